Context: an optimization exercise on an open-source flow, tuned for small area and a short achievable clock period. The choices shown serve that exercise and are no tape-out recipe. RTL that was checked went through simulation tests only; none was proved equivalent to the original. The runs stand in the order in which they began. Some may have run side by side, so a run need not build on the results above it, and the first need not be the original design. The series may have gaps, and a smaller design here may also do less where the tests do not look. Only the layout flow was run in run 7; the RTL was not checked for function there. Power figures rest on the tool's default switching activity, not on a simulated workload.

--- run.sh ---
#!/bin/bash
# synth_recipe.tcl (not shown) runs the flow's synth.tcl, then flattens the netlist and writes it again
# the make line also repeats each setting of config.mk as NAME=value (left out here)
make -C /OpenROAD-flow-scripts/flow DESIGN_CONFIG=/design/flow/config.mk WORK_HOME=/design/flow/orfs CLKGATE_MAP_FILE= SYNTH_SCRIPT=/design/flow/synth_recipe.tcl finish
--- config.mk ---
export PLATFORM = sky130hd
export DESIGN_NAME = instruction_buffer_nway
export DESIGN_NICKNAME = instruction_buffer_nway
export VERILOG_FILES = /design/flow/design.v
export SDC_FILE = /design/flow/constraint.sdc
export NUM_CORES = 4
export LEC_CHECK = 0
export CAP_MARGIN = 20
export CORE_MARGIN = 2
export CORE_UTILIZATION = 40
export SLEW_MARGIN = 20
--- constraint.sdc ---
create_clock -name core_clock -period 6.0 [get_ports {iCLOCK}]
set_input_delay 1.2000 -clock core_clock [delete_from_list [all_inputs] [get_ports {iCLOCK}]]
set_output_delay 1.2000 -clock core_clock [all_outputs]
set_load 0.01 [all_outputs]
--- design.v ---
module instruction_buffer_nway #(
    parameter int P_ENTRY_W  = 102,
    parameter int P_DEPTH    = 32,
    parameter int P_DEPTH_W  = 5,
    parameter int P_IN_WAYS  = 2,
    parameter int P_OUT_WAYS = 2,
    parameter int P_STOP_TH  = 26
) (
    input  logic                             iCLOCK,
    input  logic                             inRESET,
    input  logic                             iFREE_REFRESH,
    input  logic [P_IN_WAYS-1:0]             iPREVIOUS_VALID,
    input  logic [P_IN_WAYS*P_ENTRY_W-1:0]   iPREVIOUS_DATA,
    output logic                             oPREVIOUS_FETCH_STOP,
    output logic                             oPREVIOUS_LOCK,
    output logic [P_OUT_WAYS-1:0]            oNEXT_VALID,
    output logic [P_OUT_WAYS*P_ENTRY_W-1:0]  oNEXT_DATA,
    input  logic                             iNEXT_LOCK,
    output logic [P_DEPTH_W:0]               oCOUNT
);
    localparam int CW = P_DEPTH_W + 1;
    localparam logic [CW-1:0] DEPTH_C   = CW'(P_DEPTH);
    localparam logic [CW-1:0] IN_WAYS_C = CW'(P_IN_WAYS);
    localparam logic [CW-1:0] STOP_C    = CW'(P_STOP_TH);
    logic [P_ENTRY_W-1:0] mem_q [P_DEPTH];
    logic [P_DEPTH_W-1:0] wr_ptr_q, wr_ptr_d, rd_ptr_q, rd_ptr_d;
    logic [CW-1:0]        count_q, count_d;
    logic [CW-1:0]        wr_n_s, rd_n_s;
    logic                 lock_s, wr_acc_s;
    logic [P_IN_WAYS-1:0] wr_en_s;
    logic [P_DEPTH_W-1:0] wr_addr_s [P_IN_WAYS];
    always_comb begin
        lock_s               = (DEPTH_C - count_q) < IN_WAYS_C;
        oPREVIOUS_LOCK       = lock_s;
        oPREVIOUS_FETCH_STOP = count_q > STOP_C;
        oCOUNT               = count_q;
    end
    always_comb begin
        wr_acc_s = !lock_s && !iFREE_REFRESH;
        wr_n_s   = {CW{1'b0}};
        wr_en_s  = {P_IN_WAYS{1'b0}};
        for (int k = 0; k < P_IN_WAYS; k++) begin
            wr_addr_s[k] = wr_ptr_q + wr_n_s[P_DEPTH_W-1:0];
            wr_en_s[k]   = wr_acc_s && iPREVIOUS_VALID[k];
            if (wr_en_s[k]) begin
                wr_n_s = wr_n_s + CW'(1);
            end else begin
                wr_n_s = wr_n_s;
            end
        end
    end
    always_comb begin
        rd_n_s      = {CW{1'b0}};
        oNEXT_VALID = {P_OUT_WAYS{1'b0}};
        oNEXT_DATA  = {(P_OUT_WAYS*P_ENTRY_W){1'b0}};
        for (int k = 0; k < P_OUT_WAYS; k++) begin
            if (count_q > CW'(k)) begin
                oNEXT_DATA[k*P_ENTRY_W +: P_ENTRY_W] = mem_q[rd_ptr_q + P_DEPTH_W'(k)];
                oNEXT_VALID[k] = !iNEXT_LOCK && !iFREE_REFRESH;
            end else begin
                oNEXT_VALID[k] = 1'b0;
            end
            rd_n_s = rd_n_s + CW'(oNEXT_VALID[k]);
        end
    end
    always_comb begin
        wr_ptr_d = wr_ptr_q;
        rd_ptr_d = rd_ptr_q;
        count_d  = count_q;
        if (iFREE_REFRESH) begin
            wr_ptr_d = {P_DEPTH_W{1'b0}};
            rd_ptr_d = {P_DEPTH_W{1'b0}};
            count_d  = {CW{1'b0}};
        end else begin
            wr_ptr_d = wr_ptr_q + wr_n_s[P_DEPTH_W-1:0];
            rd_ptr_d = rd_ptr_q + rd_n_s[P_DEPTH_W-1:0];
            count_d  = count_q + wr_n_s - rd_n_s;
        end
    end
    always_ff @(posedge iCLOCK) begin
        if (!inRESET) begin
            wr_ptr_q <= {P_DEPTH_W{1'b0}};
            rd_ptr_q <= {P_DEPTH_W{1'b0}};
            count_q  <= {CW{1'b0}};
        end else begin
            wr_ptr_q <= wr_ptr_d;
            rd_ptr_q <= rd_ptr_d;
            count_q  <= count_d;
        end
    end
    always_ff @(posedge iCLOCK) begin
        for (int k = 0; k < P_IN_WAYS; k++) begin
            if (wr_en_s[k]) begin
                mem_q[wr_addr_s[k]] <= iPREVIOUS_DATA[k*P_ENTRY_W +: P_ENTRY_W];
            end
        end
    end
endmodule
==> results of run 1 <==
-- per-layer routing --
| metal | part of all wire (%) | track usage, % | vias to the layer above | wire length [um] |
|---|---|---|---|---|
| met5 | 0.12 | 0.500 | - | 843 |
| met4 | 4.6 | 11.4 | 72 | 32900 |
| met3 | 10 | 7.16 | 1622 | 71700 |
| met2 | 47 | 45.4 | 7045 | 333000 |
| met1 | 38 | 37.0 | 65297 | 271000 |
| li1 | - | - | 47287 | - |
-- cell families (layout without fill, tap and decap cells) --
| group | after synthesis | count (layout) | synth area share [%] |
|---|---|---|---|
| and+or+nand+nor | 647 | 648 | 1.43 |
| other | 0 | 14 | 0 |
| xor gates and xnor gates | 13 | 13 | 0.0592 |
| AOI/OAI and AO/OA | 681 | 682 | 2.67 |
| adders and majority gates | 29 | 29 | 0.204 |
| buffers and inverters | 1582 | 1700 | 3.60 |
| muxes | 5406 | 5406 | 40.9 |
| DFF | 3280 | 3280 | 51.1 |
-- layout make-up --
class                           count  area, um2
Fill cell                       41163     261000
Sequential cell                  3280      98300
Multi-Input combinational cell   6778      87900
Timing Repair Buffer              990      11600
Clock buffer                      478       9910
Tap cell                         6400       8010
Clock inverter                    211       2050
Inverter                           21       86.3
Antenna cell                       14       35.0
-- layout by cell type, fill, tap and decap left out, drive strengths merged, types with 5 or more instances in the layout --
master | Yosys | routed
nand2 | 526 | 526
clkinv | 0 | 165
clkinvlp | 0 | 10
buf | 599 | 708
clkdlybuf4s50 | 0 | 278
a221oi | 102 | 102
o21bai | 7 | 7
nor2b | 14 | 14
and2 | 6 | 6
xor2 | 5 | 5
clkbuf | 962 | 479
edfxtp | 3264 | 3264
bufinv | 0 | 27
mux4 | 1632 | 1632
ha | 25 | 25
dfxtp | 16 | 16
xnor2 | 8 | 8
a211o | 100 | 100
and3 | 11 | 11
a21oi | 111 | 111
o22ai | 107 | 107
inv | 21 | 30
mux2 | 3264 | 3264
nand3 | 36 | 36
nor2 | 23 | 23
o21ai | 33 | 33
nand2b | 8 | 9
o211a | 102 | 102
mux2i | 510 | 510
a22oi | 102 | 102
diode | 0 | 14
-- worst reg2reg max path, delay by kind of cell, from the launching register on --
family	cells	cell delay (ns)
AO/OA/AOI/OAI	2	0.46
XOR/XNOR	1	0.16
adder cells (fa/ha/maj)	3	0.87
buffers and inverters	4	1.29
flip-flops	1	0.48
multiplexers	1	0.55
AND/OR/NAND/NOR	4	1.44
-- state kept, by name, summed over array words and instances (netlist names) --
register and count:
mem_q 3264, count_q 6, rd_ptr_q 5, wr_ptr_q 5
-- worst paths after layout --
| path | startpoint | end | slack [ns] | depth (start not counted) |
|---|---|---|---|---|
| max | rd_ptr_q[0] | oNEXT_DATA[170] | 0.05 | 9 |
| min | wr_ptr_q[3] | wr_ptr_q[3] | 0.73 | 3 |
| max reg2reg | count_q[3] | mem_q[4][51] | 0.51 | 15 |
| min reg2reg | wr_ptr_q[3] | wr_ptr_q[3] | 0.73 | 3 |
-- report_power, final --
| part | internal [mW] | total, mW | switching, mW |
|---|---|---|---|
| logic | 11.1 | 25.4 | 14.4 |
| registers | 25.9 | 26.2 | 0.291 |
| clock network | 12.9 | 22.9 | 10.0 |
-- repair_timing --
item,CTS,global route
gates resized for setup,25,8
endpoints found under the hold margin,0,0
cloned,5,1
pin swaps,3,0
endpoints found under the setup margin,197,26
setup buffers,23,0
==> impl_metrics.tcl, run 1 <==
set metrics [dict create \
    area.growth.synth_to_final_pct 13.3 \
    path_cells "buf_4, nand2_1, or3b_2, a21o_4, buf_12, buf_12, a21oi_1, a211o_2, clkdlybuf4s50_1" \
    synthTopCellsByArea "edfxtp_1, mux4_2, mux2_2, mux2_1, mux2i_1" \
    cts_buffers 377 \
    grt_overflow_total 0 \
    final_area_um2 218000 \
    fp.dieH_um 697 \
    dp_cells 17438 \
    yosys.area.top_type "edfxtp_1" \
    synth-edff-count 3264 \
    end_kind "primary output" \
    p_leak_nw 69.0 \
    period_share_pct 99.2 \
    synth_nets 11877 \
    grt_pass1_wl_um 989000 \
    grt_max_degree 114 \
    cp.required_ns 4.80 \
    rsz0062_at_grt "false" \
    tightest_slew_ns 1.17 \
    synth_area_um2 192000 \
    postSynthAreaPerCell_um2 16.5 \
    drc 0 \
    report.final.setup_viol 0 \
    synth.most_common_cell "edfxtp_1" \
    crit_slowest_cell "or3b_2" \
    fmax_ghz 0.168 \
    gp_congestion 0.872 \
    holdBufCountCts 0 \
    slew_headroom_pct 21.8 \
    placed_area_um2 206000 \
    finalHoldViolations 0 \
    drv_cap 0 \
    die-width_um 697 \
    cts-htree-levels 5 \
    worstPathMaxFanout 26 \
    clock_sinks 3280 \
    yosys-top-cells-count "edfxtp_1, mux2_2, mux4_2" \
    fin_total_pwr_mw 74.5 \
    rows 254 \
    power.density_nw_per_um2 342 \
    setup_ws_ns 0.0464 \
    synthesis.instances 11638 \
    drt_iter0_markers 14967 \
    vias_per_cell 6.68 \
    netlist.area_leader.share_pct 51.0 \
    yosys_warnings 2 \
    vias 121323 \
    ys_seq_area_share_pct 51.1 \
    fp.dieArea_um2 486000 \
    hold_path_class "register to register" \
    wl_per_cell_um 39.0 \
    utilization_pct 45.5 \
    synth_top_flop_cell "edfxtp_1" \
    clock_path_buffers 4 \
    yosysUniqueCellTypes 57 \
    finClkSkew_ns 0.0481 \
    slew_violations 0 \
    fin_cells 18172 \
    drt_first_pass_iters 5 \
    setup_tns_ns 0 \
    status "no timing/DRC/antenna violations" \
    final_nets 11687 \
    cpMostUsedCell "buf_12" \
    place_ws_ns 0.424 \
    final_layout_size_suffix_gt1_share_pct 42.2 \
    synth.ff_latch_count 3280 \
    dpl.hpwl_um 422000 \
    grt_pass1_vias 125391 \
    cts_tree "built" \
    setup.worst_path.start_class "register" \
    placeableCoreArea_um2 479000 \
    max_stage_delay_ns 0.67 \
    ant_nets 0 \
    async_reset_ff_share_pct 0 \
    wirelength_um 709000 \
    holdWs_ns 0.732 \
    path_buf_inv 4 \
    crit_type "register to primary output" \
    ir_drop_v 0.000436 \
    layout_min_cycle_time_ns 5.95 \
    grt.total_usage_pct 28.4 \
    clk_latency_ns 1.02 \
    io_pins 424 \
    cts_root_buffer "clkbuf_16" \
    cp_top_family "buffers and inverters" \
    arrival_ns 4.75 \
    initial_core_util_pct 40.2 \
    cts.clk_slew.worst_paths_ns 0.06 \
    portBuffers 423 \
    antenna_found_initial 63 \
]
==> run 2: changes to the inputs <==
==> design.v (replaced) <==
module instruction_buffer_nway #(
    parameter int P_ENTRY_W  = 102,
    parameter int P_DEPTH    = 32,
    parameter int P_DEPTH_W  = 5,
    parameter int P_IN_WAYS  = 2,
    parameter int P_OUT_WAYS = 2,
    parameter int P_STOP_TH  = 26
) (
    input  logic                             iCLOCK,
    input  logic                             inRESET,
    input  logic                             iFREE_REFRESH,
    input  logic [P_IN_WAYS-1:0]             iPREVIOUS_VALID,
    input  logic [P_IN_WAYS*P_ENTRY_W-1:0]   iPREVIOUS_DATA,
    output logic                             oPREVIOUS_FETCH_STOP,
    output logic                             oPREVIOUS_LOCK,
    output logic [P_OUT_WAYS-1:0]            oNEXT_VALID,
    output logic [P_OUT_WAYS*P_ENTRY_W-1:0]  oNEXT_DATA,
    input  logic                             iNEXT_LOCK,
    output logic [P_DEPTH_W:0]               oCOUNT
);
    localparam int W  = P_ENTRY_W;
    localparam int NB = (P_DEPTH - 2) / 2;    
    localparam int CW = P_DEPTH_W + 1;
    logic [CW-1:0] count_q;
    logic z_q, e1_q, e3_q, ge2_q, ge3_q, ge4_q, lock_q, fstop_q;
    logic          rpar_q, wpar_q;
    logic [NB-1:0] re_q, ro_q, we_q, wo_q;
    logic [W-1:0] h0_q, h1_q;
    logic [W-1:0] ebank_q [NB];
    logic [W-1:0] obank_q [NB];
    logic [W-1:0] d0, d1;
    assign d0 = iPREVIOUS_DATA[0 +: W];
    assign d1 = iPREVIOUS_DATA[W +: W];
    logic rv, acc, a0, a1;
    assign rv  = !iNEXT_LOCK && !iFREE_REFRESH;
    assign acc = !lock_q && !iFREE_REFRESH;
    assign a0  = acc && iPREVIOUS_VALID[0];
    assign a1  = acc && iPREVIOUS_VALID[1];
    assign oCOUNT               = count_q;
    assign oPREVIOUS_LOCK       = lock_q;
    assign oPREVIOUS_FETCH_STOP = fstop_q;
    assign oNEXT_VALID          = {ge2_q && rv, !z_q && rv};
    assign oNEXT_DATA           = {h1_q, h0_q};
    logic [W-1:0] erd, ord_;
    always_comb begin
        erd  = '0;
        ord_ = '0;
        for (int i = 0; i < NB; i++) begin
            erd  = erd  | ({W{re_q[i]}} & ebank_q[i]);
            ord_ = ord_ | ({W{ro_q[i]}} & obank_q[i]);
        end
    end
    logic cp1, cp2;
    assign cp1 = rv ? e3_q  : e1_q;
    assign cp2 = rv ? ge4_q : ge2_q;
    logic pop1, pop2, push1, push2;
    assign pop1  = rv && e3_q;
    assign pop2  = rv && ge4_q;
    assign push2 = cp2 && a0 && a1;
    assign push1 = (cp2 && (a0 ^ a1)) || (cp1 && a0 && a1);
    logic h0_en, h0_r, h0_sE, h0_sO, h0_s0, h0_s1;
    assign h0_en = z_q || rv;
    assign h0_r  = rv && ge3_q;
    assign h0_sE = h0_r && !rpar_q;
    assign h0_sO = h0_r &&  rpar_q;
    assign h0_s0 = !h0_r &&  iPREVIOUS_VALID[0];
    assign h0_s1 = !h0_r && !iPREVIOUS_VALID[0];
    logic h1_en, h1_r, h1_sE, h1_sO, h1_s0, h1_s1;
    assign h1_en = rv || !ge2_q;
    assign h1_r  = rv && ge4_q;
    assign h1_sE = h1_r &&  rpar_q;
    assign h1_sO = h1_r && !rpar_q;
    assign h1_s0 = cp1 && iPREVIOUS_VALID[0];
    assign h1_s1 = !h1_r && !h1_s0;
    logic [W-1:0] h0_d, h1_d;
    assign h0_d = ({W{h0_sE}} & erd) | ({W{h0_sO}} & ord_) | ({W{h0_s0}} & d0) | ({W{h0_s1}} & d1);
    assign h1_d = ({W{h1_sE}} & erd) | ({W{h1_sO}} & ord_) | ({W{h1_s0}} & d0) | ({W{h1_s1}} & d1);
    logic          e_sel0, o_sel0, e_en, o_en;
    logic [W-1:0]  ebus, obus;
    assign e_sel0 = !wpar_q && cp2 && iPREVIOUS_VALID[0];
    assign o_sel0 =  wpar_q && cp2 && iPREVIOUS_VALID[0];
    assign ebus   = e_sel0 ? d0 : d1;
    assign obus   = o_sel0 ? d0 : d1;
    assign e_en   = wpar_q ? push2 : (push1 || push2);
    assign o_en   = wpar_q ? (push1 || push2) : push2;
    logic [CW-1:0] count_d;
    logic [1:0]    wn, rn;
    assign wn = {1'b0, a0} + {1'b0, a1};
    assign rn = rv ? (ge2_q ? 2'd2 : (z_q ? 2'd0 : 2'd1)) : 2'd0;
    assign count_d = count_q + CW'(wn) - CW'(rn);
    logic [NB-1:0] re_rot, ro_rot, we_rot, wo_rot;
    assign re_rot = {re_q[NB-2:0], re_q[NB-1]};
    assign ro_rot = {ro_q[NB-2:0], ro_q[NB-1]};
    assign we_rot = {we_q[NB-2:0], we_q[NB-1]};
    assign wo_rot = {wo_q[NB-2:0], wo_q[NB-1]};
    always_ff @(posedge iCLOCK) begin
        if (!inRESET || iFREE_REFRESH) begin
            count_q <= '0;
            z_q     <= 1'b1;
            e1_q    <= 1'b0;
            e3_q    <= 1'b0;
            ge2_q   <= 1'b0;
            ge3_q   <= 1'b0;
            ge4_q   <= 1'b0;
            lock_q  <= 1'b0;
            fstop_q <= 1'b0;
            rpar_q  <= 1'b0;
            wpar_q  <= 1'b0;
            re_q    <= NB'(1);
            ro_q    <= NB'(1);
            we_q    <= NB'(1);
            wo_q    <= NB'(1);
        end else begin
            count_q <= count_d;
            z_q     <= count_d == 0;
            e1_q    <= count_d == 1;
            e3_q    <= count_d == 3;
            ge2_q   <= count_d >= 2;
            ge3_q   <= count_d >= 3;
            ge4_q   <= count_d >= 4;
            lock_q  <= count_d >= CW'(P_DEPTH - P_IN_WAYS + 1);
            fstop_q <= count_d > CW'(P_STOP_TH);
            if (pop2) begin
                re_q <= re_rot;
                ro_q <= ro_rot;
            end else if (pop1) begin
                rpar_q <= !rpar_q;
                if (rpar_q) ro_q <= ro_rot;
                else        re_q <= re_rot;
            end
            if (push2) begin
                we_q <= we_rot;
                wo_q <= wo_rot;
            end else if (push1) begin
                wpar_q <= !wpar_q;
                if (wpar_q) wo_q <= wo_rot;
                else        we_q <= we_rot;
            end
        end
    end
    always_ff @(posedge iCLOCK) begin
        if (h0_en) h0_q <= h0_d;
        if (h1_en) h1_q <= h1_d;
    end
    for (genvar i = 0; i < NB; i++) begin : g_ring
        always_ff @(posedge iCLOCK) begin
            if (e_en && we_q[i]) ebank_q[i] <= ebus;
            if (o_en && wo_q[i]) obank_q[i] <= obus;
        end
    end
endmodule
==> impl_metrics.tcl, run 2 <==
set metrics [dict create \
    yosys.area.top_type "edfxtp_1" \
    rows 204 \
    layout_min_cycle_time_ns 4.61 \
    fin_total_pwr_mw 52.5 \
    wl_per_cell_um 37.6 \
    netlist.area_leader.share_pct 78.8 \
    final_layout_size_suffix_gt1_share_pct 11.2 \
    final_nets 7418 \
    clock_sinks 3340 \
    dpl.hpwl_um 255000 \
    r2r_slack_ns 2.58 \
    cts.clk_slew.worst_paths_ns 0.06 \
    fp.dieArea_um2 315000 \
    cts_resized 0 \
    arrival_ns 3.41 \
    synthTopCellsByArea "edfxtp_1, a22oi_1, a222oi_1, a221oi_1, a22o_1" \
    finalHoldViolations 0 \
    finClkSkew_ns 0.0859 \
    worstPathMaxFanout 12 \
    ant_nets 0 \
    cts_setup_buffers 0 \
    drt_first_pass_iters 8 \
    report.final.setup_viol 0 \
    tightest_slew_ns 1.28 \
    antenna_found_initial 70 \
    setup.worst_path.start_class "input port" \
    placeableCoreArea_um2 309000 \
    period_share_pct 76.8 \
    crit_type "input port to primary output" \
    gp_congestion 1.01 \
    slew_headroom_pct 14.6 \
    setup_tns_ns 0 \
    fp.dieH_um 562 \
    initial_core_util_pct 40.2 \
    synth.most_common_cell "edfxtp_1" \
    n_fill_cell 25472 \
    rr_worst_depth 5 \
    grt_overflow_total 0 \
    grt_pass1_wl_um 596000 \
    crit_end "oNEXT_VALID[1]" \
    ir_drop_v 0.000245 \
    ys_seq_area_share_pct 80.0 \
    die-width_um 562 \
    cp.required_ns 4.80 \
    hold_path_class "register to register" \
    layout_common_cells "edfxtp_1, a22oi_1, clkdlybuf4s50_1" \
    holdBufCountCts 0 \
    yosys_warnings 3 \
    yosys-top-cells-count "edfxtp_1, a22oi_1, clkbuf_1" \
    wirelength_um 438000 \
    area.growth.synth_to_final_pct 16.4 \
    grt.total_usage_pct 27.0 \
    synthesis.instances 6768 \
    synth_nets 6986 \
    clock_path_buffers 4 \
    cts_root_buffer "clkbuf_16" \
    max_stage_delay_ns 0.74 \
    end_kind "primary output" \
    portBuffers 423 \
    synth.ff_latch_count 3340 \
    final_common_cell "edfxtp_1" \
    cts_tree "built" \
    power.density_nw_per_um2 362 \
    slew_violations 0 \
    postSynthAreaPerCell_um2 18.4 \
    startpoint "iFREE_REFRESH" \
    vias 75410 \
    yosysUniqueCellTypes 60 \
    io_pins 424 \
    drt_iter0_markers 12624 \
    async_reset_ff_share_pct 0 \
    drv_cap 0 \
    fmax_ghz 0.217 \
    grt_max_degree 105 \
    vias_per_cell 6.48 \
    synth_top_flop_cell "edfxtp_1" \
    reg2reg_to "ebank_q[0][69]" \
    status "no timing/DRC/antenna violations" \
    rsz0062_at_grt "false" \
    synth-edff-count 3264 \
    worstReg2RegStart "ge4_q" \
    crit_slowest_cell "clkdlybuf4s50_1" \
    synth_area_um2 124000 \
    grt_pass1_vias 70882 \
    cts-htree-levels 5 \
    drc 0 \
    cts_buffers 334 \
    path_cells "clkdlybuf4s50_1, nor2_2, nand2_1, inv_1, clkdlybuf4s50_1" \
    cpMostUsedCell "clkdlybuf4s50_1" \
    p_leak_nw 44.8 \
    clk_latency_ns 0.92 \
]
==> run 2: final cells by class <==
type	count	area, um2	area share (%)
Antenna cell	62	155	0.107
Timing Repair Buffer	586	6550	4.52
Clock inverter	191	1740	1.20
Inverter	21	149	0.103
Sequential cell	3340	99600	68.8
Multi-Input combinational cell	2917	22700	15.7
Clock buffer	409	8710	6.02
Tap cell	4120	5150	3.56
==> run 2: metal layers <==
| metal | routed length (um) | GRT usage, % | share of wire, % | vias to the layer above |
|---|---|---|---|---|
| met2 | 200000 | 41.3 | 46 | 5684 |
| met1 | 161000 | 35.8 | 37 | 38987 |
| met3 | 53000 | 6.68 | 12 | 955 |
| met5 | 202 | 0 | 0.046 | - |
| met4 | 23600 | 13.9 | 5.4 | 34 |
| li1 | - | - | - | 29750 |
==> run 2: where the power goes <==
group          internal, mW  leakage [nW]  switching, mW
Sequential             26.8          30.3          0.556
Combinational          1.67          9.46           3.16
Clock                  11.4          5.09           8.83
Total                  39.9          44.8           12.5
==> run 2: logic make-up after synthesis <==
kind of cell | synth area share (%)
xor+xnor | 0.0352
buf+inv | 1.82
compound gates | 11.9
simple gates | 2.99
mux | 3.15
flops | 80.0
fa+ha+maj | 0.0926
==> run 2: worst min-delay path by stage <==
stage,start,end,cells past startpoint
2_1_floorplan,we_q[14],we_q[14],2
3_3_place_gp,wo_q[0],wo_q[0],1
3_5_place_dp,wo_q[2],wo_q[2],2
4_1_cts,wo_q[2],wo_q[2],2
5_1_grt,wo_q[13],wo_q[13],2
6_report,wo_q[2],wo_q[2],2
==> run 2: through the flow <==
stage	cell area [um2]	setup WS, ns	hold slack [ns]	std cells	util, %
after global placement	134000	0.894	0.449	10984	43.4
after global routing	145000	1.32	0.477	11599	46.8
final	145000	1.39	0.457	11646	46.9
after detailed placement	134000	1.04	0.447	10984	43.4
after floorplan	124000	0.182	0.431	6768	-
after CTS	145000	1.42	0.455	11584	46.8
==> run 2: worst max-delay path: cells and delay by family <==
kind                   cells  cell delay [ns]
AND/OR/NAND/NOR            2             0.77
buffers and inverters      3             1.44
==> run 3: changes to the inputs <==
--- a/config.mk
+++ b/config.mk
@@ -7,5 +7,8 @@
 export LEC_CHECK = 0
 export CAP_MARGIN = 20
 export CORE_MARGIN = 2
-export CORE_UTILIZATION = 40
+export CORE_UTILIZATION = 60
+export CTS_CLUSTER_DIAMETER = 80
+export CTS_CLUSTER_SIZE = 30
+export SETUP_SLACK_MARGIN = 3.4
 export SLEW_MARGIN = 20
==> impl_metrics.tcl, run 3 <==
set metrics [dict create \
    status "no timing/DRC/antenna violations" \
    p_int_mw 34.0 \
    gp_congestion 0.978 \
    holdWs_ns 0.485 \
    yosys-top-cells-count "edfxtp_1, a22oi_1, clkbuf_1" \
    grt_pass1_vias 71430 \
    place_ws_ns 0.984 \
    fp.dieArea_um2 211000 \
    yosys_warnings 3 \
    cts_buffers 144 \
    slew_headroom_pct 19.6 \
    vias_per_cell 7.77 \
    cp.required_ns 4.80 \
    placeableCoreArea_um2 207000 \
    startpoint "h0_q[47]" \
    switchingPower_mw 11.6 \
    rr_worst_depth 6 \
    report.final.setup_viol 0 \
    clock_sinks 3340 \
    drt_iter0_markers 16938 \
    antenna_found_initial 48 \
    io_pins 424 \
    area.growth.synth_to_final_pct 18.0 \
    ys_seq_area_share_pct 80.0 \
    synth_nets 6986 \
    drc 0 \
    worstPathMaxFanout 1 \
    crit_type "register to primary output" \
    synth_area_um2 124000 \
    hold_path_class "register to register" \
    fmax_ghz 0.334 \
    setup_tns_ns 0 \
    final_nets 7788 \
    synthesis.instances 6768 \
    clkPwrFrac_pct 27.7 \
    r2r_slack_ns 3.26 \
    utilization_pct 71.0 \
    finalHoldViolations 0 \
    cts.clk_slew.worst_paths_ns 0.12 \
    grt_max_degree 104 \
    p_leak_nw 46.8 \
    power_frac_seq_pct 60.2 \
    path_buf_inv 1 \
    drt_first_pass_iters 13 \
    die-width_um 459 \
    fin_cells 10413 \
    final_area_um2 147000 \
    crit_slowest_cell "edfxtp_1" \
    switching_share_pct 25.4 \
    cts_tree "built" \
    fin_total_pwr_mw 45.5 \
    ir_drop_v 0.000337 \
    cp.depth 1 \
    max_stage_delay_ns 0.68 \
    initial_core_util_pct 60.2 \
    vias 80891 \
    grt_overflow_total 0 \
    final_common_cell "edfxtp_1" \
    synthTopCellsByArea "edfxtp_1, a22oi_1, a222oi_1, a221oi_1, a22o_1" \
    final_layout_size_suffix_gt1_share_pct 19.3 \
    drv_cap 0 \
    worstReg2RegStart "re_q[14]" \
    portBuffers 423 \
    slew_violations 0 \
    clk_latency_ns 0.88 \
    netlist.area_leader.share_pct 78.8 \
    power.density_nw_per_um2 310 \
    grt_pass1_wl_um 618000 \
    clock_path_buffers 3 \
    yosysUniqueCellTypes 60 \
    dp_cells 9595 \
    synth-edff-count 3264 \
    cts_root_buffer "clkbuf_16" \
    yosys.area.top_type "edfxtp_1" \
    arrival_ns 1.79 \
    wirelength_um 496000 \
    fp.dieH_um 459 \
    setup_ws_ns 3.01 \
    layout_min_cycle_time_ns 2.99 \
    end_kind "primary output" \
    combPwrFrac_pct 12.1 \
    reg2reg_to "h0_q[31]" \
    synth.ff_latch_count 3340 \
    crit_end "oNEXT_DATA[47]" \
    grt.total_usage_pct 43.2 \
    synth.most_common_cell "edfxtp_1" \
    ant_nets 0 \
    setup.worst_path.start_class "register" \
    tightest_slew_ns 1.21 \
    wl_per_cell_um 47.6 \
    dpl.hpwl_um 254000 \
    cp_top_family "flip-flops" \
    placed_area_um2 132000 \
    cts-htree-levels 4 \
    period_share_pct 49.9 \
    async_reset_ff_share_pct 0 \
    path_cells "buf_2" \
    layout_common_cells "edfxtp_1, a22oi_1, clkbuf_16" \
    postSynthAreaPerCell_um2 18.4 \
    finClkSkew_ns 0.0451 \
    rsz0062_at_grt "true" \
    holdBufCountCts 0 \
    rows 167 \
    synth_top_flop_cell "edfxtp_1" \
]
[run 3: final cells by class]
type                    count  area, um2
flip-flops and latches   3340      99700
multi-input cells        2934      23400
inverters                  21        354
repair buffers           1108      15000
clock inverters            55        698
repair inverters           21        194
well taps                2704       3380
fillers                 12881      59900
diodes                     35       87.6
clock buffers             195       4050
[run 3: metal layers]
metal	GRT usage [%]	routed length (um)	vias up
li1	-	-	30370
met1	59.5	162000	41211
met2	63.3	217000	7842
met3	13.3	81800	1438
met4	21.3	34600	30
met5	0	268	-
[run 3: worst min-delay path by stage]
stage	depth (start not counted)	slack, ns	start	endpoint
after floorplan	2	0.43	we_q[14]	we_q[14]
after global placement	2	0.44	wo_q[12]	wo_q[12]
after detailed placement	2	0.45	wo_q[10]	wo_q[10]
after CTS	2	0.47	wo_q[14]	wo_q[14]
after global routing	2	0.51	we_q[14]	we_q[14]
final	2	0.48	we_q[14]	we_q[14]
[run 3: what timing repair did]
action,CTS,global route
pin swaps,54,36
setup endpoints to repair,6738,2995
setup buffers,183,135
gates cloned,77,138
resized for setup,1258,282
[run 3: power groups by stage]
stage / combinational [mW] / clock [mW] / sequential, mW
2_1_floorplan: 1.90 / 0 / 27.8
3_3_place_gp: 4.67 / 0 / 27.9
3_5_place_dp: 4.72 / 0 / 27.9
4_1_cts: 4.74 / 12.5 / 27.3
5_1_grt: 5.59 / 13.3 / 27.4
6_report: 5.52 / 12.6 / 27.4
[run 3: logic make-up after synthesis]
family | after synthesis | synth area share [%]
compound gates | 1896 | 11.9
xor+xnor | 5 | 0.0352
fa+ha+maj | 8 | 0.0926
buf+inv | 511 | 1.82
flops | 3340 | 80.0
mux | 336 | 3.15
simple gates | 672 | 2.99
==> run 4: changes to the inputs <==
--- a/config.mk
+++ b/config.mk
@@ -8,7 +8,8 @@
 export CAP_MARGIN = 20
 export CORE_MARGIN = 2
 export CORE_UTILIZATION = 60
-export CTS_CLUSTER_DIAMETER = 80
-export CTS_CLUSTER_SIZE = 30
-export SETUP_SLACK_MARGIN = 3.4
+export CTS_BUF_LIST = sky130_fd_sc_hd__clkbuf_8
+export CTS_CLUSTER_DIAMETER = 50
+export CTS_CLUSTER_SIZE = 16
+export SETUP_SLACK_MARGIN = 3.2
 export SLEW_MARGIN = 20
==> impl_metrics.tcl, run 4 <==
set metrics [dict create \
    fp.dieArea_um2 211000 \
    vias 77222 \
    min_path_cells 2 \
    final_common_cell "edfxtp_1" \
    area.growth.synth_to_final_pct 12.3 \
    wl_per_cell_um 43.6 \
    cts_tree "built" \
    grt_overflow_total 0 \
    ant_nets 0 \
    cts.clk_slew.worst_paths_ns 0.10 \
    final_layout_size_suffix_gt1_share_pct 16.1 \
    crit_slowest_cell "edfxtp_1" \
    grt_pass1_vias 71122 \
    placeableCoreArea_um2 207000 \
    slew_violations 0 \
    path_cells "buf_2" \
    n_fill_cell 13788 \
    synth_top_flop_cell "edfxtp_1" \
    clk_latency_ns 1.12 \
    portBuffers 423 \
    layout_common_cells "edfxtp_1, a22oi_1, clkbuf_8" \
    synth.most_common_cell "edfxtp_1" \
    drt_first_pass_iters 9 \
    finClkSkew_ns 0.0593 \
    postSynthAreaPerCell_um2 18.4 \
    final_nets 7553 \
    async_reset_ff_share_pct 0 \
    worstReg2RegStart "ro_q[2]" \
    initial_core_util_pct 60.2 \
    drc 0 \
    cts-htree-levels 5 \
    cp.required_ns 4.80 \
    grt_max_degree 104 \
    place_ws_ns 0.984 \
    yosysUniqueCellTypes 60 \
    synthTopCellsByArea "edfxtp_1, a22oi_1, a222oi_1, a221oi_1, a22o_1" \
    crit_type "register to primary output" \
    rr_worst_depth 6 \
    yosys.area.top_type "edfxtp_1" \
    gp_congestion 0.978 \
    arrival_ns 2.03 \
    drv_cap 0 \
    holdWs_ns 0.465 \
    min_from "wo_q[10]" \
    fp.dieH_um 459 \
    worstPathMaxFanout 1 \
    setup.worst_path.start_class "register" \
    tightest_slew_ns 1.17 \
    synthesis.instances 6768 \
    report.final.setup_viol 0 \
    path_buf_inv 1 \
    cp.depth 1 \
    grt.total_usage_pct 41.4 \
    fin_cells 10257 \
    final_area_um2 140000 \
    end_kind "primary output" \
    clock_sinks 3340 \
    cts_buffers 301 \
    io_pins 424 \
    period_share_pct 53.8 \
    synth_nets 6986 \
    synth_area_um2 124000 \
    ys_seq_area_share_pct 80.0 \
    vias_per_cell 7.53 \
    fmax_ghz 0.310 \
    layout_min_cycle_time_ns 3.23 \
    holdBufCountCts 0 \
    dp_cells 9595 \
    status "no timing/DRC/antenna violations" \
    power.density_nw_per_um2 327 \
    cp_top_family "flip-flops" \
    netlist.area_leader.share_pct 78.8 \
    dpl.hpwl_um 254000 \
    placed_area_um2 132000 \
    setup_ws_ns 2.77 \
    rows 167 \
    drt_iter0_markers 14556 \
    setup_tns_ns 0 \
    rsz0062_at_grt "true" \
    die-width_um 459 \
    wirelength_um 447000 \
    cts_root_buffer "clkbuf_8" \
    synth.ff_latch_count 3340 \
    p_leak_nw 44.1 \
    clock_path_buffers 4 \
    ir_drop_v 0.000285 \
    yosys_warnings 3 \
    max_stage_delay_ns 0.69 \
    grt_pass1_wl_um 597000 \
    slew_headroom_pct 21.5 \
    startpoint "h0_q[47]" \
    yosys-top-cells-count "edfxtp_1, a22oi_1, clkbuf_1" \
    hold_path_class "register to register" \
    synth-edff-count 3264 \
    finalHoldViolations 0 \
    antenna_found_initial 44 \
]
-- run 4: cell counts after synthesis --
Identical to the previous run, type by type.
-- run 4: final timing paths --
path	endpoint	slack [ns]
setup reg to reg	h0_q[46]	3.14
setup / recovery	oNEXT_DATA[47]	2.77
hold / removal	wo_q[10]	0.46
hold reg to reg	wo_q[10]	0.46
-- run 4: per-stage QoR --
stage / total power, mW / utilization, %
6_report: 45.7 / 67.6
3_3_place_gp: 32.6 / 64.1
4_1_cts: 45.4 / 67.2
2_1_floorplan: 29.7 / -
5_1_grt: 46.6 / 67.6
3_5_place_dp: 32.6 / 64.1
-- run 4: what timing repair did --
item                                    4_1_cts  5_1_grt
endpoints found under the setup margin     6154     1361
gates cloned                                 19        6
setup buffers                                75       41
resized for setup                          1042       67
pin swaps                                    28       10
endpoints found under the hold margin         0        0
-- run 4: final cells by class --
type	instances	area [um2]	share of cell area, %
diodes	39	97.6	0.0699
flip-flops and latches	3340	99700	71.4
repair buffers	737	7500	5.37
multi-input cells	2924	22900	16.4
well taps	2704	3380	2.42
repair inverters	10	87.6	0.0627
clock inverters	165	1360	0.970
inverters	21	300	0.215
clock buffers	317	4360	3.12
-- run 4: cell families after synthesis --
group	synth area share, %
flops	80.0
buf+inv	1.82
xor+xnor	0.0352
compound gates	11.9
simple gates	2.99
fa+ha+maj	0.0926
mux	3.15
-- run 4: per-layer routing --
| metal | global-route usage (%) | share of wire, % | vias up |
|---|---|---|---|
| met5 | 0 | 0.026 | - |
| met4 | 19.3 | 5.3 | 18 |
| met3 | 12.1 | 14 | 1103 |
| met2 | 60.9 | 45 | 6417 |
| met1 | 57.6 | 35 | 39873 |
| li1 | - | - | 29811 |
-- run 4: where the power goes --
| part | leakage (nW) | internal, mW | switching, mW | total [mW] |
|---|---|---|---|---|
| registers | 30.3 | 26.8 | 0.587 | 27.4 |
| logic | 10.8 | 1.49 | 3.30 | 4.79 |
| clock network | 3.06 | 5.62 | 7.91 | 13.5 |
| total | 44.1 | 33.9 | 11.8 | 45.7 |
==> run 5: changes to the inputs <==
--- a/config.mk
+++ b/config.mk
@@ -7,9 +7,9 @@
 export LEC_CHECK = 0
 export CAP_MARGIN = 20
 export CORE_MARGIN = 2
-export CORE_UTILIZATION = 60
+export CORE_UTILIZATION = 70
 export CTS_BUF_LIST = sky130_fd_sc_hd__clkbuf_8
-export CTS_CLUSTER_DIAMETER = 50
-export CTS_CLUSTER_SIZE = 16
+export CTS_CLUSTER_DIAMETER = 40
+export CTS_CLUSTER_SIZE = 20
 export SETUP_SLACK_MARGIN = 3.2
 export SLEW_MARGIN = 20
==> impl_metrics.tcl, run 5 <==
set metrics [dict create \
    slew_headroom_pct 20.4 \
    n_fill_cell 9047 \
    rsz0062_at_grt "true" \
    grt_max_degree 103 \
    dpl.hpwl_um 240000 \
    utilization_pct 80.0 \
    grt_use_met3_pct 16.2 \
    cp.required_ns 4.80 \
    grt_overflow_total 0 \
    synth.most_common_cell "edfxtp_1" \
    final_nets 7580 \
    period_share_pct 52.7 \
    finalHoldViolations 0 \
    p_leak_nw 44.9 \
    fin_total_pwr_mw 48.3 \
    status "no timing/DRC/antenna violations" \
    ir_drop_v 0.000343 \
    setup.worst_path.start_class "register" \
    drt_first_pass_iters 12 \
    grt.total_usage_pct 46.0 \
    yosys-top-cells-count "edfxtp_1, a22oi_1, clkbuf_1" \
    cts_root_buffer "clkbuf_8" \
    grt_pass1_wl_um 570000 \
    drt_iter0_markers 16496 \
    clk_latency_ns 1.14 \
    r2r_slack_ns 3.10 \
    met1_usage_pct 61.5 \
    final_common_cell "edfxtp_1" \
    ys_seq_area_share_pct 80.0 \
    initial_core_util_pct 70.5 \
    placed_area_um2 132000 \
    synth_area_um2 124000 \
    report.final.setup_viol 0 \
    drv_cap 0 \
    startpoint "h1_q[84]" \
    cp.depth 1 \
    setup_ws_ns 2.84 \
    worstPathMaxFanout 1 \
    io_pins 424 \
    portBuffers 423 \
    arrival_ns 1.96 \
    ant_nets 0 \
    max_stage_delay_ns 0.61 \
    crit_type "register to primary output" \
    gp_congestion 1.02 \
    cts-htree-levels 5 \
    fp.dieArea_um2 181000 \
    die-width_um 426 \
    yosys_warnings 3 \
    clock_sinks 3340 \
    rr_worst_depth 6 \
    synth-edff-count 3264 \
    yosys.area.top_type "edfxtp_1" \
    synth.ff_latch_count 3340 \
    placeableCoreArea_um2 176000 \
    drc 0 \
    cp_top_family "flip-flops" \
    holdWs_ns 0.460 \
    synth_top_flop_cell "edfxtp_1" \
    slew_violations 0 \
    async_reset_ff_share_pct 0 \
    path_buf_inv 1 \
    final_area_um2 141000 \
    cts_tree "built" \
    layout_min_cycle_time_ns 3.16 \
    gr-usage-met2_pct 65.4 \
    grt_busiest_layer "met2" \
    power.density_nw_per_um2 342 \
    dp_cells 9229 \
    cts_buffers 362 \
    finClkSkew_ns 0.0846 \
    worstReg2RegStart "re_q[13]" \
    vias 78031 \
    setup_tns_ns 0 \
    final_layout_size_suffix_gt1_share_pct 18.4 \
    antenna_found_initial 53 \
    synthesis.instances 6768 \
    place_ws_ns 1.03 \
    end_kind "primary output" \
    postSynthAreaPerCell_um2 18.4 \
    layout_common_cells "edfxtp_1, a22oi_1, clkbuf_8" \
    path_cells "buf_2" \
    wl_per_cell_um 42.4 \
    rows 154 \
    synth_nets 6986 \
    crit_end "oNEXT_DATA[186]" \
    wirelength_um 425000 \
    fp.dieH_um 426 \
    crit_slowest_cell "edfxtp_1" \
    reg2reg_to "h0_q[3]" \
    hold_path_class "register to register" \
    fmax_ghz 0.316 \
    grt_pass1_vias 72368 \
    cts.clk_slew.worst_paths_ns 0.09 \
    area.growth.synth_to_final_pct 13.4 \
    netlist.area_leader.share_pct 78.8 \
    vias_per_cell 7.79 \
    fin_cells 10014 \
    holdBufCountCts 0 \
    yosysUniqueCellTypes 60 \
    synthTopCellsByArea "edfxtp_1, a22oi_1, a222oi_1, a221oi_1, a22o_1" \
    clock_path_buffers 4 \
    tightest_slew_ns 1.19 \
]
[run 5: cell types whose count changed in the layout (fill, tap and decap cells not counted), sizes merged, moves of 3 or more]
| cell | before | now |
|---|---|---|
| and2 | 23 | 20 |
| buf | 522 | 489 |
| bufinv | 16 | 30 |
| clkbuf | 323 | 380 |
| clkinv | 54 | 96 |
| clkinvlp | 22 | 33 |
| diode | 39 | 33 |
| inv | 104 | 144 |
[run 5: worst min-delay path by stage]
| stage | start | end | slack (ns) | cells past startpoint |
|---|---|---|---|---|
| floorplan | we_q[14] | we_q[14] | 0.43 | 2 |
| global route | wo_q[1] | wo_q[1] | 0.49 | 2 |
| global placement | wo_q[4] | wo_q[4] | 0.44 | 2 |
| CTS | we_q[14] | we_q[14] | 0.46 | 2 |
| finish | we_q[14] | we_q[14] | 0.46 | 2 |
| detailed placement | wo_q[12] | wo_q[12] | 0.45 | 2 |
[run 5: per-layer routing]
metal / part of all wire [%] / wire, um / vias to the layer above
li1: - / - / 30006
met1: 32 / 135000 / 38445
met2: 43 / 184000 / 7995
met3: 17 / 72500 / 1531
met4: 7.8 / 33100 / 54
met5: 0.15 / 624 / -
[run 5: what timing repair did]
action                      CTS  global route
pin swaps                    19            22
cloned                       12            14
setup buffers                43            40
setup endpoints to repair  6530          3235
gates resized for setup    1065           126
[run 5: where the power goes]
group	switching, mW	internal [mW]
clock network	8.81	7.36
registers	0.463	26.8
logic	3.29	1.55
[run 5: kinds of logic (layout without fill, tap and decap cells)]
kind of cell    Yosys count  count (layout)  synth area share, %
fa+ha+maj                 8               8               0.0926
xor+xnor                  5               5               0.0352
compound gates         1896            1897                 11.9
flops                  3340            3340                 80.0
buf+inv                 511            1380                 1.82
simple gates            672             675                 2.99
mux                     336             336                 3.15
other cells               0              33                    0
[run 5: area by class of cell]
| cell class | count | area (um2) | share of cell area (%) |
|---|---|---|---|
| Tap cell | 2340 | 2930 | 2.08 |
| Sequential cell | 3340 | 99700 | 70.6 |
| Timing Repair Buffer | 704 | 7170 | 5.08 |
| Timing Repair inverter | 12 | 105 | 0.0745 |
| Multi-Input combinational cell | 2921 | 22900 | 16.2 |
| Inverter | 21 | 324 | 0.230 |
| Antenna cell | 33 | 82.6 | 0.0585 |
| Clock inverter | 270 | 2750 | 1.95 |
| Clock buffer | 373 | 5130 | 3.64 |
==> run 6: changes to the inputs <==
==> config.mk (replaced) <==
export PLATFORM = sky130hd
export DESIGN_NAME = instruction_buffer_nway
export DESIGN_NICKNAME = instruction_buffer_nway
export VERILOG_FILES = /design/flow/design.v
export SDC_FILE = /design/flow/constraint.sdc
export NUM_CORES = 4
export LEC_CHECK = 0
export ABC_CLOCK_PERIOD_IN_PS = 2800
export CAP_MARGIN = 20
export CORE_MARGIN = 2
export CORE_UTILIZATION = 60
export SETUP_SLACK_MARGIN = 3.2
export SLEW_MARGIN = 20
==> impl_metrics.tcl, run 6 <==
set metrics [dict create \
    max_stage_delay_ns 0.67 \
    dpl.hpwl_um 254000 \
    fp.dieArea_um2 211000 \
    status "no timing/DRC/antenna violations" \
    clock_path_buffers 4 \
    fin_cells 10386 \
    grt.total_usage_pct 41.5 \
    slew_headroom_pct 20.9 \
    arrival_ns 1.86 \
    drv_cap 0 \
    p_leak_nw 46.4 \
    final_layout_size_suffix_gt1_share_pct 16.4 \
    end_kind "primary output" \
    cp.depth 1 \
    rsz0062_at_grt "true" \
    wl_met3_um 66000 \
    placeableCoreArea_um2 207000 \
    yosys.area.top_type "edfxtp_1" \
    report.final.setup_viol 0 \
    slew_violations 0 \
    synthesis.instances 6768 \
    rows 167 \
    clock_sinks 3340 \
    grt_max_degree 104 \
    yosys-top-cells-count "edfxtp_1, a22oi_1, clkbuf_1" \
    drc 0 \
    grt_overflow_total 0 \
    crit_type "register to primary output" \
    ys_seq_area_share_pct 80.0 \
    cts.clk_slew.worst_paths_ns 0.06 \
    place_ws_ns 0.984 \
    gp_congestion 0.978 \
    setup_ws_ns 2.94 \
    reg2reg_to "h0_q[3]" \
    antenna_found_initial 49 \
    cts_root_buffer "clkbuf_16" \
    crit_end "oNEXT_DATA[47]" \
    synthTopCellsByArea "edfxtp_1, a22oi_1, a222oi_1, a221oi_1, a22o_1" \
    setup.worst_path.start_class "register" \
    met1Wirelength_um 159000 \
    crit_slowest_cell "edfxtp_1" \
    ant_nets 0 \
    grt_pass1_vias 72246 \
    dp_cells 9595 \
    drt_first_pass_iters 9 \
    fp.dieH_um 459 \
    hold_path_class "register to register" \
    cts_tree "built" \
    grt_pass1_wl_um 600000 \
    portBuffers 423 \
    clk_latency_ns 0.98 \
    area.growth.synth_to_final_pct 16.6 \
    setup_tns_ns 0 \
    layout_common_cells "edfxtp_1, a22oi_1, clkbuf_16" \
    ir_drop_v 0.000366 \
    tightest_slew_ns 1.18 \
    wirelength_um 451000 \
    wl_met2_um 201000 \
    wl_per_cell_um 43.4 \
    drt_iter0_markers 14656 \
    r2r_slack_ns 3.09 \
    layout_min_cycle_time_ns 3.06 \
    yosys_warnings 3 \
    period_share_pct 51.0 \
    power.density_nw_per_um2 365 \
    synth.most_common_cell "edfxtp_1" \
    cp_top_family "flip-flops" \
    final_nets 7605 \
    cts_buffers 342 \
    die-width_um 459 \
    synth_top_flop_cell "edfxtp_1" \
    synth-edff-count 3264 \
    path_buf_inv 1 \
    finalHoldViolations 0 \
    yosysUniqueCellTypes 60 \
    netlist.area_leader.share_pct 78.8 \
    cts-htree-levels 5 \
    vias 77765 \
    async_reset_ff_share_pct 0 \
    startpoint "h0_q[47]" \
    finClkSkew_ns 0.0580 \
    cp.required_ns 4.80 \
    postSynthAreaPerCell_um2 18.4 \
    fmax_ghz 0.327 \
    synth.ff_latch_count 3340 \
    worstReg2RegStart "ro_q[12]" \
    io_pins 424 \
    vias_per_cell 7.49 \
    final_common_cell "edfxtp_1" \
    n_fill_cell 13123 \
    worstPathMaxFanout 1 \
    synth_area_um2 124000 \
    routed.top_layer "met5" \
    synth_nets 6986 \
    initial_core_util_pct 60.2 \
    rr_worst_depth 6 \
    path_cells "buf_2" \
    fin_total_pwr_mw 53.0 \
]
-- run 6: cell count changes in the layout (fill, tap and decap cells not counted), moves of 31 or more --
| cell | before | now |
|---|---|---|
| inv_6 | 72 | 14 |
| clkbuf_16 | 6 | 365 |
| clkinv_1 | 17 | 54 |
| clkbuf_1 | 0 | 99 |
| inv_8 | 33 | 0 |
| buf_6 | 80 | 49 |
| clkbuf_8 | 374 | 12 |
-- run 6: layout make-up --
cell class / instances / area (um2) / share of cell area, %
Antenna cell: 34 / 85.1 / 0.0586
Clock buffer: 465 / 9410 / 6.48
Clock inverter: 140 / 1380 / 0.948
Inverter: 21 / 354 / 0.244
Multi-Input combinational cell: 2924 / 22900 / 15.8
Sequential cell: 3340 / 99700 / 68.7
Tap cell: 2704 / 3380 / 2.33
Timing Repair Buffer: 746 / 7770 / 5.35
Timing Repair inverter: 12 / 105 / 0.0724
-- run 6: where the power goes --
part	total (mW)	switching [mW]	internal (mW)
sequential	27.4	0.580	26.8
combinational	4.74	3.30	1.44
clock	20.8	8.67	12.1
total	53.0	12.6	40.4
-- run 6: kinds of logic (layout without fill, tap and decap cells) --
group,Yosys count,count (layout),share of synthesized area [%]
DFF,3340,3340,80.0
AOI/OAI and AO/OA,1896,1898,11.9
and+or+nand+nor,672,677,2.99
buffers and inverters,511,1384,1.82
muxes,336,336,3.15
adders and majority gates,8,8,0.0926
xor gates and xnor gates,5,5,0.0352
other,0,34,0
-- run 6: per-stage QoR --
stage               hold slack, ns  utilization (%)  cell area [um2]
detailed placement           0.447             64.1           132000
global placement             0.443             64.1           132000
floorplan                    0.431                -           124000
global route                 0.487             70.2           145000
finish                       0.461             70.2           145000
CTS                          0.455             69.7           144000
-- run 6: worst min path at each step --
stage	slack, ns	startpoint	depth (start not counted)	endpoint
global placement	0.44	wo_q[12]	2	wo_q[12]
detailed placement	0.45	wo_q[10]	2	wo_q[10]
CTS	0.45	wo_q[10]	2	wo_q[10]
finish	0.46	wo_q[14]	2	wo_q[14]
global route	0.49	wo_q[9]	2	wo_q[9]
floorplan	0.43	we_q[14]	2	we_q[14]
-- run 6: layer usage --
metal	vias to the layer above	track usage (%)
li1	30086	-
met1	39937	57.6
met2	6597	60.6
met3	1115	12.5
met4	30	20.1
met5	-	0
-- run 6: what timing repair did --
action,CTS,global route
cloned,15,19
setup endpoints to repair,6576,2247
hold buffers,0,0
setup buffers,78,40
pin swaps,36,10
gates resized for setup,955,105
hold endpoints to repair,0,0
-- run 6: worst reg2reg max path: cells and delay by family, from the launching register on --
family	cells	cell delay, ns
AO/OA/AOI/OAI	3	0.65
flip-flops	1	0.78
AND/OR/NAND/NOR	2	0.56
buffers and inverters	1	0.70
==> run 7: changes to the inputs <==
--- a/design.v
+++ b/design.v
@@ -23,6 +23,7 @@
     localparam int CW = P_DEPTH_W + 1;
     logic [CW-1:0] count_q;
     logic z_q, e1_q, e3_q, ge2_q, ge3_q, ge4_q, lock_q, fstop_q;
+    logic [1:0] eA_q, eB_q, oA_q, oB_q, eS_q, oS_q, P_q, Q_q;
     logic          rpar_q, wpar_q;
     logic [NB-1:0] re_q, ro_q, we_q, wo_q;
     logic [W-1:0] h0_q, h1_q;
@@ -53,11 +54,17 @@
     logic cp1, cp2;
     assign cp1 = rv ? e3_q  : e1_q;
     assign cp2 = rv ? ge4_q : ge2_q;
-    logic pop1, pop2, push1, push2;
+    logic pop1, pop2, push1, push2, nl;
+    assign nl    = iNEXT_LOCK;
     assign pop1  = rv && e3_q;
     assign pop2  = rv && ge4_q;
-    assign push2 = cp2 && a0 && a1;
-    assign push1 = (cp2 && (a0 ^ a1)) || (cp1 && a0 && a1);
+    logic pP, pQ, vor, vand;
+    assign vor   = iPREVIOUS_VALID[0] || iPREVIOUS_VALID[1];
+    assign vand  = iPREVIOUS_VALID[0] && iPREVIOUS_VALID[1];
+    assign pP    = nl ? P_q[1] : P_q[0];
+    assign pQ    = nl ? Q_q[1] : Q_q[0];
+    assign push2 = !iFREE_REFRESH && pP && vand;
+    assign push1 = !iFREE_REFRESH && ((pP && (iPREVIOUS_VALID[0] ^ iPREVIOUS_VALID[1])) || (pQ && vand));
     logic h0_en, h0_r, h0_sE, h0_sO, h0_s0, h0_s1;
     assign h0_en = z_q || rv;
     assign h0_r  = rv && ge3_q;
@@ -77,12 +84,14 @@
     assign h1_d = ({W{h1_sE}} & erd) | ({W{h1_sO}} & ord_) | ({W{h1_s0}} & d0) | ({W{h1_s1}} & d1);
     logic          e_sel0, o_sel0, e_en, o_en;
     logic [W-1:0]  ebus, obus;
-    assign e_sel0 = !wpar_q && cp2 && iPREVIOUS_VALID[0];
-    assign o_sel0 =  wpar_q && cp2 && iPREVIOUS_VALID[0];
+    assign e_sel0 = iPREVIOUS_VALID[0] && (nl ? eS_q[1] : eS_q[0]);
+    assign o_sel0 = iPREVIOUS_VALID[0] && (nl ? oS_q[1] : oS_q[0]);
     assign ebus   = e_sel0 ? d0 : d1;
     assign obus   = o_sel0 ? d0 : d1;
-    assign e_en   = wpar_q ? push2 : (push1 || push2);
-    assign o_en   = wpar_q ? (push1 || push2) : push2;
+    assign e_en   = !iFREE_REFRESH && (nl ? ((eA_q[1] && vor) || (eB_q[1] && vand))
+                                          : ((eA_q[0] && vor) || (eB_q[0] && vand)));
+    assign o_en   = !iFREE_REFRESH && (nl ? ((oA_q[1] && vor) || (oB_q[1] && vand))
+                                          : ((oA_q[0] && vor) || (oB_q[0] && vand)));
     logic [CW-1:0] count_d;
     logic [1:0]    wn, rn;
     assign wn = {1'b0, a0} + {1'b0, a1};
@@ -93,6 +102,13 @@
     assign ro_rot = {ro_q[NB-2:0], ro_q[NB-1]};
     assign we_rot = {we_q[NB-2:0], we_q[NB-1]};
     assign wo_rot = {wo_q[NB-2:0], wo_q[NB-1]};
+    logic wpar_d, lk_d;
+    logic [1:0] P_d, Q_d, S_d;
+    assign wpar_d = (push1 && !push2) ? !wpar_q : wpar_q;
+    assign lk_d   = count_d >= CW'(P_DEPTH - P_IN_WAYS + 1);
+    assign P_d    = {!lk_d && count_d >= 2, !lk_d && count_d >= 4};
+    assign Q_d    = {!lk_d && count_d == 1, !lk_d && count_d == 3};
+    assign S_d    = {count_d >= 2, count_d >= 4};
     always_ff @(posedge iCLOCK) begin
         if (!inRESET || iFREE_REFRESH) begin
             count_q <= '0;
@@ -104,6 +120,14 @@
             ge4_q   <= 1'b0;
             lock_q  <= 1'b0;
             fstop_q <= 1'b0;
+            P_q     <= '0;
+            Q_q     <= '0;
+            eA_q    <= '0;
+            eB_q    <= '0;
+            oA_q    <= '0;
+            oB_q    <= '0;
+            eS_q    <= '0;
+            oS_q    <= '0;
             rpar_q  <= 1'b0;
             wpar_q  <= 1'b0;
             re_q    <= NB'(1);
@@ -118,8 +142,16 @@
             ge2_q   <= count_d >= 2;
             ge3_q   <= count_d >= 3;
             ge4_q   <= count_d >= 4;
-            lock_q  <= count_d >= CW'(P_DEPTH - P_IN_WAYS + 1);
+            lock_q  <= lk_d;
             fstop_q <= count_d > CW'(P_STOP_TH);
+            P_q     <= P_d;
+            Q_q     <= Q_d;
+            eA_q    <= {2{!wpar_d}} & P_d;
+            eB_q    <= wpar_d ? P_d : Q_d;
+            oA_q    <= {2{wpar_d}} & P_d;
+            oB_q    <= wpar_d ? Q_d : P_d;
+            eS_q    <= {2{!wpar_d}} & S_d;
+            oS_q    <= {2{wpar_d}} & S_d;
             if (pop2) begin
                 re_q <= re_rot;
                 ro_q <= ro_rot;
==> impl_metrics.tcl, run 7 <==
set metrics [dict create \
    gp_congestion 1.03 \
    holdBufCountCts 0 \
    ir_drop_v 0.000355 \
    clock_path_buffers 4 \
    fmax_ghz 0.312 \
    synthTopCellsByArea "edfxtp_1, a22oi_1, a222oi_1, mux2_2, dfxtp_1" \
    drt_first_pass_iters 10 \
    grt_max_degree 103 \
    final_nets 7894 \
    crit_type "input port to primary output" \
    synthesis.instances 7099 \
    fin_total_pwr_mw 52.8 \
    fp.dieArea_um2 211000 \
    io_pins 424 \
    period_share_pct 53.4 \
    cts_root_buffer "clkbuf_16" \
    report.final.setup_viol 0 \
    clock_sinks 3356 \
    end_kind "primary output" \
    vias_per_cell 7.28 \
    setup.worst_path.start_class "input port" \
    finClkSkew_ns 0.0666 \
    startpoint "iFREE_REFRESH" \
    drt_iter0_markers 14955 \
    initial_core_util_pct 60.2 \
    met1_usage_pct 59.4 \
    final_layout_size_suffix_gt1_share_pct 17.0 \
    synth_nets 7319 \
    hold_path_class "register to register" \
    drc 0 \
    cp.required_ns 4.80 \
    tightest_slew_ns 1.10 \
    switchingPower_mw 12.8 \
    p_leak_nw 46.0 \
    gr-usage-met2_pct 57.7 \
    p_int_mw 40.0 \
    final_common_cell "edfxtp_1" \
    yosys_warnings 3 \
    yosys.area.top_type "edfxtp_1" \
    ant_nets 0 \
    cts.clk_slew.worst_paths_ns 0.06 \
    arrival_ns 2.00 \
    setup_tns_ns 0 \
    netlist.area_leader.share_pct 78.9 \
    min_from "wo_q[8]" \
    finalHoldViolations 0 \
    layout_min_cycle_time_ns 3.20 \
    slew_violations 0 \
    drv_cap 0 \
    holdWs_ns 0.517 \
    grt.total_usage_pct 40.6 \
    synth_top_flop_cell "edfxtp_1" \
    grt_overflow_total 0 \
    synth_area_um2 124000 \
    grt_busiest_layer "met1" \
    die-width_um 459 \
    switching_share_pct 24.2 \
    wl_per_cell_um 41.0 \
    grt_pass1_vias 71542 \
    vias 77800 \
    rsz0062_at_grt "true" \
    area.growth.synth_to_final_pct 16.4 \
    cts-htree-levels 5 \
    wirelength_um 439000 \
    antenna_found_initial 81 \
    cts_tree "built" \
    cts_buffers 342 \
    placeableCoreArea_um2 206000 \
    ys_seq_area_share_pct 80.3 \
    slew_headroom_pct 26.3 \
    synth.most_common_cell "edfxtp_1" \
    rows 167 \
    worstReg2RegStart "lock_q" \
    yosysUniqueCellTypes 50 \
    portBuffers 423 \
    status "no timing/DRC/antenna violations" \
    worstPathMaxFanout 9 \
    combPwrFrac_pct 9.4 \
    grt_pass1_wl_um 588000 \
    dpl.hpwl_um 249000 \
    clk_latency_ns 0.99 \
    synth-edff-count 3264 \
    async_reset_ff_share_pct 0 \
    clkPwrFrac_pct 38.2 \
    postSynthAreaPerCell_um2 17.5 \
    grt_use_met3_pct 11.3 \
    synth.ff_latch_count 3356 \
    yosys-top-cells-count "edfxtp_1, a22oi_1, nor2_1" \
    power_frac_seq_pct 52.4 \
    layout_common_cells "edfxtp_1, a22oi_1, nor2_1" \
    fp.dieH_um 459 \
    power.density_nw_per_um2 365 \
]
run 7: changes by cell type after synthesis, moves of 53 or more:
cell / previous run / this run
a221oi_1: 204 / 102
and3_1: 206 / 43
mux2_2: 44 / 206
o21ai_0: 18 / 139
mux2_1: 80 / 0
nand3_1: 19 / 211
mux2i_1: 132 / 61
a22o_1: 204 / 38
a22oi_1: 1022 / 1190
mux2_4: 80 / 0
nor2_1: 41 / 437
clkbuf_1: 293 / 346
o22ai_1: 103 / 1
run 7: final timing paths:
| path | to | slack (ns) | cells after the start |
|---|---|---|---|
| worst max register to register | oB_q[1] | 2.98 | 11 |
| worst max-delay path | oNEXT_VALID[0] | 2.80 | 5 |
| worst min-delay path | wo_q[9] | 0.52 | 2 |
| worst min register to register | wo_q[9] | 0.52 | 2 |
run 7: cells by family after synthesis:
family / share of synthesized area [%]
flops: 80.3
compound gates: 11.4
simple gates: 4.13
buf+inv: 1.60
mux: 2.38
fa+ha+maj: 0.113
xor+xnor: 0.0624
run 7: critical path: stages:
cell and delay [ns]:
buf_12 0.11, or2_4 0.27, buf_8 0.17, nor2_4 0.10, buf_2 0.14
run 7: timing repair:
item	4_1_cts	5_1_grt
pin swaps	34	18
gates resized for setup	992	132
setup buffers	79	20
endpoints found under the setup margin	6698	1748
cloned	16	13
run 7: layout make-up:
| class | instances | area [um2] |
|---|---|---|
| multi-input cells | 3240 | 23300 |
| diodes | 60 | 150 |
| flip-flops and latches | 3356 | 100000 |
| repair buffers | 719 | 7490 |
| fillers | 13261 | 61700 |
| clock buffers | 425 | 8960 |
| well taps | 2704 | 3380 |
| clock inverters | 172 | 1420 |
| inverters | 15 | 56.3 |
run 7: metrics by stage:
stage | cells | setup slack [ns] | utilization, % | instance area, um2
floorplan | 7099 | 1.88 | - | 125000
global placement | 9906 | 0.877 | 64.2 | 132000
detailed placement | 9906 | 0.983 | 64.2 | 132000
CTS | 10598 | 2.77 | 69.6 | 144000
global route | 10682 | 2.80 | 70.1 | 145000
finish | 10691 | 2.80 | 70.1 | 145000
run 7: power groups by stage:
| stage | logic (mW) | clock network (mW) | registers, mW |
|---|---|---|---|
| floorplan | 1.95 | 0 | 27.9 |
| CTS | 4.57 | 20.2 | 27.6 |
| global route | 5.11 | 21.1 | 27.6 |
| finish | 4.95 | 20.2 | 27.7 |
| global placement | 4.59 | 0 | 28.1 |
| detailed placement | 4.65 | 0 | 28.1 |
run 7: per-layer routing:
metal / routed length [um] / up-vias
met5: 77 / -
met3: 62900 / 884
met2: 194000 / 6336
met4: 20900 / 12
met1: 161000 / 39807
li1: - / 30761
==> run 8: changes to the inputs <==
==> design.v: back to that of run 2 <==
--- a/config.mk
+++ b/config.mk
@@ -8,6 +8,8 @@
 export ABC_CLOCK_PERIOD_IN_PS = 2800
 export CAP_MARGIN = 20
 export CORE_MARGIN = 2
-export CORE_UTILIZATION = 60
+export CORE_UTILIZATION = 70
+export CTS_CLUSTER_DIAMETER = 70
+export CTS_CLUSTER_SIZE = 24
 export SETUP_SLACK_MARGIN = 3.2
 export SLEW_MARGIN = 20
==> impl_metrics.tcl, run 8 <==
set metrics [dict create \
    status "no timing/DRC/antenna violations" \
    grt_overflow_total 0 \
    power.density_nw_per_um2 319 \
    finalHoldViolations 0 \
    multi_input_comb_area_um2 22900 \
    dpl.hpwl_um 240000 \
    area.growth.synth_to_final_pct 11.6 \
    n_fill_cell 9323 \
    end_kind "register" \
    cp_top_family "compound AO/OA/AOI/OAI gates" \
    cts-htree-levels 4 \
    finClkSkew_ns 0.0430 \
    drt_first_pass_iters 10 \
    grt_max_degree 103 \
    crit_type "register to register" \
    final_common_cell "edfxtp_1" \
    clock_sinks 3340 \
    fp.dieH_um 426 \
    layout_min_cycle_time_ns 3.00 \
    clk_latency_ns 0.89 \
    yosys-top-cells-count "edfxtp_1, a22oi_1, clkbuf_1" \
    yosys.area_share.adder_pct 0.0926 \
    synthesis.instances 6768 \
    synth_comb_area_leader "compound AO/OA/AOI/OAI gates" \
    synth.ff_latch_count 3340 \
    arrival_ns 3.63 \
    synth_nets 6986 \
    setup.worst_path.start_class "register" \
    placeableCoreArea_um2 176000 \
    seqCellArea_um2 99700 \
    cp.required_ns 6.63 \
    vias_per_cell 7.98 \
    drv_cap 0 \
    grt_pass1_wl_um 559000 \
    portBuffers 423 \
    min_from "we_q[14]" \
    async_reset_ff_share_pct 0 \
    placed_area_um2 132000 \
    io_pins 424 \
    startpoint "re_q[2]" \
    slew_headroom_pct 21.5 \
    holdBufCountCts 0 \
    postSynthAreaPerCell_um2 18.4 \
    synth-edff-count 3264 \
    gp_congestion 1.02 \
    fp.dieArea_um2 181000 \
    slew_violations 0 \
    synthSimpleGateAreaFrac_pct 2.99 \
    cts_root_buffer "clkbuf_16" \
    path_cells "buf_12, a22o_1, a221oi_1, nand4_1, a22oi_1, nand2_1" \
    p_leak_nw 43.5 \
    drt_iter0_markers 16564 \
    tightest_slew_ns 1.17 \
    initial_core_util_pct 70.5 \
    crit_slowest_cell "dfxtp_4" \
    synth-compound-area-share_pct 11.9 \
    netlist.area_leader.share_pct 78.8 \
    layout_common_cells "edfxtp_1, a22oi_1, and3_1, nand4_1, clkdlybuf4s50_1" \
    rsz0062_at_grt "true" \
    cts_buffers 163 \
    wl_per_cell_um 43.9 \
    drc 0 \
    hold_path_class "register to register" \
    worstPathMaxFanout 60 \
    yosysUniqueCellTypes 60 \
    fmax_ghz 0.333 \
    worstReg2RegStart "re_q[2]" \
    grt.total_usage_pct 45.1 \
    cts.clk_slew.worst_paths_ns 0.10 \
    max_stage_delay_ns 0.61 \
    yosys_warnings 3 \
    synth.most_common_cell "edfxtp_1" \
    synthTopCellsByArea "edfxtp_1, a22oi_1, a222oi_1, a221oi_1, a22o_1" \
    place_ws_ns 1.03 \
    cts_tree "built" \
    synth_area_um2 124000 \
    ir_drop_v 0.000370 \
    holdWs_ns 0.471 \
    final_nets 7418 \
    report.final.setup_viol 0 \
    final_area_um2 139000 \
    setup_ws_ns 3.00 \
    ant_nets 0 \
    die-width_um 426 \
    synth_top_flop_cell "edfxtp_1" \
    clock_path_buffers 3 \
    yosys.area.top_type "edfxtp_1" \
    ys_seq_area_share_pct 80.0 \
    grt_pass1_vias 70411 \
    wirelength_um 424000 \
    antenna_found_initial 51 \
    yosys-mux-area-fraction_pct 3.15 \
    period_share_pct 50.0 \
    path_buf_inv 1 \
    setup_tns_ns 0 \
    rows 154 \
    vias 77035 \
    synth-xor-area-share_pct 0.0352 \
    final_layout_size_suffix_gt1_share_pct 12.7 \
]
run 8: changes by cell type in the layout (fill, tap and decap cells not counted), sizes merged, moves of 102 or more:
cell and delta:
a221oi +102, a22o +166, a22oi -168, and3 +163, buf -116, clkbuf -227, clkinv -116, nand3 -190
nor2 -396, o21ai -120
run 8: cell type report:
cell class / count / area share, %
sequential: 3340 / 71.8
multi-input combinational: 2922 / 16.5
timing repair buffer: 738 / 5.82
clock buffer: 194 / 3.08
tap: 2340 / 2.11
clock inverter: 39 / 0.291
inverter: 21 / 0.246
timing repair inverter: 14 / 0.0883
antenna: 42 / 0.0757
run 8: worst min-delay path, cell delays in order, from the launching register on:
cell,delay [ns]
dfxtp_1,0.32
nand2_1,0.05
o21ai_0,0.06
run 8: logic make-up after synthesis:
logic type / Yosys count
XOR/XNOR: 5
AND/OR/NAND/NOR: 672
AO/OA/AOI/OAI: 1896
adder cells (fa/ha/maj): 8
flip-flops: 3340
buffers and inverters: 511
multiplexers: 336
run 8: report_power, final:
group          switching, mW  total (mW)  internal [mW]
logic                   3.28        4.83           1.55
clock network           7.00        12.3           5.27
registers              0.451        27.2           26.8
total                   10.7        44.3           33.6
run 8: path summary, 6_finish.rpt:
check / endpoint / slack (ns) / cells after the start
setup reg to reg: h1_q[67] / 3.00 / 6
hold reg to reg: we_q[14] / 0.47 / 2
setup / recovery: h1_q[67] / 3.00 / 6
hold / removal: we_q[14] / 0.47 / 2
run 8: repair_timing:
item,4_1_cts,5_1_grt
pin swaps,21,20
cloned,4,32
setup buffers,37,73
resized for setup,636,124
setup endpoints to repair,6691,3673
run 8: metal layers:
metal	part of all wire, %	wire, um	track usage (%)	vias up
met5	0.14	601	0.979	-
met4	7.9	33400	27.2	54
met3	17	71300	14.3	1360
met2	43	183000	65.1	7916
met1	32	135000	61.0	38223
li1	-	-	-	29482
run 8: metrics by stage:
stage          instances  power, mW  utilization (%)
2_1_floorplan       6768       29.7                -
3_3_place_gp        9229       32.3             74.9
3_5_place_dp        9229       32.4             74.9
4_1_cts             9503       43.9             77.8
5_1_grt             9619       45.1             78.7
6_report            9650       44.3             78.8
==> run 9: changes to the inputs <==
--- a/config.mk
+++ b/config.mk
@@ -8,7 +8,7 @@
 export ABC_CLOCK_PERIOD_IN_PS = 2800
 export CAP_MARGIN = 20
 export CORE_MARGIN = 2
-export CORE_UTILIZATION = 70
+export CORE_UTILIZATION = 60
 export CTS_CLUSTER_DIAMETER = 70
 export CTS_CLUSTER_SIZE = 24
 export SETUP_SLACK_MARGIN = 3.2
==> impl_metrics.tcl, run 9 <==
set metrics [dict create \
    fp.dieH_um 459 \
    min_from "wo_q[14]" \
    cp.required_ns 4.80 \
    wl_per_cell_um 44.1 \
    holdPathEnd "wo_q[14]" \
    portBuffers 423 \
    tightest_slew_ns 1.16 \
    switchingPower_mw 11.5 \
    min_path_cells 2 \
    cp_top_family "flip-flops" \
    setup_ws_ns 3.00 \
    status "no timing/DRC/antenna violations" \
    drt_first_pass_iters 10 \
    ys_seq_area_share_pct 80.0 \
    gp_congestion 0.978 \
    period_share_pct 50.0 \
    fp.dieArea_um2 211000 \
    power_frac_seq_pct 59.7 \
    io_pins 424 \
    drv_cap 0 \
    cts_tree "built" \
    setup.worst_path.start_class "register" \
    ir_drop_v 0.000355 \
    synth_top_flop_cell "edfxtp_1" \
    grt_busiest_layer "met2" \
    area.growth.synth_to_final_pct 12.6 \
    rr_worst_depth 6 \
    worstReg2RegStart "ro_q[10]" \
    netlist.area_leader.share_pct 78.8 \
    slew_violations 0 \
    reg2reg_to "h0_q[15]" \
    p_int_mw 34.4 \
    grt_pass1_vias 70399 \
    switching_share_pct 25.0 \
    power.density_nw_per_um2 328 \
    yosys.area.top_type "edfxtp_1" \
    drc 0 \
    cts_root_buffer "clkbuf_16" \
    synth.most_common_cell "edfxtp_1" \
    clock_path_buffers 3 \
    final_common_cell "edfxtp_1" \
    final_layout_size_suffix_gt1_share_pct 13.7 \
    fmax_ghz 0.334 \
    dp_cells 9595 \
    max_stage_delay_ns 0.67 \
    met1_usage_pct 58.3 \
    grt_overflow_total 0 \
    cts.clk_slew.worst_paths_ns 0.09 \
    setup_tns_ns 0 \
    crit_type "register to primary output" \
    clk_latency_ns 0.90 \
    postSynthAreaPerCell_um2 18.4 \
    grt_pass1_wl_um 595000 \
    synth_area_um2 124000 \
    report.final.setup_viol 0 \
    worstPathMaxFanout 1 \
    grt.total_usage_pct 41.3 \
    path_cells "buf_2" \
    vias_per_cell 7.62 \
    crit_slowest_cell "edfxtp_1" \
    r2r_slack_ns 3.11 \
    final_area_um2 140000 \
    layout_min_cycle_time_ns 3.00 \
    path_buf_inv 1 \
    finalHoldViolations 0 \
    finClkSkew_ns 0.0421 \
    slew_headroom_pct 22.2 \
    cts_buffers 173 \
    ant_nets 0 \
    place_ws_ns 0.984 \
    placeableCoreArea_um2 207000 \
    synthesis.instances 6768 \
    holdBufCountCts 0 \
    combPwrFrac_pct 10.5 \
    async_reset_ff_share_pct 0 \
    dpl.hpwl_um 254000 \
    rsz0062_at_grt "true" \
    fin_cells 10085 \
    end_kind "primary output" \
    clock_sinks 3340 \
    antenna_found_initial 56 \
    yosysUniqueCellTypes 60 \
    hold_path_class "register to register" \
    gr-usage-met2_pct 61.0 \
    rows 167 \
    yosys_warnings 3 \
    die-width_um 459 \
    drt_iter0_markers 15081 \
    final_nets 7438 \
    p_leak_nw 43.9 \
    grt_max_degree 104 \
    synthTopCellsByArea "edfxtp_1, a22oi_1, a222oi_1, a221oi_1, a22o_1" \
    yosys-top-cells-count "edfxtp_1, a22oi_1, clkbuf_1" \
    arrival_ns 1.80 \
    wirelength_um 445000 \
    holdWs_ns 0.466 \
    placed_area_um2 132000 \
    initial_core_util_pct 60.2 \
    synth_nets 6986 \
    grt_use_met3_pct 11.2 \
    synth-edff-count 3264 \
    cts-htree-levels 4 \
    vias 76848 \
    clkPwrFrac_pct 29.8 \
    synth.ff_latch_count 3340 \
    layout_common_cells "edfxtp_1, a22oi_1, and3_1, nand4_1, clkdlybuf4s50_1" \
]
run 9: logic make-up (layout without fill, tap and decap cells):
kind of cell | after synthesis | after routing | share of synthesized area [%]
mux | 336 | 336 | 3.15
buf+inv | 511 | 1078 | 1.82
compound gates | 1896 | 1898 | 11.9
fa+ha+maj | 8 | 8 | 0.0926
other cells | 0 | 37 | 0
flops | 3340 | 3340 | 80.0
xor+xnor | 5 | 5 | 0.0352
simple gates | 672 | 679 | 2.99
run 9: how the worst max path moves through the flow:
stage                  start        endpoint  cells after the start
2_1_floorplan     iNEXT_LOCK   obank_q[0][0]                      7
3_5_place_dp   iFREE_REFRESH           ge2_q                     10
4_1_cts             h0_q[47]  oNEXT_DATA[47]                      1
6_report            h0_q[47]  oNEXT_DATA[47]                      1
5_1_grt             h0_q[47]  oNEXT_DATA[47]                      1
3_3_place_gp   iFREE_REFRESH           ge2_q                     10
run 9: cell type report:
type,instances,area [um2]
timing repair buffer,742,7880
tap,2704,3380
inverter,21,317
timing repair inverter,16,140
multi-input combinational,2926,23000
clock buffer,227,4660
sequential,3340,99700
fill,13672,66600
clock inverter,72,922
antenna,37,92.6
run 9: per-layer routing:
metal	wire length [um]	share of wire [%]
met5	138	0.031
met2	198000	45
met3	63800	14
met4	24100	5.4
met1	158000	36
run 9: power groups by stage:
stage,combinational [mW],clock [mW],sequential [mW]
3_3_place_gp,4.67,0,27.9
2_1_floorplan,1.90,0,27.8
5_1_grt,4.96,14.4,27.4
4_1_cts,4.54,13.6,27.3
6_report,4.84,13.7,27.4
3_5_place_dp,4.72,0,27.9
run 9: repair_timing:
action                                  CTS  global route
setup buffers                            65            54
cloned                                   25            10
endpoints found under the hold margin     0             0
pin swaps                                26            18
resized for setup                       742           123
setup endpoints to repair              6595          2300
run 9: metrics by stage:
step / total power [mW] / utilization, %
3_3_place_gp: 32.6 / 64.1
6_report: 45.9 / 67.8
3_5_place_dp: 32.6 / 64.1
4_1_cts: 45.5 / 67.3
2_1_floorplan: 29.7 / -
5_1_grt: 46.7 / 67.7
==> run 10: changes to the inputs <==
==> flow/run.sh (new file) <==
#!/bin/bash
# Standard ORFS layout, with plain buffers (instead of clkdlybuf4s50_1) on the ports.
set -euo pipefail
bash standard.sh BUFFER_PORTS_ARGS="-buffer_cell sky130_fd_sc_hd__buf_2" finish > flow_make.log 2>&1
==> standard.sh (new file) <==
#!/bin/bash
# synth_recipe.tcl (not shown) runs the flow's synth.tcl, then flattens the netlist and writes it again
# the make line also repeats each setting of config.mk as NAME=value (left out here)
make -C /OpenROAD-flow-scripts/flow DESIGN_CONFIG=/design/flow/config.mk WORK_HOME=/design/flow/orfs CLKGATE_MAP_FILE= SYNTH_SCRIPT=/design/flow/synth_recipe.tcl "${@:-finish}"
removed: run.sh
==> impl_metrics.tcl, run 10 <==
set metrics [dict create \
    clock_path_buffers 3 \
    tightest_slew_ns 1.13 \
    drc 0 \
    grt.total_usage_pct 43.3 \
    grt_overflow_total 0 \
    grt_pass1_vias 69706 \
    dpl.hpwl_um 260000 \
    cts.clk_slew.worst_paths_ns 0.10 \
    area.growth.synth_to_final_pct 11.7 \
    drv_cap 0 \
    yosys-top-cells-count "edfxtp_1, a22oi_1, clkbuf_1" \
    synthTopCellsByArea "edfxtp_1, a22oi_1, a222oi_1, a221oi_1, a22o_1" \
    yosys.area.top_type "edfxtp_1" \
    path_buf_inv 1 \
    grt_max_degree 87 \
    vias 78365 \
    synth_nets 6986 \
    r2r_slack_ns 3.15 \
    setup_tns_ns 0 \
    cts-htree-levels 4 \
    postSynthAreaPerCell_um2 18.4 \
    n_fill_cell 13909 \
    final_nets 7457 \
    layout_common_cells "edfxtp_1, a22oi_1, buf_2" \
    grt_use_met3_pct 13.7 \
    cts_root_buffer "clkbuf_16" \
    fmax_ghz 0.325 \
    worstReg2RegStart "re_q[13]" \
    crit_type "register to primary output" \
    netlist.area_leader.share_pct 78.8 \
    clk_latency_ns 0.88 \
    cts_tree "built" \
    arrival_ns 1.88 \
    end_kind "primary output" \
    synth-edff-count 3264 \
    io_pins 424 \
    rsz0062_at_grt "true" \
    worstPathMaxFanout 4 \
    period_share_pct 51.3 \
    setup.worst_path.start_class "register" \
    report.final.setup_viol 0 \
    path_cells "buf_2" \
    placeableCoreArea_um2 207000 \
    portBuffers 423 \
    fp.dieArea_um2 211000 \
    cp.depth 1 \
    final_layout_size_suffix_gt1_share_pct 18.5 \
    rr_worst_depth 6 \
    fp.dieH_um 459 \
    crit_end "oNEXT_DATA[46]" \
    vias_per_cell 7.75 \
    wl_per_cell_um 46.3 \
    synthesis.instances 6768 \
    min_path_cells 2 \
    cp_top_family "flip-flops" \
    drt_iter0_markers 16464 \
    rows 167 \
    max_stage_delay_ns 0.77 \
    crit_slowest_cell "edfxtp_1" \
    power.density_nw_per_um2 333 \
    grt_pass1_wl_um 616000 \
    slew_headroom_pct 24.8 \
    die-width_um 459 \
    yosys_warnings 3 \
    initial_core_util_pct 60.2 \
    clock_sinks 3340 \
    ir_drop_v 0.000340 \
    antenna_found_initial 81 \
    place_ws_ns 1.27 \
    slew_violations 0 \
    startpoint "h0_q[46]" \
    synth.ff_latch_count 3340 \
    reg2reg_to "h1_q[48]" \
    finClkSkew_ns 0.0488 \
    synth_area_um2 124000 \
    final_common_cell "edfxtp_1" \
    drt_first_pass_iters 9 \
    ant_nets 0 \
    async_reset_ff_share_pct 0 \
    cts_buffers 174 \
    synth.most_common_cell "edfxtp_1" \
    hold_path_class "register to register" \
    gp_congestion 1.02 \
    wirelength_um 468000 \
    synth_top_flop_cell "edfxtp_1" \
    yosysUniqueCellTypes 60 \
    gr-usage-met2_pct 62.2 \
    finalHoldViolations 0 \
    grt_busiest_layer "met2" \
    cp.required_ns 4.80 \
    setup_ws_ns 2.92 \
    status "no timing/DRC/antenna violations" \
    met1_usage_pct 60.1 \
    p_leak_nw 44.0 \
    ys_seq_area_share_pct 80.0 \
    layout_min_cycle_time_ns 3.08 \
]
[run 10: cell counts after synthesis]
Identical to the previous run, type by type.
[run 10: worst min path at each step]
stage	from	slack, ns	to
2_1_floorplan	we_q[14]	0.43	we_q[14]
3_3_place_gp	wo_q[14]	0.44	wo_q[14]
3_5_place_dp	wo_q[14]	0.45	wo_q[14]
4_1_cts	wo_q[1]	0.47	wo_q[1]
5_1_grt	wo_q[9]	0.51	wo_q[9]
6_report	wo_q[9]	0.48	wo_q[9]
[run 10: layout make-up]
| cell class | instances | area (um2) | area share (%) |
|---|---|---|---|
| multi-input combinational | 2933 | 23100 | 16.6 |
| clock buffer | 220 | 4720 | 3.39 |
| timing repair buffer | 745 | 6420 | 4.62 |
| inverter | 21 | 374 | 0.269 |
| clock inverter | 71 | 950 | 0.683 |
| tap | 2704 | 3380 | 2.44 |
| timing repair inverter | 24 | 211 | 0.152 |
| antenna | 48 | 120 | 0.0864 |
| sequential | 3340 | 99700 | 71.7 |
[run 10: cells by family after synthesis]
kind of cell | Yosys count | synth area share (%)
compound gates | 1896 | 11.9
xor+xnor | 5 | 0.0352
fa+ha+maj | 8 | 0.0926
buf+inv | 511 | 1.82
flops | 3340 | 80.0
mux | 336 | 3.15
simple gates | 672 | 2.99
[run 10: power breakdown]
group          switching, mW  internal [mW]  total, mW
registers              0.655           26.8       27.4
logic                   3.46           1.45       4.91
clock network           7.52           6.32       13.8
total                   11.6           34.6       46.2
[run 10: stage by stage]
step                      power (mW)  cell area (um2)  hold WS, ns  util [%]  std cells
final                           46.2           139000        0.475      67.2      10106
after global routing            47.0           139000        0.506      67.2      10073
after CTS                       45.8           138000        0.468      66.8      10003
after detailed placement        32.1           130000        0.447      62.9       9575
after global placement          32.1           130000        0.442      62.9       9575
after floorplan                 29.7           124000        0.431         -       6768
[run 10: worst min-delay path: cells and delay by family (launching register included)]
| kind | cells | cell delay [ns] |
|---|---|---|
| compound gates | 1 | 0.06 |
| simple gates | 1 | 0.05 |
| flops | 1 | 0.32 |
[run 10: metal layers]
layer	part of all wire, %	vias to the layer above
met3	15	1213
met2	44	7116
met1	35	40334
met4	6.4	48
li1	-	29654
met5	0.075	-
[run 10: timing repair]
| item | 4_1_cts | 5_1_grt |
|---|---|---|
| resized for setup | 191 | 142 |
| pin swaps | 29 | 28 |
| setup endpoints to repair | 6323 | 2336 |
| hold buffers | 0 | 0 |
| cloned | 42 | 13 |
| setup buffers | 95 | 42 |
==> run 11: changes to the inputs <==
--- a/design.v
+++ b/design.v
@@ -50,14 +50,17 @@
             ord_ = ord_ | ({W{ro_q[i]}} & obank_q[i]);
         end
     end
-    logic cp1, cp2;
-    assign cp1 = rv ? e3_q  : e1_q;
-    assign cp2 = rv ? ge4_q : ge2_q;
-    logic pop1, pop2, push1, push2;
-    assign pop1  = rv && e3_q;
-    assign pop2  = rv && ge4_q;
-    assign push2 = cp2 && a0 && a1;
-    assign push1 = (cp2 && (a0 ^ a1)) || (cp1 && a0 && a1);
+    logic cp1;
+    assign cp1 = rv ? e3_q : e1_q;
+    logic push1, push2, pop1, pop2, wz, wge1, w2, hd_empty;
+    assign push2    = a0 && a1;
+    assign push1    = a0 ^ a1;
+    assign w2       = push2;
+    assign wge1     = a0 || a1;
+    assign wz       = !wge1;
+    assign hd_empty = rv ? !ge3_q : z_q;
+    assign pop2 = (rv && ge4_q) || (rv && e3_q && wge1) || (hd_empty && w2);
+    assign pop1 = (rv && e3_q && wz) || (hd_empty && push1) || (!rv && e1_q && wge1);
     logic h0_en, h0_r, h0_sE, h0_sO, h0_s0, h0_s1;
     assign h0_en = z_q || rv;
     assign h0_r  = rv && ge3_q;
@@ -77,12 +80,12 @@
     assign h1_d = ({W{h1_sE}} & erd) | ({W{h1_sO}} & ord_) | ({W{h1_s0}} & d0) | ({W{h1_s1}} & d1);
     logic          e_sel0, o_sel0, e_en, o_en;
     logic [W-1:0]  ebus, obus;
-    assign e_sel0 = !wpar_q && cp2 && iPREVIOUS_VALID[0];
-    assign o_sel0 =  wpar_q && cp2 && iPREVIOUS_VALID[0];
+    assign e_sel0 = !wpar_q && iPREVIOUS_VALID[0];
+    assign o_sel0 =  wpar_q && iPREVIOUS_VALID[0];
     assign ebus   = e_sel0 ? d0 : d1;
     assign obus   = o_sel0 ? d0 : d1;
-    assign e_en   = wpar_q ? push2 : (push1 || push2);
-    assign o_en   = wpar_q ? (push1 || push2) : push2;
+    assign e_en   = wpar_q ? push2 : wge1;
+    assign o_en   = wpar_q ? wge1 : push2;
     logic [CW-1:0] count_d;
     logic [1:0]    wn, rn;
     assign wn = {1'b0, a0} + {1'b0, a1};
==> run.sh (new file) <==
#!/bin/bash
# synth_recipe.tcl (not shown) runs the flow's synth.tcl, then flattens the netlist and writes it again
# the make line also repeats each setting of config.mk as NAME=value (left out here)
make -C /OpenROAD-flow-scripts/flow DESIGN_CONFIG=/design/flow/config.mk WORK_HOME=/design/flow/orfs CLKGATE_MAP_FILE= SYNTH_SCRIPT=/design/flow/synth_recipe.tcl finish
removed: flow/run.sh
removed: standard.sh
==> impl_metrics.tcl, run 11 <==
set metrics [dict create \
    status "no timing/DRC/antenna violations" \
    tightest_slew_ns 1.20 \
    area.growth.synth_to_final_pct 13.6 \
    cts-htree-levels 4 \
    portBuffers 423 \
    cp.required_ns 4.80 \
    power.density_nw_per_um2 335 \
    synth_area_um2 124000 \
    drv_cap 0 \
    synth.ff_latch_count 3340 \
    rows 166 \
    grt_pass1_vias 71917 \
    initial_core_util_pct 60.4 \
    finClkSkew_ns 0.0368 \
    seqCellArea_um2 99600 \
    grt_busiest_layer "met2" \
    grt.total_usage_pct 41.3 \
    synthTopCellsByArea "edfxtp_1, a22oi_1, mux2_2, a222oi_1, a221oi_1" \
    report.final.setup_viol 0 \
    vias 77248 \
    drt_first_pass_iters 7 \
    cts.clk_slew.worst_paths_ns 0.09 \
    fmax_ghz 0.324 \
    die-width_um 458 \
    vias_per_cell 7.62 \
    fp.dieArea_um2 210000 \
    finalHoldViolations 0 \
    synth_top_flop_cell "edfxtp_1" \
    grt_overflow_total 0 \
    antenna_found_initial 62 \
    cts_tree "built" \
    yosys_warnings 3 \
    async_reset_ff_share_pct 0 \
    clock_sinks 3340 \
    max_stage_delay_ns 0.26 \
    synth_nets 6981 \
    drt_iter0_markers 15084 \
    cts_root_buffer "clkbuf_16" \
    holdBufCountCts 0 \
    met1_usage_pct 59.3 \
    gp_congestion 1.15 \
    place_ws_ns 1.17 \
    wirelength_um 442000 \
    layout_min_cycle_time_ns 3.09 \
    grt_pass1_wl_um 596000 \
    worstPathMaxFanout 5 \
    io_pins 424 \
    slew_headroom_pct 20.1 \
    period_share_pct 51.4 \
    cp_top_family "simple AND/OR/NAND/NOR gates" \
    grt_max_degree 103 \
    grt_use_met3_pct 11.8 \
    synthesis.instances 6760 \
    crit_type "input port to primary output" \
    clock_path_buffers 3 \
    cts_buffers 173 \
    ys_seq_area_share_pct 80.4 \
    setup.worst_path.start_class "input port" \
    setup_tns_ns 0 \
    rsz0062_at_grt "true" \
    final_layout_size_suffix_gt1_share_pct 14.6 \
    n_fill_cell 13412 \
    slew_violations 0 \
    crit_slowest_cell "or2_4" \
    postSynthAreaPerCell_um2 18.3 \
    dpl.hpwl_um 257000 \
    path_cells "buf_12, or2_4, nor2_4, buf_6" \
    netlist.area_leader.share_pct 79.1 \
    clk_latency_ns 0.87 \
    ant_nets 0 \
    yosysUniqueCellTypes 49 \
    p_leak_nw 43.9 \
    final_nets 7527 \
    drc 0 \
    layout_common_cells "edfxtp_1, a22oi_1, buf_4" \
    ir_drop_v 0.000341 \
    final_common_cell "edfxtp_1" \
    gr-usage-met2_pct 59.3 \
    arrival_ns 1.89 \
    synth-edff-count 3264 \
    hold_path_class "register to register" \
    yosys.area.top_type "edfxtp_1" \
    multi_input_comb_area_um2 22900 \
    fp.dieH_um 458 \
    end_kind "primary output" \
    path_buf_inv 2 \
    wl_per_cell_um 43.6 \
    synth.most_common_cell "edfxtp_1" \
    yosys-top-cells-count "edfxtp_1, a22oi_1, clkbuf_1" \
    setup_ws_ns 2.91 \
    placeableCoreArea_um2 205000 \
]
-- run 11: cell types whose count changed after synthesis, moves of 17 or more --
cell | previous run | this run
buf_1 | 82 | 110
clkbuf_1 | 293 | 261
mux2_1 | 80 | 0
mux2_2 | 44 | 204
mux2_4 | 80 | 0
nand2_1 | 155 | 201
nor2_1 | 41 | 24
-- run 11: metrics by stage --
| stage | util [%] | hold WS, ns | power (mW) | area (um2) | std cells |
|---|---|---|---|---|---|
| final | 68.6 | 0.482 | 47.1 | 141000 | 10138 |
| after CTS | 68.3 | 0.481 | 46.8 | 140000 | 10064 |
| after global placement | 64.8 | 0.458 | 33.9 | 133000 | 9640 |
| after global routing | 68.6 | 0.506 | 48.0 | 141000 | 10127 |
| after detailed placement | 64.8 | 0.465 | 33.9 | 133000 | 9640 |
| after floorplan | - | 0.445 | 30.4 | 124000 | 6760 |
-- run 11: logic make-up (layout without fill, tap and decap cells) --
kind of cell | count (synthesis) | in the layout | share of synthesized area, %
flip-flops | 3340 | 3340 | 80.4
AO/OA/AOI/OAI | 1891 | 1892 | 11.9
AND/OR/NAND/NOR | 698 | 717 | 3.09
buffers and inverters | 479 | 1106 | 1.56
multiplexers | 336 | 336 | 2.92
adder cells (fa/ha/maj) | 11 | 11 | 0.123
XOR/XNOR | 5 | 5 | 0.0354
other | 0 | 43 | 0
-- run 11: worst paths after layout --
| kind | end | startpoint | slack (ns) | cells after the start |
|---|---|---|---|---|
| setup reg to reg | h0_q[89] | ro_q[14] | 3.13 | 6 |
| hold / removal | we_q[5] | we_q[4] | 0.48 | 2 |
| hold reg to reg | we_q[5] | we_q[4] | 0.48 | 2 |
| setup / recovery | oNEXT_VALID[0] | iNEXT_LOCK | 2.91 | 4 |
-- run 11: final cells by class --
class                      count  area share (%)
clock buffer                 203            3.34
antenna                       43          0.0765
multi-input combinational   2961            16.3
inverter                      13          0.0365
timing repair buffer         817            6.53
sequential                  3340            70.8
tap                         2688            2.39
clock inverter                73           0.524
-- run 11: report_power, final --
part | switching, mW | leakage [nW] | total (mW) | internal [mW]
Clock | 7.46 | 2.64 | 13.5 | 6.03
Combinational | 4.18 | 10.9 | 6.08 | 1.91
Sequential | 0.626 | 30.3 | 27.6 | 26.9
Total | 12.3 | 43.9 | 47.1 | 34.9
-- run 11: tightest hold or removal path, delay by kind of cell, from the launching register on --
| family | cells | cell delay (ns) |
|---|---|---|
| DFF | 1 | 0.33 |
| AOI/OAI and AO/OA | 1 | 0.05 |
| and+or+nand+nor | 1 | 0.06 |
-- run 11: metal layers --
metal  wire length, um  part of all wire [%]
met1            160000                    36
met2            193000                    44
met3             65500                    15
met4             22500                   5.1
met5               847                  0.19
-- run 11: timing repair --
| action | 4_1_cts | 5_1_grt |
|---|---|---|
| pin swaps | 35 | 12 |
| setup buffers | 123 | 24 |
| cloned | 25 | 7 |
| resized for setup | 610 | 41 |
| endpoints found under the setup margin | 3556 | 1037 |
==> run 12: changes to the inputs <==
--- a/config.mk
+++ b/config.mk
@@ -10,6 +10,6 @@
 export CORE_MARGIN = 2
 export CORE_UTILIZATION = 60
 export CTS_CLUSTER_DIAMETER = 70
-export CTS_CLUSTER_SIZE = 24
+export CTS_CLUSTER_SIZE = 30
 export SETUP_SLACK_MARGIN = 3.2
 export SLEW_MARGIN = 20
==> impl_metrics.tcl, run 12 <==
set metrics [dict create \
    yosysUniqueCellTypes 49 \
    synthTopCellsByArea "edfxtp_1, a22oi_1, mux2_2, a222oi_1, a221oi_1" \
    synth_nets 6981 \
    cp.required_ns 4.80 \
    vias_per_cell 7.64 \
    p_leak_nw 43.8 \
    fp.dieH_um 458 \
    ir_drop_v 0.000390 \
    area.growth.synth_to_final_pct 13.5 \
    clock_path_buffers 3 \
    worstPathMaxFanout 5 \
    report.final.setup_viol 0 \
    grt.total_usage_pct 41.5 \
    fin_cells 10124 \
    drc 0 \
    grt_pass1_wl_um 598000 \
    synth.ff_latch_count 3340 \
    setup.worst_path.start_class "input port" \
    synth_area_um2 124000 \
    yosys_warnings 3 \
    layout_min_cycle_time_ns 3.08 \
    holdWs_ns 0.484 \
    ant_nets 0 \
    placeableCoreArea_um2 205000 \
    end_kind "primary output" \
    antenna_found_initial 61 \
    postSynthAreaPerCell_um2 18.3 \
    synth.most_common_cell "edfxtp_1" \
    tightest_slew_ns 1.18 \
    ys_seq_area_share_pct 80.4 \
    layout_common_cells "edfxtp_1, a22oi_1, and3_1, nand4_1, clkdlybuf4s50_1" \
    clk_latency_ns 0.87 \
    dpl.hpwl_um 257000 \
    power.density_nw_per_um2 333 \
    yosys-top-cells-count "edfxtp_1, a22oi_1, clkbuf_1" \
    synth_top_flop_cell "edfxtp_1" \
    yosys.area.top_type "edfxtp_1" \
    portBuffers 423 \
    wirelength_um 442000 \
    cts.clk_slew.worst_paths_ns 0.10 \
    setup_ws_ns 2.92 \
    gp_congestion 1.15 \
    hold_path_class "register to register" \
    drt_iter0_markers 15297 \
    grt_pass1_vias 71896 \
    grt_max_degree 103 \
    grt_overflow_total 0 \
    wl_per_cell_um 43.7 \
    fp.dieArea_um2 210000 \
    crit_type "input port to primary output" \
    cts_buffers 154 \
    synthesis.instances 6760 \
    rsz0062_at_grt "true" \
    slew_violations 0 \
    initial_core_util_pct 60.4 \
    drv_cap 0 \
    fmax_ghz 0.325 \
    holdBufCountCts 0 \
    synth-edff-count 3264 \
    dp_cells 9640 \
    cts_tree "built" \
    place_ws_ns 1.17 \
    finalHoldViolations 0 \
    netlist.area_leader.share_pct 79.1 \
    io_pins 424 \
    cts_root_buffer "clkbuf_16" \
    arrival_ns 1.88 \
    vias 77338 \
    cts-htree-levels 4 \
    die-width_um 458 \
    async_reset_ff_share_pct 0 \
    period_share_pct 51.3 \
    status "no timing/DRC/antenna violations" \
    final_common_cell "edfxtp_1" \
    drt_first_pass_iters 7 \
    rows 166 \
    slew_headroom_pct 21.3 \
    clock_sinks 3340 \
    setup_tns_ns 0 \
    final_layout_size_suffix_gt1_share_pct 14.8 \
    finClkSkew_ns 0.0437 \
    final_nets 7505 \
]
[run 12: changes by cell type in the layout (fill, tap and decap cells not counted), sizes merged]
cell and delta:
clkbuf -30, inv +16, dlygate4sd2 -11, buf +9
clkinv +4, bufinv -3, clkdlybuf4s15 +3, clkinvlp +3
diode -3, nand3 -2
[run 12: per-layer routing]
layer  GRT usage, %  vias up  routed length, um
li1               -    29758                  -
met4           18.3       36              22200
met1           59.5    39889             160000
met5           1.70        -                670
met2           59.5     6700             194000
met3           12.0      955              65500
[run 12: cells by family (layout without fill, tap and decap cells)]
group | after synthesis | count (layout) | share of synthesized area, %
buffers and inverters | 479 | 1097 | 1.56
AOI/OAI and AO/OA | 1891 | 1892 | 11.9
and+or+nand+nor | 698 | 715 | 3.09
xor gates and xnor gates | 5 | 5 | 0.0354
muxes | 336 | 336 | 2.92
other | 0 | 40 | 0
adders and majority gates | 11 | 11 | 0.123
DFF | 3340 | 3340 | 80.4
[run 12: final cells by class]
class | instances | area, um2
multi-input combinational | 2959 | 22900
timing repair buffer | 816 | 9280
inverter | 13 | 48.8
clock buffer | 175 | 4120
sequential | 3340 | 99700
antenna | 40 | 100
clock inverter | 93 | 1120
tap | 2688 | 3360
fill | 13411 | 64400
[run 12: final timing paths]
kind	from	end	slack (ns)	cells after the start
min	we_q[6]	we_q[6]	0.48	2
max reg2reg	ro_q[2]	h0_q[76]	3.14	6
min reg2reg	we_q[6]	we_q[6]	0.48	2
max	iNEXT_LOCK	oNEXT_VALID[0]	2.92	4
[run 12: repair_timing]
item | in CTS | in global routing
cloned | 27 | 2
endpoints found under the hold margin | 0 | 0
pin swaps | 33 | 10
gates resized for setup | 639 | 44
setup buffers | 128 | 19
setup endpoints to repair | 3547 | 1140
[run 12: metrics by stage]
step / utilization [%] / cell area [um2] / power, mW
final: 68.6 / 141000 / 46.8
after detailed placement: 64.8 / 133000 / 33.9
after global placement: 64.8 / 133000 / 33.9
after global routing: 68.6 / 141000 / 47.6
after CTS: 68.4 / 140000 / 46.5
after floorplan: - / 124000 / 30.4
[run 12: power by group]
part / total (mW) / switching, mW / internal (mW)
clock network: 13.1 / 7.68 / 5.45
logic: 6.11 / 4.19 / 1.92
registers: 27.5 / 0.608 / 26.9
[run 12: worst max-delay path: stages]
cell and delay, ns:
buf_12 0.11, or2_4 0.26, nor2_4 0.17, buf_6 0.14
==> run 13: changes to the inputs <==
--- a/design.v
+++ b/design.v
@@ -50,17 +50,14 @@
             ord_ = ord_ | ({W{ro_q[i]}} & obank_q[i]);
         end
     end
-    logic cp1;
-    assign cp1 = rv ? e3_q : e1_q;
-    logic push1, push2, pop1, pop2, wz, wge1, w2, hd_empty;
-    assign push2    = a0 && a1;
-    assign push1    = a0 ^ a1;
-    assign w2       = push2;
-    assign wge1     = a0 || a1;
-    assign wz       = !wge1;
-    assign hd_empty = rv ? !ge3_q : z_q;
-    assign pop2 = (rv && ge4_q) || (rv && e3_q && wge1) || (hd_empty && w2);
-    assign pop1 = (rv && e3_q && wz) || (hd_empty && push1) || (!rv && e1_q && wge1);
+    logic cp1, cp2;
+    assign cp1 = rv ? e3_q  : e1_q;
+    assign cp2 = rv ? ge4_q : ge2_q;
+    logic pop1, pop2, push1, push2;
+    assign pop1  = rv && e3_q;
+    assign pop2  = rv && ge4_q;
+    assign push2 = cp2 && a0 && a1;
+    assign push1 = (cp2 && (a0 ^ a1)) || (cp1 && a0 && a1);
     logic h0_en, h0_r, h0_sE, h0_sO, h0_s0, h0_s1;
     assign h0_en = z_q || rv;
     assign h0_r  = rv && ge3_q;
@@ -80,12 +77,12 @@
     assign h1_d = ({W{h1_sE}} & erd) | ({W{h1_sO}} & ord_) | ({W{h1_s0}} & d0) | ({W{h1_s1}} & d1);
     logic          e_sel0, o_sel0, e_en, o_en;
     logic [W-1:0]  ebus, obus;
-    assign e_sel0 = !wpar_q && iPREVIOUS_VALID[0];
-    assign o_sel0 =  wpar_q && iPREVIOUS_VALID[0];
+    assign e_sel0 = !wpar_q && cp2 && iPREVIOUS_VALID[0];
+    assign o_sel0 =  wpar_q && cp2 && iPREVIOUS_VALID[0];
     assign ebus   = e_sel0 ? d0 : d1;
     assign obus   = o_sel0 ? d0 : d1;
-    assign e_en   = wpar_q ? push2 : wge1;
-    assign o_en   = wpar_q ? wge1 : push2;
+    assign e_en   = wpar_q ? push2 : (push1 || push2);
+    assign o_en   = wpar_q ? (push1 || push2) : push2;
     logic [CW-1:0] count_d;
     logic [1:0]    wn, rn;
     assign wn = {1'b0, a0} + {1'b0, a1};
--- a/config.mk
+++ b/config.mk
@@ -10,6 +10,6 @@
 export CORE_MARGIN = 2
 export CORE_UTILIZATION = 60
 export CTS_CLUSTER_DIAMETER = 70
-export CTS_CLUSTER_SIZE = 30
-export SETUP_SLACK_MARGIN = 3.2
+export CTS_CLUSTER_SIZE = 24
+export SETUP_SLACK_MARGIN = 3.3
 export SLEW_MARGIN = 20
==> impl_metrics.tcl, run 13 <==
set metrics [dict create \
    gp_congestion 0.978 \
    synth-edff-count 3264 \
    finClkSkew_ns 0.0319 \
    fp.dieH_um 459 \
    tightest_slew_ns 1.21 \
    status "no timing/DRC/antenna violations" \
    yosys.area.top_type "edfxtp_1" \
    clock_path_buffers 3 \
    final_common_cell "edfxtp_1" \
    ys_seq_area_share_pct 80.0 \
    cts_root_buffer "clkbuf_16" \
    synth_area_um2 124000 \
    portBuffers 423 \
    cp.required_ns 4.80 \
    vias 77799 \
    drt_iter0_markers 15752 \
    vias_per_cell 7.66 \
    wl_met3_um 68900 \
    yosys_warnings 3 \
    drv_cap 0 \
    final_layout_size_suffix_gt1_share_pct 16.5 \
    grt_pass1_vias 70746 \
    crit_slowest_cell "edfxtp_1" \
    synth_nets 6986 \
    slew_violations 0 \
    placeableCoreArea_um2 207000 \
    placed_area_um2 132000 \
    place_ws_ns 0.984 \
    p_leak_nw 44.7 \
    hold_path_class "register to register" \
    max_stage_delay_ns 0.67 \
    wl_per_cell_um 45.2 \
    setup_ws_ns 3.00 \
    wl_met2_um 205000 \
    grt_max_degree 104 \
    r2r_slack_ns 3.21 \
    synthTopCellsByArea "edfxtp_1, a22oi_1, a222oi_1, a221oi_1, a22o_1" \
    dpl.hpwl_um 254000 \
    met1Wirelength_um 160000 \
    die-width_um 459 \
    initial_core_util_pct 60.2 \
    setup_tns_ns 0 \
    finalHoldViolations 0 \
    synthesis.instances 6768 \
    path_cells "buf_2" \
    final_area_um2 141000 \
    crit_type "register to primary output" \
    routed.top_layer "met5" \
    yosysUniqueCellTypes 60 \
    wirelength_um 459000 \
    yosys-top-cells-count "edfxtp_1, a22oi_1, clkbuf_1" \
    cts_buffers 173 \
    worstPathMaxFanout 1 \
    ant_nets 0 \
    cts-htree-levels 4 \
    clk_latency_ns 0.90 \
    ir_drop_v 0.000354 \
    io_pins 424 \
    grt_pass1_wl_um 598000 \
    final_nets 7526 \
    report.final.setup_viol 0 \
    rsz0062_at_grt "true" \
    power.density_nw_per_um2 326 \
    synth.ff_latch_count 3340 \
    grt.total_usage_pct 41.5 \
    layout_min_cycle_time_ns 3.00 \
    cts_tree "built" \
    grt_overflow_total 0 \
    fp.dieArea_um2 211000 \
    rows 167 \
    holdBufCountCts 0 \
    area.growth.synth_to_final_pct 13.7 \
    utilization_pct 68.4 \
    cts.clk_slew.worst_paths_ns 0.09 \
    setup.worst_path.start_class "register" \
    clock_sinks 3340 \
    arrival_ns 1.80 \
    slew_headroom_pct 19.0 \
    async_reset_ff_share_pct 0 \
    layout_common_cells "edfxtp_1, a22oi_1, and3_1, nand4_1, clkdlybuf4s50_1" \
    synth.most_common_cell "edfxtp_1" \
    end_kind "primary output" \
    synth_top_flop_cell "edfxtp_1" \
    postSynthAreaPerCell_um2 18.4 \
    path_buf_inv 1 \
    antenna_found_initial 48 \
    drt_first_pass_iters 9 \
    netlist.area_leader.share_pct 78.8 \
    drc 0 \
    fmax_ghz 0.334 \
    period_share_pct 50.0 \
    cp_top_family "flip-flops" \
]
==> run 13: changes by cell type after synthesis, sizes merged, moves of 10 or more <==
cell / previous run / this run
nand2: 201 / 156
clkbuf: 261 / 294
nor2: 24 / 43
o21ai: 4 / 22
a21oi: 140 / 123
and2: 32 / 18
nand3: 10 / 20
==> run 13: final timing paths <==
check | startpoint | end | cells past startpoint
setup / recovery | h0_q[47] | oNEXT_DATA[47] | 1
hold / removal | wo_q[10] | wo_q[10] | 2
setup reg to reg | re_q[0] | h0_q[45] | 6
hold reg to reg | wo_q[10] | wo_q[10] | 2
==> run 13: metal layers <==
layer  vias to the layer above  track usage, %
met5                         -               0
met4                        18            18.9
met3                      1066            11.7
met2                      6677            61.0
met1                     40256            58.4
li1                      29782               -
==> run 13: report_power, final <==
part           switching, mW  total [mW]  internal, mW
clock                   7.58        13.7          6.09
combinational           3.41        5.04          1.63
sequential             0.594        27.4          26.8
total                   11.6        46.1          34.5
==> run 13: metrics by stage <==
stage	total power, mW	hold WS (ns)	std cells
6_report	46.1	0.490	10159
5_1_grt	46.9	0.499	10152
4_1_cts	45.5	0.459	10009
3_5_place_dp	32.6	0.447	9595
3_3_place_gp	32.6	0.443	9595
2_1_floorplan	29.7	0.431	6768
==> run 13: worst min-delay path, stage by stage (launching register included) <==
cell     delay, ns
dfxtp_1       0.34
nand2_1       0.06
a21oi_1       0.05
==> run 13: kinds of logic (layout without fill, tap and decap cells) <==
family                   Yosys count  in the layout  share of synthesized area, %
buffers and inverters            511           1165                          1.82
other                              0             23                             0
AND/OR/NAND/NOR                  672            679                          2.99
multiplexers                     336            338                          3.15
AO/OA/AOI/OAI                   1896           1897                          11.9
XOR/XNOR                           5              5                        0.0352
adder cells (fa/ha/maj)            8              8                        0.0926
flip-flops                      3340           3340                          80.0
==> run 13: timing repair <==
| item | in CTS | in global routing |
|---|---|---|
| endpoints found under the setup margin | 6712 | 4124 |
| setup buffers | 93 | 87 |
| pin swaps | 31 | 32 |
| resized for setup | 1075 | 201 |
| cloned | 22 | 40 |
==> run 13: final cells by class <==
class	instances	area, um2
Antenna cell	23	57.6
Clock buffer	227	4660
Clock inverter	72	922
Fill cell	13551	65300
Inverter	21	334
Multi-Input combinational cell	2927	23200
Sequential cell	3340	99700
Tap cell	2704	3380
Timing Repair Buffer	823	8920
Timing Repair inverter	22	193
==> run 14: changes to the inputs <==
--- a/config.mk
+++ b/config.mk
@@ -8,8 +8,8 @@
 export ABC_CLOCK_PERIOD_IN_PS = 2800
 export CAP_MARGIN = 20
 export CORE_MARGIN = 2
-export CORE_UTILIZATION = 60
+export CORE_UTILIZATION = 55
 export CTS_CLUSTER_DIAMETER = 70
 export CTS_CLUSTER_SIZE = 24
-export SETUP_SLACK_MARGIN = 3.3
+export SETUP_SLACK_MARGIN = 3.2
 export SLEW_MARGIN = 20
==> impl_metrics.tcl, run 14 <==
set metrics [dict create \
    layout_min_cycle_time_ns 2.97 \
    holdPathEnd "wo_q[5]" \
    drc 0 \
    holdWs_ns 0.467 \
    min_from "wo_q[5]" \
    cts_tree "built" \
    final_common_cell "edfxtp_1" \
    cts-htree-levels 4 \
    seqCellArea_um2 99700 \
    slew_violations 0 \
    ys_seq_area_share_pct 80.0 \
    synth-edff-count 3264 \
    final_layout_size_suffix_gt1_share_pct 13.4 \
    setup_ws_ns 3.03 \
    clock_path_buffers 3 \
    portBuffers 423 \
    cts_buffers 178 \
    p_int_mw 34.4 \
    p_leak_nw 43.9 \
    synth_area_um2 124000 \
    slew_headroom_pct 15.2 \
    netlist.area_leader.share_pct 78.8 \
    max_stage_delay_ns 0.68 \
    vias 76604 \
    grt_pass1_vias 68468 \
    final_area_um2 140000 \
    drv_cap 0 \
    tightest_slew_ns 1.27 \
    final_nets 7416 \
    synth.most_common_cell "edfxtp_1" \
    fp.dieH_um 480 \
    switchingPower_mw 11.7 \
    fmax_ghz 0.336 \
    drt_first_pass_iters 9 \
    report.final.setup_viol 0 \
    dpl.hpwl_um 261000 \
    status "no timing/DRC/antenna violations" \
    rr_worst_depth 6 \
    path_cells "buf_2" \
    drt_iter0_markers 15181 \
    multi_input_comb_area_um2 23000 \
    synthTopCellsByArea "edfxtp_1, a22oi_1, a222oi_1, a221oi_1, a22o_1" \
    fin_total_pwr_mw 46.2 \
    end_kind "primary output" \
    finClkSkew_ns 0.0378 \
    clkPwrFrac_pct 30.0 \
    r2r_slack_ns 3.12 \
    grt_pass1_wl_um 605000 \
    period_share_pct 49.6 \
    switching_share_pct 25.4 \
    ant_nets 0 \
    cts_root_buffer "clkbuf_16" \
    postSynthAreaPerCell_um2 18.4 \
    vias_per_cell 7.38 \
    yosys_warnings 3 \
    rsz0062_at_grt "true" \
    cp.required_ns 4.80 \
    grt.total_usage_pct 38.6 \
    crit_type "register to primary output" \
    rows 174 \
    setup_tns_ns 0 \
    yosysUniqueCellTypes 60 \
    worstReg2RegStart "re_q[1]" \
    ir_drop_v 0.000325 \
    startpoint "h0_q[45]" \
    cp_top_family "flip-flops" \
    antenna_found_initial 100 \
    crit_slowest_cell "edfxtp_1" \
    cts.clk_slew.worst_paths_ns 0.09 \
    grt_max_degree 105 \
    wl_per_cell_um 44.4 \
    cp.depth 1 \
    die-width_um 480 \
    clk_latency_ns 0.88 \
    reg2reg_to "h1_q[58]" \
    finalHoldViolations 0 \
    initial_core_util_pct 55.3 \
    arrival_ns 1.77 \
    synth_nets 6986 \
    synth_top_flop_cell "edfxtp_1" \
    layout_common_cells "edfxtp_1, a22oi_1, and3_1, nand4_1, clkdlybuf4s50_1" \
    min_path_cells 2 \
    combPwrFrac_pct 10.5 \
    grt_overflow_total 0 \
    worstPathMaxFanout 1 \
    area.growth.synth_to_final_pct 12.9 \
    power_frac_seq_pct 59.5 \
    setup.worst_path.start_class "register" \
    io_pins 424 \
    n_fill_cell 16001 \
    synth.ff_latch_count 3340 \
    clock_sinks 3340 \
    holdBufCountCts 0 \
    async_reset_ff_share_pct 0 \
    hold_path_class "register to register" \
    yosys.area.top_type "edfxtp_1" \
    fp.dieArea_um2 230000 \
    wirelength_um 461000 \
    power.density_nw_per_um2 329 \
    path_buf_inv 1 \
    yosys-top-cells-count "edfxtp_1, a22oi_1, clkbuf_1" \
    placed_area_um2 133000 \
    placeableCoreArea_um2 225000 \
    place_ws_ns 0.969 \
    synthesis.instances 6768 \
    gp_congestion 1.00 \
]
run 14: cell counts after synthesis:
Identical to the previous run, type by type.
run 14: worst max-delay path by stage:
stage | slack, ns | to
4_1_cts | 2.96 | oNEXT_VALID[1]
5_1_grt | 3.03 | oNEXT_VALID[1]
6_report | 3.03 | oNEXT_DATA[45]
3_5_place_dp | 0.97 | e1_q
3_3_place_gp | 0.88 | ebank_q[11][33]
2_1_floorplan | 0.23 | obank_q[0][0]
run 14: area by class of cell:
cell class | count | share of cell area, %
inverter | 21 | 0.226
antenna | 69 | 0.123
tap | 2992 | 2.67
multi-input combinational | 2929 | 16.4
sequential | 3340 | 71.0
timing repair buffer | 718 | 5.49
clock buffer | 212 | 3.38
timing repair inverter | 10 | 0.0624
clock inverter | 90 | 0.693
run 14: kinds of logic (layout without fill, tap and decap cells):
| kind of cell | after synthesis | in the layout | synth area share (%) |
|---|---|---|---|
| flops | 3340 | 3340 | 80.0 |
| compound gates | 1896 | 1897 | 11.9 |
| simple gates | 672 | 683 | 2.99 |
| buf+inv | 511 | 1051 | 1.82 |
| mux | 336 | 336 | 3.15 |
| fa+ha+maj | 8 | 8 | 0.0926 |
| xor+xnor | 5 | 5 | 0.0352 |
| other cells | 0 | 69 | 0 |
run 14: metal layers:
layer	wire length [um]	part of all wire [%]	global-route usage, %
met5	202	0.044	0
met1	172000	37	56.3
met4	21000	4.5	15.0
met3	63900	14	10.5
met2	203000	44	55.7
run 14: timing repair:
item	CTS	global route
endpoints found under the setup margin	6694	1390
pin swaps	20	15
gates cloned	13	18
setup buffers	64	39
resized for setup	767	91
run 14: power groups by stage:
stage                     combinational [mW]  clock [mW]  sequential [mW]
after floorplan                         1.90           0             27.8
after global placement                  4.71           0             28.0
after detailed placement                4.79           0             28.0
after CTS                               4.59        13.9             27.4
after global routing                    4.97        14.7             27.4
final                                   4.84        13.8             27.5
run 14: through the flow:
step	utilization [%]	std cells
6_report	62.4	10381
5_1_grt	62.4	10338
4_1_cts	61.9	10255
3_5_place_dp	59.1	9876
3_3_place_gp	59.1	9875
2_1_floorplan	-	6768
==> run 15: changes to the inputs <==
--- a/config.mk
+++ b/config.mk
@@ -8,7 +8,7 @@
 export ABC_CLOCK_PERIOD_IN_PS = 2800
 export CAP_MARGIN = 20
 export CORE_MARGIN = 2
-export CORE_UTILIZATION = 55
+export CORE_UTILIZATION = 50
 export CTS_CLUSTER_DIAMETER = 70
 export CTS_CLUSTER_SIZE = 24
 export SETUP_SLACK_MARGIN = 3.2
==> impl_metrics.tcl, run 15 <==
set metrics [dict create \
    status "no timing/DRC/antenna violations" \
    synthTopCellsByArea "edfxtp_1, a22oi_1, a222oi_1, a221oi_1, a22o_1" \
    cts_root_buffer "clkbuf_16" \
    r2r_slack_ns 3.14 \
    clk_latency_ns 0.88 \
    antenna_found_initial 84 \
    p_leak_nw 43.6 \
    netlist.area_leader.share_pct 78.8 \
    final_layout_size_suffix_gt1_share_pct 12.6 \
    fp.dieArea_um2 253000 \
    drc 0 \
    ir_drop_v 0.000261 \
    met1_usage_pct 48.6 \
    synth.most_common_cell "edfxtp_1" \
    rows 183 \
    holdPathEnd "wo_q[9]" \
    finClkSkew_ns 0.0345 \
    period_share_pct 50.0 \
    synth_top_flop_cell "edfxtp_1" \
    n_fill_cell 18602 \
    cts_tree "built" \
    slew_violations 0 \
    gp_congestion 1.00 \
    cts.clk_slew.worst_paths_ns 0.10 \
    yosys.area.top_type "edfxtp_1" \
    tightest_slew_ns 1.16 \
    die-width_um 503 \
    end_kind "primary output" \
    min_from "wo_q[9]" \
    rsz0062_at_grt "true" \
    ys_seq_area_share_pct 80.0 \
    clock_sinks 3340 \
    vias 76073 \
    drt_iter0_markers 14969 \
    area.growth.synth_to_final_pct 12.9 \
    placed_area_um2 133000 \
    cp.required_ns 4.80 \
    synth_nets 6986 \
    portBuffers 423 \
    synth-edff-count 3264 \
    report.final.setup_viol 0 \
    worstPathMaxFanout 1 \
    arrival_ns 1.80 \
    cp_top_family "flip-flops" \
    fp.dieH_um 503 \
    final_nets 7402 \
    postSynthAreaPerCell_um2 18.4 \
    grt_busiest_layer "met2" \
    hold_path_class "register to register" \
    layout_min_cycle_time_ns 3.00 \
    drv_cap 0 \
    path_buf_inv 1 \
    gr-usage-met2_pct 49.9 \
    synthesis.instances 6768 \
    synth_area_um2 124000 \
    grt_overflow_total 0 \
    wl_per_cell_um 42.1 \
    yosys-top-cells-count "edfxtp_1, a22oi_1, clkbuf_1" \
    fmax_ghz 0.333 \
    crit_type "register to primary output" \
    synth.ff_latch_count 3340 \
    grt.total_usage_pct 34.5 \
    drt_first_pass_iters 9 \
    reg2reg_to "h0_q[53]" \
    final_area_um2 140000 \
    path_cells "buf_6" \
    grt_pass1_vias 68590 \
    final_common_cell "edfxtp_1" \
    grt_pass1_wl_um 598000 \
    dpl.hpwl_um 257000 \
    yosysUniqueCellTypes 60 \
    io_pins 424 \
    initial_core_util_pct 50.2 \
    placeableCoreArea_um2 248000 \
    max_stage_delay_ns 0.75 \
    async_reset_ff_share_pct 0 \
    power.density_nw_per_um2 327 \
    wirelength_um 449000 \
    vias_per_cell 7.12 \
    finalHoldViolations 0 \
    min_path_cells 2 \
    setup.worst_path.start_class "register" \
    slew_headroom_pct 22.3 \
    grt_max_degree 105 \
    layout_common_cells "edfxtp_1, a22oi_1, and3_1, nand4_1, clkdlybuf4s50_1" \
    rr_worst_depth 6 \
    yosys_warnings 3 \
    worstReg2RegStart "ro_q[6]" \
    grt_use_met3_pct 9.70 \
    crit_slowest_cell "edfxtp_1" \
    setup_tns_ns 0 \
    clock_path_buffers 3 \
    cts_buffers 172 \
    cts-htree-levels 4 \
    ant_nets 0 \
]
-- run 15: worst max-delay path by stage --
stage,end,start,depth (start not counted)
6_report,oNEXT_DATA[46],h0_q[46],1
5_1_grt,oNEXT_DATA[45],h0_q[45],1
4_1_cts,oNEXT_VALID[1],iFREE_REFRESH,5
3_5_place_dp,ge2_q,iFREE_REFRESH,10
3_3_place_gp,ge2_q,iFREE_REFRESH,10
2_1_floorplan,obank_q[0][0],iNEXT_LOCK,7
-- run 15: what timing repair did --
action                      CTS  global route
gates cloned                 13             9
setup buffers                63            42
pin swaps                    25            21
resized for setup           768            44
setup endpoints to repair  6696          1231
hold buffers                  0             0
-- run 15: report_power, final --
| part | leakage (nW) | switching, mW | internal, mW | total, mW |
|---|---|---|---|---|
| clock network | 2.63 | 7.53 | 5.94 | 13.5 |
| registers | 30.3 | 0.672 | 26.8 | 27.5 |
| logic | 10.7 | 3.38 | 1.58 | 4.96 |
| total | 43.6 | 11.6 | 34.3 | 45.9 |
-- run 15: routing by layer --
metal  share of wire, %  up-vias  wire, um
li1                   -    29525         -
met1                 37    39369    165000
met2                 44     6215    198000
met3                 14      918     62200
met4                5.3       46     24000
met5              0.066        -       296
-- run 15: per-stage QoR --
stage               hold WS [ns]  util, %  std cells  total power, mW  worst slack (ns)
detailed placement         0.448     53.8      10213             32.7              1.08
global route               0.493     56.6      10627             46.8              3.00
global placement           0.445     53.8      10213             32.7              1.04
CTS                        0.470     56.2      10564             45.6              2.93
finish                     0.467     56.6      10682             45.9              3.00
floorplan                  0.431        -       6768             29.7             0.232
-- run 15: kinds of logic (layout without fill, tap and decap cells) --
family / count (synthesis) / count (layout) / synth area share (%)
xor gates and xnor gates: 5 / 5 / 0.0352
other: 0 / 67 / 0
adders and majority gates: 8 / 8 / 0.0926
muxes: 336 / 336 / 3.15
and+or+nand+nor: 672 / 679 / 2.99
buffers and inverters: 511 / 1020 / 1.82
DFF: 3340 / 3340 / 80.0
AOI/OAI and AO/OA: 1896 / 1897 / 11.9
-- run 15: cell type report --
class / instances / area [um2] / area share (%)
clock buffers: 210 / 4650 / 3.31
flip-flops and latches: 3340 / 99700 / 71.0
clock inverters: 65 / 737 / 0.525
diodes: 67 / 168 / 0.119
inverters: 21 / 339 / 0.242
repair buffers: 719 / 7700 / 5.49
multi-input cells: 2925 / 22900 / 16.3
well taps: 3330 / 4170 / 2.97
repair inverters: 5 / 43.8 / 0.0312
==> run 16: changes to the inputs <==
--- a/config.mk
+++ b/config.mk
@@ -8,8 +8,8 @@
 export ABC_CLOCK_PERIOD_IN_PS = 2800
 export CAP_MARGIN = 20
 export CORE_MARGIN = 2
-export CORE_UTILIZATION = 50
+export CORE_UTILIZATION = 55
 export CTS_CLUSTER_DIAMETER = 70
 export CTS_CLUSTER_SIZE = 24
-export SETUP_SLACK_MARGIN = 3.2
+export SETUP_SLACK_MARGIN = 3.1
 export SLEW_MARGIN = 20
==> impl_metrics.tcl, run 16 <==
set metrics [dict create \
    vias 75694 \
    die-width_um 480 \
    cts.clk_slew.worst_paths_ns 0.09 \
    fp.dieH_um 480 \
    synth_top_flop_cell "edfxtp_1" \
    ys_seq_area_share_pct 80.0 \
    fmax_ghz 0.331 \
    final_common_cell "edfxtp_1" \
    layout_min_cycle_time_ns 3.02 \
    finalHoldViolations 0 \
    fp.dieArea_um2 230000 \
    setup_tns_ns 0 \
    cp.required_ns 6.64 \
    rows 174 \
    setup_ws_ns 2.98 \
    vias_per_cell 7.32 \
    antenna_found_initial 101 \
    synth_nets 6986 \
    synthTopCellsByArea "edfxtp_1, a22oi_1, a222oi_1, a221oi_1, a22o_1" \
    period_share_pct 50.3 \
    cts-htree-levels 4 \
    seqCellArea_um2 99700 \
    yosys.area.top_type "edfxtp_1" \
    ant_nets 0 \
    synth.most_common_cell "edfxtp_1" \
    power.density_nw_per_um2 330 \
    final_nets 7374 \
    fin_total_pwr_mw 46.1 \
    place_ws_ns 0.969 \
    yosysUniqueCellTypes 60 \
    slew_headroom_pct 18.6 \
    placeableCoreArea_um2 225000 \
    p_leak_nw 43.5 \
    drc 0 \
    grt_overflow_total 0 \
    grt_pass1_vias 68270 \
    dpl.hpwl_um 261000 \
    final_area_um2 140000 \
    grt.total_usage_pct 38.3 \
    holdWs_ns 0.467 \
    netlist.area_leader.share_pct 78.8 \
    clock_sinks 3340 \
    r2r_slack_ns 2.98 \
    reg2reg_to "h1_q[70]" \
    cts_tree "built" \
    synth-edff-count 3264 \
    gp_congestion 1.00 \
    ir_drop_v 0.000324 \
    drv_cap 0 \
    io_pins 424 \
    postSynthAreaPerCell_um2 18.4 \
    crit_type "register to register" \
    grt_max_degree 105 \
    status "no timing/DRC/antenna violations" \
    synthesis.instances 6768 \
    hold_path_class "register to register" \
    yosys_warnings 3 \
    drt_first_pass_iters 9 \
    initial_core_util_pct 55.3 \
    setup.worst_path.start_class "register" \
    cts_buffers 178 \
    rr_worst_depth 6 \
    area.growth.synth_to_final_pct 12.5 \
    layout_common_cells "edfxtp_1, a22oi_1, and3_1, nand4_1, clkdlybuf4s50_1" \
    clock_path_buffers 3 \
    holdPathEnd "wo_q[11]" \
    report.final.setup_viol 0 \
    async_reset_ff_share_pct 0 \
    clk_latency_ns 0.89 \
    rsz0062_at_grt "true" \
    drt_iter0_markers 14462 \
    grt_pass1_wl_um 601000 \
    placed_area_um2 133000 \
    worstReg2RegStart "re_q[1]" \
    synth.ff_latch_count 3340 \
    wl_per_cell_um 43.6 \
    portBuffers 423 \
    wirelength_um 451000 \
    n_fill_cell 16063 \
    end_kind "register" \
    finClkSkew_ns 0.0511 \
    final_layout_size_suffix_gt1_share_pct 11.3 \
    synth_area_um2 124000 \
    arrival_ns 3.65 \
    yosys-top-cells-count "edfxtp_1, a22oi_1, clkbuf_1" \
    multi_input_comb_area_um2 22900 \
    worstPathMaxFanout 104 \
    min_from "wo_q[11]" \
    min_path_cells 2 \
    slew_violations 0 \
    tightest_slew_ns 1.22 \
    cts_root_buffer "clkbuf_16" \
]
run 16: cell counts after synthesis:
Identical to the previous run, type by type.
run 16: layout make-up:
| cell class | instances | area share, % |
|---|---|---|
| Tap cell | 2992 | 2.68 |
| Antenna cell | 72 | 0.129 |
| Inverter | 21 | 0.172 |
| Multi-Input combinational cell | 2927 | 16.3 |
| Timing Repair inverter | 2 | 0.0125 |
| Timing Repair Buffer | 686 | 5.37 |
| Clock inverter | 90 | 0.696 |
| Sequential cell | 3340 | 71.2 |
| Clock buffer | 212 | 3.39 |
run 16: per-layer routing:
metal / part of all wire (%) / track usage, %
met5: 0.038 / 0
met4: 4.2 / 14.7
met3: 13 / 10.1
met2: 44 / 55.3
met1: 38 / 56.1
run 16: cells by family (layout without fill, tap and decap cells):
family	after synthesis	count (layout)	synth area share, %
DFF	3340	3340	80.0
AOI/OAI and AO/OA	1896	1896	11.9
and+or+nand+nor	672	682	2.99
buffers and inverters	511	1011	1.82
muxes	336	336	3.15
adders and majority gates	8	8	0.0926
xor gates and xnor gates	5	5	0.0352
other	0	72	0
run 16: report_power, final:
part | switching (mW) | internal (mW)
logic | 3.32 | 1.49
registers | 0.677 | 26.8
clock network | 7.68 | 6.15
total | 11.7 | 34.4
run 16: what timing repair did:
action	4_1_cts	5_1_grt
pin swaps	18	7
resized for setup	470	36
hold buffers	0	0
cloned	11	6
setup buffers	53	22
hold endpoints to repair	0	0
setup endpoints to repair	6630	1000
run 16: stage by stage:
step	utilization, %	std cells
after floorplan	-	6768
after global placement	59.1	9875
after detailed placement	59.1	9876
after CTS	61.9	10242
after global routing	62.2	10296
final	62.2	10342
run 16: critical path, cell delays in order, from the launching register on:
cell and delay [ns]:
dfxtp_4 0.35, buf_12 0.19, a222oi_1 0.61, and3_1 0.22, nand4_1 0.53, a22oi_1 0.37, nand2_1 0.10
run 16: worst max path at each step:
stage	start	end	slack [ns]	cells after the start
after floorplan	iNEXT_LOCK	obank_q[0][0]	0.23	7
final	re_q[1]	h1_q[70]	2.98	6
after detailed placement	iFREE_REFRESH	e1_q	0.97	10
after global placement	iFREE_REFRESH	ebank_q[11][33]	0.88	7
after global routing	h0_q[99]	oNEXT_DATA[99]	3.06	1
after CTS	iNEXT_LOCK	oNEXT_VALID[1]	2.93	5
==> run 17: changes to the inputs <==
--- a/config.mk
+++ b/config.mk
@@ -8,8 +8,8 @@
 export ABC_CLOCK_PERIOD_IN_PS = 2800
 export CAP_MARGIN = 20
 export CORE_MARGIN = 2
-export CORE_UTILIZATION = 55
+export CORE_UTILIZATION = 45
 export CTS_CLUSTER_DIAMETER = 70
 export CTS_CLUSTER_SIZE = 24
-export SETUP_SLACK_MARGIN = 3.1
+export SETUP_SLACK_MARGIN = 3.2
 export SLEW_MARGIN = 20
==> impl_metrics.tcl, run 17 <==
set metrics [dict create \
    cts_root_buffer "clkbuf_16" \
    clock_sinks 3340 \
    synth_nets 6986 \
    yosys-top-cells-count "edfxtp_1, a22oi_1, clkbuf_1" \
    p_leak_nw 44.0 \
    yosys_warnings 3 \
    layout_common_cells "edfxtp_1, a22oi_1, and3_1, nand4_1, clkdlybuf4s50_1" \
    max_stage_delay_ns 0.88 \
    r2r_slack_ns 3.15 \
    path_cells "buf_6" \
    initial_core_util_pct 45.1 \
    rsz0062_at_grt "true" \
    grt_pass1_vias 70284 \
    crit_slowest_cell "edfxtp_1" \
    wl_per_cell_um 40.6 \
    period_share_pct 53.4 \
    final_layout_size_suffix_gt1_share_pct 13.6 \
    ant_nets 0 \
    synth_area_um2 124000 \
    final_nets 7453 \
    hold_path_class "register to register" \
    grt_pass1_wl_um 590000 \
    drt_first_pass_iters 10 \
    setup.worst_path.start_class "register" \
    gp_congestion 0.887 \
    yosys.area.top_type "edfxtp_1" \
    drt_iter0_markers 14122 \
    final_common_cell "edfxtp_1" \
    fp.dieH_um 530 \
    slew_headroom_pct 26.9 \
    area.growth.synth_to_final_pct 14.0 \
    synth-edff-count 3264 \
    async_reset_ff_share_pct 0 \
    fin_total_pwr_mw 45.3 \
    postSynthAreaPerCell_um2 18.4 \
    synth.ff_latch_count 3340 \
    cts_buffers 170 \
    yosysUniqueCellTypes 60 \
    status "no timing/DRC/antenna violations" \
    synthTopCellsByArea "edfxtp_1, a22oi_1, a222oi_1, a221oi_1, a22o_1" \
    setup_tns_ns 0 \
    ir_drop_v 0.000253 \
    synthesis.instances 6768 \
    finalHoldViolations 0 \
    finClkSkew_ns 0.0364 \
    portBuffers 423 \
    wirelength_um 449000 \
    cts-htree-levels 4 \
    cts.clk_slew.worst_paths_ns 0.09 \
    ys_seq_area_share_pct 80.0 \
    vias_per_cell 6.87 \
    layout_min_cycle_time_ns 3.20 \
    path_buf_inv 1 \
    die-width_um 530 \
    power.density_nw_per_um2 319 \
    rows 193 \
    placeableCoreArea_um2 276000 \
    antenna_found_initial 32 \
    report.final.setup_viol 0 \
    clk_latency_ns 0.88 \
    drv_cap 0 \
    cts_tree "built" \
    end_kind "primary output" \
    synth_top_flop_cell "edfxtp_1" \
    netlist.area_leader.share_pct 78.8 \
    worstPathMaxFanout 1 \
    cp_top_family "flip-flops" \
    synth.most_common_cell "edfxtp_1" \
    slew_violations 0 \
    grt_max_degree 105 \
    clock_path_buffers 3 \
    cp.required_ns 4.80 \
    vias 76061 \
    tightest_slew_ns 1.10 \
    io_pins 424 \
    arrival_ns 2.00 \
    drc 0 \
    grt_overflow_total 0 \
    crit_type "register to primary output" \
    grt.total_usage_pct 30.2 \
    fp.dieArea_um2 281000 \
    dpl.hpwl_um 245000 \
    fmax_ghz 0.312 \
]
-- run 17: per-layer routing --
metal	up-vias	global-route usage [%]	wire length (um)
met3	950	5.49	53000
met4	16	16.7	28700
li1	29572	-	-
met5	-	0	103
met1	39575	40.7	162000
met2	5948	46.6	205000
-- run 17: cell type report --
cell class,instances,area [um2]
diodes,31,77.6
clock buffers,199,4420
clock inverters,68,856
fillers,22069,134000
inverters,21,364
multi-input cells,2927,23000
flip-flops and latches,3340,99700
well taps,3705,4640
repair buffers,752,8520
repair inverters,23,208
-- run 17: cell families (layout without fill, tap and decap cells) --
| family | Yosys count | in the layout | share of synthesized area (%) |
|---|---|---|---|
| AND/OR/NAND/NOR | 672 | 681 | 2.99 |
| flip-flops | 3340 | 3340 | 80.0 |
| AO/OA/AOI/OAI | 1896 | 1897 | 11.9 |
| buffers and inverters | 511 | 1063 | 1.82 |
| adder cells (fa/ha/maj) | 8 | 8 | 0.0926 |
| multiplexers | 336 | 336 | 3.15 |
| other | 0 | 31 | 0 |
| XOR/XNOR | 5 | 5 | 0.0352 |
-- run 17: metrics by stage --
step	cell area [um2]	std cells	utilization (%)	hold WS (ns)	worst slack, ns
3_5_place_dp	134000	10597	48.6	0.450	0.980
6_report	142000	11066	51.4	0.471	2.80
2_1_floorplan	124000	6768	-	0.431	0.232
4_1_cts	140000	10933	50.8	0.463	2.77
5_1_grt	142000	11047	51.4	0.510	2.86
3_3_place_gp	134000	10597	48.6	0.445	1.00
-- run 17: final timing paths --
check                           startpoint              end  depth (start not counted)
worst min-delay path              wo_q[14]         wo_q[14]                          2
worst min register to register    wo_q[14]         wo_q[14]                          2
worst max-delay path              h1_q[95]  oNEXT_DATA[197]                          1
worst max register to register     re_q[2]         h0_q[80]                          6
-- run 17: power by group --
group | leakage (nW) | internal (mW) | switching, mW
combinational | 11.2 | 1.51 | 3.17
sequential | 30.3 | 26.8 | 0.481
clock | 2.56 | 5.84 | 7.48
-- run 17: repair_timing --
action                                  4_1_cts  5_1_grt
setup buffers                                41       71
pin swaps                                    15       12
endpoints found under the setup margin     6592     2026
resized for setup                           736      143
gates cloned                                 28       31
hold endpoints to repair                      0        0
hold buffers                                  0        0
==> run 18: changes to the inputs <==
--- a/config.mk
+++ b/config.mk
@@ -8,8 +8,8 @@
 export ABC_CLOCK_PERIOD_IN_PS = 2800
 export CAP_MARGIN = 20
 export CORE_MARGIN = 2
-export CORE_UTILIZATION = 45
+export CORE_UTILIZATION = 50
 export CTS_CLUSTER_DIAMETER = 70
-export CTS_CLUSTER_SIZE = 24
+export CTS_CLUSTER_SIZE = 28
 export SETUP_SLACK_MARGIN = 3.2
 export SLEW_MARGIN = 20
==> impl_metrics.tcl, run 18 <==
set metrics [dict create \
    ant_nets 0 \
    portBuffers 423 \
    final_nets 7421 \
    finalHoldViolations 0 \
    wirelength_um 454000 \
    setup.worst_path.start_class "register" \
    slew_violations 0 \
    crit_type "register to primary output" \
    cp_top_family "flip-flops" \
    final_layout_size_suffix_gt1_share_pct 13.4 \
    synth.most_common_cell "edfxtp_1" \
    setup_ws_ns 2.96 \
    yosys-mux-area-fraction_pct 3.15 \
    cts_tree "built" \
    placeableCoreArea_um2 248000 \
    cts_root_buffer "clkbuf_16" \
    crit_slowest_cell "edfxtp_1" \
    grt_pass1_vias 68707 \
    grt_pass1_wl_um 598000 \
    holdPathEnd "wo_q[9]" \
    min_from "wo_q[9]" \
    clk_latency_ns 0.89 \
    utilization_pct 56.8 \
    grt_max_degree 105 \
    antenna_found_initial 83 \
    fin_cells 10718 \
    cts.clk_slew.worst_paths_ns 0.09 \
    die-width_um 503 \
    yosys.area_share.adder_pct 0.0926 \
    drv_cap 0 \
    clock_path_buffers 3 \
    initial_core_util_pct 50.2 \
    power.density_nw_per_um2 328 \
    synthesis.instances 6768 \
    dp_cells 10213 \
    status "no timing/DRC/antenna violations" \
    synth-compound-area-share_pct 11.9 \
    ys_seq_area_share_pct 80.0 \
    worstPathMaxFanout 1 \
    clock_sinks 3340 \
    vias 76296 \
    r2r_slack_ns 3.18 \
    drc 0 \
    synth_nets 6986 \
    report.final.setup_viol 0 \
    final_common_cell "edfxtp_1" \
    grt_busiest_layer "met2" \
    end_kind "primary output" \
    cts_buffers 162 \
    path_cells "buf_6" \
    grt_use_met3_pct 10.0 \
    fmax_ghz 0.329 \
    gr-usage-met2_pct 50.1 \
    cts-htree-levels 4 \
    synthSimpleGateAreaFrac_pct 2.99 \
    layout_min_cycle_time_ns 3.04 \
    netlist.area_leader.share_pct 78.8 \
    fin_total_pwr_mw 46.2 \
    min_path_cells 2 \
    n_fill_cell 18502 \
    synth-edff-count 3264 \
    arrival_ns 1.84 \
    fp.dieArea_um2 253000 \
    rsz0062_at_grt "true" \
    drt_iter0_markers 14940 \
    vias_per_cell 7.12 \
    rows 183 \
    period_share_pct 50.7 \
    layout_common_cells "edfxtp_1, a22oi_1, and3_1, nand4_1, clkdlybuf4s50_1" \
    yosys-top-cells-count "edfxtp_1, a22oi_1, clkbuf_1" \
    io_pins 424 \
    ir_drop_v 0.000324 \
    reg2reg_to "h0_q[11]" \
    p_leak_nw 43.9 \
    worstReg2RegStart "ro_q[11]" \
    seqCellArea_um2 99700 \
    wl_per_cell_um 42.4 \
    async_reset_ff_share_pct 0 \
    cp.required_ns 4.80 \
    max_stage_delay_ns 0.78 \
    dpl.hpwl_um 257000 \
    area.growth.synth_to_final_pct 13.3 \
    cp.depth 1 \
    finClkSkew_ns 0.0415 \
    fp.dieH_um 503 \
    tightest_slew_ns 1.17 \
    gp_congestion 1.00 \
    slew_headroom_pct 21.9 \
    synth_top_flop_cell "edfxtp_1" \
    holdBufCountCts 0 \
    synth.ff_latch_count 3340 \
    yosysUniqueCellTypes 60 \
    met1_usage_pct 48.3 \
    setup_tns_ns 0 \
    synthTopCellsByArea "edfxtp_1, a22oi_1, a222oi_1, a221oi_1, a22o_1" \
    synth-xor-area-share_pct 0.0352 \
    place_ws_ns 1.08 \
    yosys.area.top_type "edfxtp_1" \
    drt_first_pass_iters 7 \
    multi_input_comb_area_um2 23000 \
    grt_overflow_total 0 \
    rr_worst_depth 6 \
    yosys_warnings 3 \
    synth_comb_area_leader "compound AO/OA/AOI/OAI gates" \
    synth_area_um2 124000 \
    grt.total_usage_pct 34.5 \
    hold_path_class "register to register" \
    postSynthAreaPerCell_um2 18.4 \
    path_buf_inv 1 \
]
==> run 18: report_power, final <==
part	total, mW	switching (mW)	internal, mW
combinational	4.98	3.41	1.57
clock	13.7	7.75	5.97
sequential	27.5	0.676	26.8
==> run 18: layout make-up <==
class | instances | area share (%)
diodes | 67 | 0.119
multi-input cells | 2928 | 16.3
clock buffers | 190 | 3.06
clock inverters | 92 | 0.865
repair inverters | 8 | 0.0497
repair buffers | 742 | 5.68
inverters | 21 | 0.274
well taps | 3330 | 2.96
flip-flops and latches | 3340 | 70.7
==> run 18: cells by family (layout without fill, tap and decap cells) <==
logic type | Yosys count | in the layout
flip-flops | 3340 | 3340
AO/OA/AOI/OAI | 1896 | 1898
AND/OR/NAND/NOR | 672 | 681
buffers and inverters | 511 | 1053
multiplexers | 336 | 336
adder cells (fa/ha/maj) | 8 | 8
XOR/XNOR | 5 | 5
other | 0 | 67
==> run 18: worst max path at each step <==
stage,end,start,slack (ns)
3_5_place_dp,ge2_q,iFREE_REFRESH,1.08
2_1_floorplan,obank_q[0][0],iNEXT_LOCK,0.23
4_1_cts,oNEXT_VALID[1],iFREE_REFRESH,2.93
6_report,oNEXT_DATA[50],h0_q[50],2.96
5_1_grt,oNEXT_DATA[50],h0_q[50],3.00
3_3_place_gp,ge2_q,iFREE_REFRESH,1.04
==> run 18: through the flow <==
| stage | hold WS, ns | instance area, um2 |
|---|---|---|
| after floorplan | 0.431 | 124000 |
| after global placement | 0.445 | 133000 |
| after detailed placement | 0.448 | 133000 |
| after CTS | 0.470 | 139000 |
| after global routing | 0.492 | 141000 |
| final | 0.469 | 141000 |
==> run 18: repair_timing <==
action                                   CTS  global route
setup buffers                             55            66
endpoints found under the setup margin  6694          1245
cloned                                    14            21
pin swaps                                 27            23
gates resized for setup                  790            76
==> run 18: per-layer routing <==
layer | routed length (um) | part of all wire [%]
met1 | 167000 | 37
met2 | 201000 | 44
met3 | 62800 | 14
met4 | 23500 | 5.2
met5 | 292 | 0.064

## port drivers added, routing unchanged
No port has a modelled driver above. Below, the same layouts with a new extraction and two added sets of constraints. Step 1 assumes that a clkbuf_16 drives the clock port and a buf_2 every other input. Step 2 moves the port delays by t, midway between the first and last clock arrival at a register: inputs arrive t later, outputs are due t later. That takes back most of the time a late clock gives input paths. Three values: ideal ports, drivers, drivers and shift; two values: the first two.
run	t, ns	setup slack, ns	worst hold slack (ns)	worst setup path at the end	worst data-port slew with drivers (ns)
run 1	1.114	0.046 / -0.068 / 0.419	0.732 / 0.732 / 0.732	input to register	0.34
run 2	0.957	1.393 / 1.371 / 0.882	0.457 / 0.457 / 0.457	input to register	0.33
run 3	0.952	3.006 / 2.912 / 2.210	0.485 / 0.485 / 0.485	input to register	0.21
run 4	1.183	2.772 / 2.680 / 2.014	0.465 / 0.465 / 0.465	input to register	0.19
run 5	1.192	2.835 / 2.746 / 2.044	0.460 / 0.460 / 0.460	input to register	0.32
run 6	1.046	2.942 / 2.852 / 2.139	0.461 / 0.461 / 0.461	input to register	0.19
run 7	1.051	2.796 / 2.747 / 1.831	0.517 / 0.517 / 0.517	input to register	0.25
run 8	0.968	2.997 / 2.938 / 2.177	0.471 / 0.471 / 0.471	input to register	0.32
run 9	0.985	3.002 / 2.897 / 2.141	0.466 / 0.466 / 0.466	input to register	0.19
run 10	0.945	2.924 / 2.831 / 2.194	0.475 / 0.475 / 0.475	input to register	0.22
run 11	0.956	2.915 / 2.725 / 2.049	0.482 / 0.482 / 0.482	input to register	0.32
run 12	0.951	2.923 / 2.728 / 2.006	0.484 / 0.484 / 0.484	input to register	0.34
run 13	0.972	3.002 / 2.906 / 2.305	0.490 / 0.490 / 0.490	input to register	0.19
run 14	0.951	3.026 / 2.935 / 2.176	0.467 / 0.467 / 0.467	input to register	0.26
run 15	0.953	3.000 / 2.917 / 2.185	0.467 / 0.467 / 0.467	input to register	0.23
run 16	0.952	2.982 / 2.916 / 2.123	0.467 / 0.467 / 0.467	input to register	0.23
run 17	0.951	2.797 / 2.714 / 2.168	0.471 / 0.471 / 0.471	input to register	0.22
run 18	0.956	2.961 / 2.875 / 2.098	0.469 / 0.469 / 0.469	input to register	0.25
After both steps setup and hold are still met in every run listed. For run 7, which loses most, drivers alone change the setup slack by -0.049 ns; drivers and shift together by -0.965 ns.
